Context: an optimization exercise on an open-source flow, tuned for small area. The choices shown serve that exercise and are no tape-out recipe. Function was checked by simulation only, so behaviour that the tests miss may differ from the original. Order is by start time. A run may have started before the one above it ended, and the first run may already hold edits. The series may have gaps, and a smaller design here may also do less where the tests do not look. Power and IR drop assume default switching activity.

==> design.v <==
localparam int xlen       = 32;
localparam int reg_addr_w = 5;
localparam logic [6:0] op_lui    = 7'b0110111;
localparam logic [6:0] op_auipc  = 7'b0010111;
localparam logic [6:0] op_jal    = 7'b1101111;
localparam logic [6:0] op_jalr   = 7'b1100111;
localparam logic [6:0] op_branch = 7'b1100011;
localparam logic [6:0] op_load   = 7'b0000011;
localparam logic [6:0] op_store  = 7'b0100011;
localparam logic [6:0] op_imm    = 7'b0010011;
localparam logic [6:0] op_reg    = 7'b0110011;
localparam logic [6:0] op_system = 7'b1110011;
localparam logic [2:0] f3_csrrw  = 3'b001;
localparam logic [2:0] f3_csrrwi = 3'b101;
localparam logic [2:0] imm_i = 3'd0;
localparam logic [2:0] imm_s = 3'd1;
localparam logic [2:0] imm_b = 3'd2;
localparam logic [2:0] imm_u = 3'd3;
localparam logic [2:0] imm_j = 3'd4;
localparam logic [3:0] alu_add  = 4'd0;
localparam logic [3:0] alu_sub  = 4'd1;
localparam logic [3:0] alu_sll  = 4'd2;
localparam logic [3:0] alu_slt  = 4'd3;
localparam logic [3:0] alu_sltu = 4'd4;
localparam logic [3:0] alu_xor  = 4'd5;
localparam logic [3:0] alu_srl  = 4'd6;
localparam logic [3:0] alu_sra  = 4'd7;
localparam logic [3:0] alu_or   = 4'd8;
localparam logic [3:0] alu_and  = 4'd9;
localparam logic [3:0] alu_lui  = 4'd10;   
localparam logic [11:0] csr_mstatus      = 12'h300;
localparam logic [11:0] csr_mscratch     = 12'h340;
localparam logic [11:0] csr_result_bytes = 12'h801;
localparam logic [11:0] csr_cycle        = 12'hC00;
localparam logic csr_src_reg = 1'b0;
localparam logic csr_src_imm = 1'b1;
localparam logic [1:0] res_alu = 2'd0;
localparam logic [1:0] res_mem = 2'd1;
localparam logic [1:0] res_pc4 = 2'd2;
localparam logic [1:0] res_csr = 2'd3;
localparam int ctrl_w = 14;
`timescale 1ns/10ps
module control_unit (
    input  logic [31:0] instr,
    output logic [13:0] ctrl,
    output logic [2:0]  imm_src,
    output logic        csr_write,
    output logic        csr_src
);
localparam int xlen       = 32;
localparam int reg_addr_w = 5;
localparam logic [6:0] op_lui    = 7'b0110111;
localparam logic [6:0] op_auipc  = 7'b0010111;
localparam logic [6:0] op_jal    = 7'b1101111;
localparam logic [6:0] op_jalr   = 7'b1100111;
localparam logic [6:0] op_branch = 7'b1100011;
localparam logic [6:0] op_load   = 7'b0000011;
localparam logic [6:0] op_store  = 7'b0100011;
localparam logic [6:0] op_imm    = 7'b0010011;
localparam logic [6:0] op_reg    = 7'b0110011;
localparam logic [6:0] op_system = 7'b1110011;
localparam logic [2:0] f3_csrrw  = 3'b001;
localparam logic [2:0] f3_csrrwi = 3'b101;
localparam logic [2:0] imm_i = 3'd0;
localparam logic [2:0] imm_s = 3'd1;
localparam logic [2:0] imm_b = 3'd2;
localparam logic [2:0] imm_u = 3'd3;
localparam logic [2:0] imm_j = 3'd4;
localparam logic [3:0] alu_add  = 4'd0;
localparam logic [3:0] alu_sub  = 4'd1;
localparam logic [3:0] alu_sll  = 4'd2;
localparam logic [3:0] alu_slt  = 4'd3;
localparam logic [3:0] alu_sltu = 4'd4;
localparam logic [3:0] alu_xor  = 4'd5;
localparam logic [3:0] alu_srl  = 4'd6;
localparam logic [3:0] alu_sra  = 4'd7;
localparam logic [3:0] alu_or   = 4'd8;
localparam logic [3:0] alu_and  = 4'd9;
localparam logic [3:0] alu_lui  = 4'd10;   
localparam logic [11:0] csr_mstatus      = 12'h300;
localparam logic [11:0] csr_mscratch     = 12'h340;
localparam logic [11:0] csr_result_bytes = 12'h801;
localparam logic [11:0] csr_cycle        = 12'hC00;
localparam logic csr_src_reg = 1'b0;
localparam logic csr_src_imm = 1'b1;
localparam logic [1:0] res_alu = 2'd0;
localparam logic [1:0] res_mem = 2'd1;
localparam logic [1:0] res_pc4 = 2'd2;
localparam logic [1:0] res_csr = 2'd3;
localparam int ctrl_w = 14;
    logic [6:0] opcode;
    logic [2:0] funct3;
    logic       funct7_5;
    logic       valid;
    logic       reg_write;
    logic       mem_write;
    logic       mem_read;
    logic       branch;
    logic       jump;
    logic       alu_src;
    logic [3:0] alu_op;
    logic [1:0] result_src;
    logic       csr_op;
    assign opcode   = instr[6:0];
    assign funct3   = instr[14:12];
    assign funct7_5 = instr[30];
    function automatic logic [3:0] alu_from_funct(input logic [2:0] f3,
                                                  input logic       f7_5,
                                                  input logic       is_reg);
        logic [3:0] op;
        case (f3)
            3'b000: begin
                if (is_reg && f7_5) op = alu_sub;
                else                op = alu_add;
            end
            3'b001: op = alu_sll;
            3'b010: op = alu_slt;
            3'b011: op = alu_sltu;
            3'b100: op = alu_xor;
            3'b101: begin
                if (f7_5) op = alu_sra;
                else      op = alu_srl;
            end
            3'b110: op = alu_or;
            default: op = alu_and;
        endcase
        alu_from_funct = op;
    endfunction
    always_comb begin
        valid      = 1'b0;
        reg_write  = 1'b0;
        mem_write  = 1'b0;
        mem_read   = 1'b0;
        branch     = 1'b0;
        jump       = 1'b0;
        alu_src    = 1'b0;
        alu_op     = alu_add;
        result_src = res_alu;
        csr_op     = 1'b0;
        imm_src    = imm_i;
        csr_write  = 1'b0;
        csr_src    = csr_src_reg;
        case (opcode)
            op_lui: begin
                valid     = 1'b1;
                reg_write = 1'b1;
                alu_src   = 1'b1;
                alu_op    = alu_lui;
                imm_src   = imm_u;
            end
            op_auipc: begin
                valid     = 1'b1;
                reg_write = 1'b1;
                alu_src   = 1'b1;
                imm_src   = imm_u;
            end
            op_jal: begin
                valid      = 1'b1;
                reg_write  = 1'b1;
                jump       = 1'b1;
                result_src = res_pc4;
                imm_src    = imm_j;
            end
            op_jalr: begin
                valid      = 1'b1;
                reg_write  = 1'b1;
                jump       = 1'b1;
                alu_src    = 1'b1;
                result_src = res_pc4;
            end
            op_branch: begin
                valid   = 1'b1;
                branch  = 1'b1;
                alu_op  = alu_sub;
                imm_src = imm_b;
            end
            op_load: begin
                valid      = 1'b1;
                reg_write  = 1'b1;
                mem_read   = 1'b1;
                alu_src    = 1'b1;
                result_src = res_mem;
            end
            op_store: begin
                valid     = 1'b1;
                mem_write = 1'b1;
                alu_src   = 1'b1;
                imm_src   = imm_s;
            end
            op_imm: begin
                valid     = 1'b1;
                reg_write = 1'b1;
                alu_src   = 1'b1;
                alu_op    = alu_from_funct(funct3, funct7_5, 1'b0);
            end
            op_reg: begin
                valid     = 1'b1;
                reg_write = 1'b1;
                alu_op    = alu_from_funct(funct3, funct7_5, 1'b1);
            end
            op_system: begin
                if (funct3 == f3_csrrw || funct3 == f3_csrrwi) begin
                    valid      = 1'b1;
                    reg_write  = 1'b1;
                    result_src = res_csr;
                    csr_op     = 1'b1;
                    csr_write  = 1'b1;
                    if (funct3 == f3_csrrwi) csr_src = csr_src_imm;
                    else                     csr_src = csr_src_reg;
                end
            end
            default: begin
                valid = 1'b0;
            end
        endcase
    end
    assign ctrl = {valid, reg_write, mem_write, mem_read, branch, jump, alu_src,
                   alu_op, result_src, csr_op};
endmodule
`timescale 1ns/10ps
module imm_extend (
    input  logic [31:0] instr,
    input  logic [2:0]  imm_src,
    output logic [31:0] imm_ext
);
localparam int xlen       = 32;
localparam int reg_addr_w = 5;
localparam logic [6:0] op_lui    = 7'b0110111;
localparam logic [6:0] op_auipc  = 7'b0010111;
localparam logic [6:0] op_jal    = 7'b1101111;
localparam logic [6:0] op_jalr   = 7'b1100111;
localparam logic [6:0] op_branch = 7'b1100011;
localparam logic [6:0] op_load   = 7'b0000011;
localparam logic [6:0] op_store  = 7'b0100011;
localparam logic [6:0] op_imm    = 7'b0010011;
localparam logic [6:0] op_reg    = 7'b0110011;
localparam logic [6:0] op_system = 7'b1110011;
localparam logic [2:0] f3_csrrw  = 3'b001;
localparam logic [2:0] f3_csrrwi = 3'b101;
localparam logic [2:0] imm_i = 3'd0;
localparam logic [2:0] imm_s = 3'd1;
localparam logic [2:0] imm_b = 3'd2;
localparam logic [2:0] imm_u = 3'd3;
localparam logic [2:0] imm_j = 3'd4;
localparam logic [3:0] alu_add  = 4'd0;
localparam logic [3:0] alu_sub  = 4'd1;
localparam logic [3:0] alu_sll  = 4'd2;
localparam logic [3:0] alu_slt  = 4'd3;
localparam logic [3:0] alu_sltu = 4'd4;
localparam logic [3:0] alu_xor  = 4'd5;
localparam logic [3:0] alu_srl  = 4'd6;
localparam logic [3:0] alu_sra  = 4'd7;
localparam logic [3:0] alu_or   = 4'd8;
localparam logic [3:0] alu_and  = 4'd9;
localparam logic [3:0] alu_lui  = 4'd10;   
localparam logic [11:0] csr_mstatus      = 12'h300;
localparam logic [11:0] csr_mscratch     = 12'h340;
localparam logic [11:0] csr_result_bytes = 12'h801;
localparam logic [11:0] csr_cycle        = 12'hC00;
localparam logic csr_src_reg = 1'b0;
localparam logic csr_src_imm = 1'b1;
localparam logic [1:0] res_alu = 2'd0;
localparam logic [1:0] res_mem = 2'd1;
localparam logic [1:0] res_pc4 = 2'd2;
localparam logic [1:0] res_csr = 2'd3;
localparam int ctrl_w = 14;
    always_comb begin
        case (imm_src)
            imm_i: imm_ext = {{20{instr[31]}}, instr[31:20]};
            imm_s: imm_ext = {{20{instr[31]}}, instr[31:25], instr[11:7]};
            imm_b: imm_ext = {{19{instr[31]}}, instr[31], instr[7], instr[30:25],
                              instr[11:8], 1'b0};
            imm_u: imm_ext = {instr[31:12], 12'b0};
            imm_j: imm_ext = {{11{instr[31]}}, instr[31], instr[19:12], instr[20],
                              instr[30:21], 1'b0};
            default: imm_ext = '0;
        endcase
    end
endmodule
`timescale 1ns/10ps
module regfile (
    input  logic        clk,
    input  logic [4:0]  a1,
    input  logic [4:0]  a2,
    input  logic [4:0]  wb_rd,
    input  logic [31:0] wb_result,
    input  logic        wb_reg_write,
    output logic [31:0] rd1,
    output logic [31:0] rd2
);
    logic [31:0] regs [0:31];
    function automatic logic [31:0] read_port(input logic [4:0]  a,
                                              input logic [4:0]  w_rd,
                                              input logic [31:0] w_result,
                                              input logic        w_en,
                                              input logic [31:0] r_value);
        logic [31:0] value;
        if (a == 5'd0)                value = 32'd0;
        else if (w_en && w_rd == a)   value = w_result;
        else                          value = r_value;
        read_port = value;
    endfunction
    always_ff @(posedge clk) begin
        if (wb_reg_write && wb_rd != 5'd0) begin
            regs[wb_rd] <= wb_result;
        end
    end
    always_comb begin
        rd1 = read_port(a1, wb_rd, wb_result, wb_reg_write, regs[a1]);
        rd2 = read_port(a2, wb_rd, wb_result, wb_reg_write, regs[a2]);
    end
endmodule
`timescale 1ns/10ps
module csr_file (
    input  logic        clk,
    input  logic        arst_n,
    input  logic        we,
    input  logic [11:0] addr,
    input  logic [31:0] wdata,
    output logic [31:0] rdata,
    output logic [31:0] status,
    output logic [31:0] result_bytes
);
localparam int xlen       = 32;
localparam int reg_addr_w = 5;
localparam logic [6:0] op_lui    = 7'b0110111;
localparam logic [6:0] op_auipc  = 7'b0010111;
localparam logic [6:0] op_jal    = 7'b1101111;
localparam logic [6:0] op_jalr   = 7'b1100111;
localparam logic [6:0] op_branch = 7'b1100011;
localparam logic [6:0] op_load   = 7'b0000011;
localparam logic [6:0] op_store  = 7'b0100011;
localparam logic [6:0] op_imm    = 7'b0010011;
localparam logic [6:0] op_reg    = 7'b0110011;
localparam logic [6:0] op_system = 7'b1110011;
localparam logic [2:0] f3_csrrw  = 3'b001;
localparam logic [2:0] f3_csrrwi = 3'b101;
localparam logic [2:0] imm_i = 3'd0;
localparam logic [2:0] imm_s = 3'd1;
localparam logic [2:0] imm_b = 3'd2;
localparam logic [2:0] imm_u = 3'd3;
localparam logic [2:0] imm_j = 3'd4;
localparam logic [3:0] alu_add  = 4'd0;
localparam logic [3:0] alu_sub  = 4'd1;
localparam logic [3:0] alu_sll  = 4'd2;
localparam logic [3:0] alu_slt  = 4'd3;
localparam logic [3:0] alu_sltu = 4'd4;
localparam logic [3:0] alu_xor  = 4'd5;
localparam logic [3:0] alu_srl  = 4'd6;
localparam logic [3:0] alu_sra  = 4'd7;
localparam logic [3:0] alu_or   = 4'd8;
localparam logic [3:0] alu_and  = 4'd9;
localparam logic [3:0] alu_lui  = 4'd10;   
localparam logic [11:0] csr_mstatus      = 12'h300;
localparam logic [11:0] csr_mscratch     = 12'h340;
localparam logic [11:0] csr_result_bytes = 12'h801;
localparam logic [11:0] csr_cycle        = 12'hC00;
localparam logic csr_src_reg = 1'b0;
localparam logic csr_src_imm = 1'b1;
localparam logic [1:0] res_alu = 2'd0;
localparam logic [1:0] res_mem = 2'd1;
localparam logic [1:0] res_pc4 = 2'd2;
localparam logic [1:0] res_csr = 2'd3;
localparam int ctrl_w = 14;
    logic [xlen-1:0] mstatus_q;
    logic [xlen-1:0] mscratch_q;
    logic [xlen-1:0] result_bytes_q;
    logic [xlen-1:0] cycle_q;
    always_ff @(posedge clk or negedge arst_n) begin
        if (!arst_n) begin
            mstatus_q      <= '0;
            mscratch_q     <= '0;
            result_bytes_q <= '0;
            cycle_q        <= '0;
        end else begin
            cycle_q <= cycle_q + 1'b1;
            if (we) begin
                case (addr)
                    csr_mstatus:      mstatus_q      <= wdata;
                    csr_mscratch:     mscratch_q     <= wdata;
                    csr_result_bytes: result_bytes_q <= wdata;
                    default: ;
                endcase
            end
        end
    end
    always_comb begin
        case (addr)
            csr_mstatus:      rdata = mstatus_q;
            csr_mscratch:     rdata = mscratch_q;
            csr_result_bytes: rdata = result_bytes_q;
            csr_cycle:        rdata = cycle_q;
            default:          rdata = '0;
        endcase
    end
    assign status       = mstatus_q;
    assign result_bytes = result_bytes_q;
endmodule
`timescale 1ns/10ps
module instr_decode (
    input  logic        clk,
    input  logic        arst_n,
    input  logic        fetch_valid,
    input  logic [31:0] fetch_instr,
    input  logic [31:0] fetch_pc,
    input  logic [31:0] fetch_pc_plus4,
    input  logic [4:0]  wb_rd,
    input  logic [31:0] wb_result,
    input  logic        wb_reg_write,
    output logic [13:0] dec_ctrl,
    output logic [31:0] dec_pc,
    output logic [31:0] dec_pc_plus4,
    output logic [4:0]  dec_rs1,
    output logic [4:0]  dec_rs2,
    output logic [4:0]  dec_rd,
    output logic [31:0] dec_rd1,
    output logic [31:0] dec_rd2,
    output logic [31:0] dec_imm_ext,
    output logic [31:0] dec_csr_rdata,
    output logic [31:0] status,
    output logic [31:0] result_bytes
);
localparam int xlen       = 32;
localparam int reg_addr_w = 5;
localparam logic [6:0] op_lui    = 7'b0110111;
localparam logic [6:0] op_auipc  = 7'b0010111;
localparam logic [6:0] op_jal    = 7'b1101111;
localparam logic [6:0] op_jalr   = 7'b1100111;
localparam logic [6:0] op_branch = 7'b1100011;
localparam logic [6:0] op_load   = 7'b0000011;
localparam logic [6:0] op_store  = 7'b0100011;
localparam logic [6:0] op_imm    = 7'b0010011;
localparam logic [6:0] op_reg    = 7'b0110011;
localparam logic [6:0] op_system = 7'b1110011;
localparam logic [2:0] f3_csrrw  = 3'b001;
localparam logic [2:0] f3_csrrwi = 3'b101;
localparam logic [2:0] imm_i = 3'd0;
localparam logic [2:0] imm_s = 3'd1;
localparam logic [2:0] imm_b = 3'd2;
localparam logic [2:0] imm_u = 3'd3;
localparam logic [2:0] imm_j = 3'd4;
localparam logic [3:0] alu_add  = 4'd0;
localparam logic [3:0] alu_sub  = 4'd1;
localparam logic [3:0] alu_sll  = 4'd2;
localparam logic [3:0] alu_slt  = 4'd3;
localparam logic [3:0] alu_sltu = 4'd4;
localparam logic [3:0] alu_xor  = 4'd5;
localparam logic [3:0] alu_srl  = 4'd6;
localparam logic [3:0] alu_sra  = 4'd7;
localparam logic [3:0] alu_or   = 4'd8;
localparam logic [3:0] alu_and  = 4'd9;
localparam logic [3:0] alu_lui  = 4'd10;   
localparam logic [11:0] csr_mstatus      = 12'h300;
localparam logic [11:0] csr_mscratch     = 12'h340;
localparam logic [11:0] csr_result_bytes = 12'h801;
localparam logic [11:0] csr_cycle        = 12'hC00;
localparam logic csr_src_reg = 1'b0;
localparam logic csr_src_imm = 1'b1;
localparam logic [1:0] res_alu = 2'd0;
localparam logic [1:0] res_mem = 2'd1;
localparam logic [1:0] res_pc4 = 2'd2;
localparam logic [1:0] res_csr = 2'd3;
localparam int ctrl_w = 14;
    logic [13:0]     ctrl_d;
    logic [13:0]     ctrl_n;
    logic [2:0]      imm_src;
    logic            csr_write;
    logic            csr_src;
    logic [xlen-1:0] rd1;
    logic [xlen-1:0] rd2;
    logic [xlen-1:0] imm_ext;
    logic [xlen-1:0] csr_wdata;
    logic [xlen-1:0] csr_rdata;
    logic            issue;
    logic            csr_we;
    control_unit u_control_unit (
        .instr     (fetch_instr),
        .ctrl      (ctrl_d),
        .imm_src   (imm_src),
        .csr_write (csr_write),
        .csr_src   (csr_src)
    );
    regfile u_regfile (
        .clk          (clk),
        .a1           (fetch_instr[19:15]),
        .a2           (fetch_instr[24:20]),
        .wb_rd        (wb_rd),
        .wb_result    (wb_result),
        .wb_reg_write (wb_reg_write),
        .rd1          (rd1),
        .rd2          (rd2)
    );
    imm_extend u_imm_extend (
        .instr   (fetch_instr),
        .imm_src (imm_src),
        .imm_ext (imm_ext)
    );
    assign csr_wdata = (csr_src == csr_src_imm)
                     ? {{(xlen - reg_addr_w){1'b0}}, fetch_instr[19:15]}
                     : rd1;
    assign issue  = fetch_valid & ctrl_d[13];
    assign csr_we = issue & csr_write;
    csr_file u_csr_file (
        .clk          (clk),
        .arst_n       (arst_n),
        .we           (csr_we),
        .addr         (imm_ext[11:0]),
        .wdata        (csr_wdata),
        .rdata        (csr_rdata),
        .status       (status),
        .result_bytes (result_bytes)
    );
    always_comb begin
        ctrl_n = '0;
        if (issue) begin
            ctrl_n = ctrl_d;
        end
    end
    always_ff @(posedge clk or negedge arst_n) begin
        if (!arst_n) begin
            dec_ctrl <= '0;
        end else begin
            dec_ctrl <= ctrl_n;
        end
    end
    always_ff @(posedge clk) begin
        dec_pc        <= fetch_pc;
        dec_pc_plus4  <= fetch_pc_plus4;
        dec_rs1       <= fetch_instr[19:15];
        dec_rs2       <= fetch_instr[24:20];
        dec_rd        <= fetch_instr[11:7];
        dec_rd1       <= rd1;
        dec_rd2       <= rd2;
        dec_imm_ext   <= imm_ext;
        dec_csr_rdata <= csr_rdata;
    end
endmodule
`timescale 1ns/10ps
module decode_top (
    input  logic        clk,
    input  logic        arst_n,
    input  logic        fetch_valid,
    input  logic [31:0] fetch_instr,
    input  logic [31:0] fetch_pc,
    input  logic [31:0] fetch_pc_plus4,
    input  logic [4:0]  wb_rd,
    input  logic [31:0] wb_result,
    input  logic        wb_reg_write,
    output logic        dec_valid,
    output logic        dec_reg_write,
    output logic        dec_mem_write,
    output logic        dec_mem_read,
    output logic        dec_branch,
    output logic        dec_jump,
    output logic        dec_alu_src,
    output logic [3:0]  dec_alu_op,
    output logic [1:0]  dec_result_src,
    output logic        dec_csr_op,
    output logic [31:0] dec_pc,
    output logic [31:0] dec_pc_plus4,
    output logic [4:0]  dec_rs1,
    output logic [4:0]  dec_rs2,
    output logic [4:0]  dec_rd,
    output logic [31:0] dec_rd1,
    output logic [31:0] dec_rd2,
    output logic [31:0] dec_imm_ext,
    output logic [31:0] dec_csr_rdata,
    output logic [31:0] status,
    output logic [31:0] result_bytes
);
    logic [13:0] dec_ctrl;
    instr_decode u_instr_decode (
        .clk            (clk),
        .arst_n         (arst_n),
        .fetch_valid    (fetch_valid),
        .fetch_instr    (fetch_instr),
        .fetch_pc       (fetch_pc),
        .fetch_pc_plus4 (fetch_pc_plus4),
        .wb_rd          (wb_rd),
        .wb_result      (wb_result),
        .wb_reg_write   (wb_reg_write),
        .dec_ctrl       (dec_ctrl),
        .dec_pc         (dec_pc),
        .dec_pc_plus4   (dec_pc_plus4),
        .dec_rs1        (dec_rs1),
        .dec_rs2        (dec_rs2),
        .dec_rd         (dec_rd),
        .dec_rd1        (dec_rd1),
        .dec_rd2        (dec_rd2),
        .dec_imm_ext    (dec_imm_ext),
        .dec_csr_rdata  (dec_csr_rdata),
        .status         (status),
        .result_bytes   (result_bytes)
    );
    assign {dec_valid, dec_reg_write, dec_mem_write, dec_mem_read, dec_branch, dec_jump,
            dec_alu_src, dec_alu_op, dec_result_src, dec_csr_op} = dec_ctrl;
endmodule
==> run.sh <==
#!/bin/bash
# synth_recipe.tcl (not shown) runs the flow's synth.tcl, then flattens the netlist and writes it again
# the make line also repeats each setting of config.mk as NAME=value (left out here)
make -C /OpenROAD-flow-scripts/flow DESIGN_CONFIG=/design/flow/config.mk WORK_HOME=/design/flow/orfs CLKGATE_MAP_FILE= SYNTH_SCRIPT=/design/flow/synth_recipe.tcl finish
==> config.mk <==
export PLATFORM = sky130hd
export DESIGN_NAME = decode_top
export DESIGN_NICKNAME = decode_top
export VERILOG_FILES = /design/flow/design.v
export SDC_FILE = /design/flow/constraint.sdc
export NUM_CORES = 4
export LEC_CHECK = 0
export CAP_MARGIN = 20
export CORE_MARGIN = 2
export CORE_UTILIZATION = 40
export SLEW_MARGIN = 20
==> constraint.sdc <==
create_clock -name core_clock -period 4.0 [get_ports {clk}]
set_input_delay 0.8000 -clock core_clock [delete_from_list [all_inputs] [get_ports {clk}]]
set_output_delay 0.8000 -clock core_clock [all_outputs]
set_load 0.01 [all_outputs]
==> out/qor.yml, run 1 <==
global_routing:
  grt_start_max_net_pins: 98
  gr_usage_total_pct: 24.9
  grt_pass1_vias: 35927
  antenna_found_initial: 13
  grt_first_pass_wirelength_um: 268000
  grt.overflow.total: 0
placed_design:
  detailedPlacementHpwl_um: 121000
  detailed_place.area_mm2: 0.0678
  post-place-ws_ns: -0.103
  gp_congestion: 0.857
  placedCellCount: 5625
  numPortBuffers: 421
worst_setup_path:
  worst_r2r_endpoint: "u_instr_decode.u_csr_file.result_bytes_q[3]"
  cp.required_ns: 4.71
  cp_data_arrival_time_ns: 4.12
  reg2reg_depth: 6
  r2r_slack_ns: 0.82
  critical_path.endpoint_type: "flop"
  critical_path_class: "primary input to flop"
  path_max_fanout: 16
  worstReg2RegStart: "u_instr_decode.u_regfile.regs[9][3]"
  worst_setup_path_start_kind: "primary input"
timing:
  worst_pin_slew_ns: 1.08
  worst_slew_margin_rel_pct: 27.4
  grt_setup_unrepaired: "false"
  layout_min_cycle_time_ns: 3.41
  setup-violations-final: 0
  final_hold_viol_count: 0
  fin_hold_ws_ns: 0.129
  fin_crit_sh_pct: 85.2
  finalMaxSlewViolations: 0
  achievable-frequency_mhz: 294
  final.setup.tns_ns: 0
  worst_setup_slack_final_ns: 0.593
  finalClockSkew_ns: 0.0377
pwr:
  comb_power_share_pct: 9.5
  pwr_density_cell_mw_per_mm2: 446
  power.share.clock_pct: 41.9
  p_seq_share_pct: 48.6
  cellLeakagePower_nw: 24.9
  worst_ir_drop_vdd_mv: 0.325
  total_power_mw: 32.4
  internal_power_mw: 24.8
  sw_frac_of_total_pct: 23.5
  total_switching_power_mw: 7.61
clock_tree:
  cts-buffers-inserted: 152
  hold_bufs_inserted_after_cts: 0
  ctsRootBufferMaster: "sky130_fd_sc_hd__clkbuf_16"
  cts_setup_buffers: 0
  post_cts.resized_instances: 0
  max-clock-path-buffers: 3
  worst_skew_pair.late_latency_ns: 0.79
  clock_tree.htree_level_count: 4
  clock_sink_count: 1373
  clock_tree_from_tritoncts: "built"
  clk_pin_slew_worst_setup_hold_paths_ns: 0.06
routing:
  final_antenna_net_count: 0
  drt-initial-drc-count: 3787
  dr_total_vias: 35980
  wl_um: 190000
  vias_per_cell: 6.09
  routed_wire_length_per_instance_um: 32.2
  detail_route.drc_violations: 0
  drt_first_pass_iters: 5
floorplanning:
  rows: 141
  num_io_pins: 422
  fp.dieArea_mm2: 0.151
  dieWidth_um: 389
  core_area_mm2: 0.147
  floorplan.initialDensity_pct: 40.2
  die-height_um: 389
final_layout:
  layout.cells.non_filler: 5912
  share_of_post_route_cells_with_drive_strength_above_1_pct: 30.1
  finalCoreUtilization_pct: 49.3
  nNetsFinal: 3987
  area_growth_syn_to_layout_pct: 22.7
  stdcell_area_mm2: 0.0727
yosys:
  synthesis.yosys.warnings: 5
  syn_inst: 3231
  synth_seq_cells: 1373
  synth.yosys.seq_area_share_pct: 64.9
  mean_instance_size_in_the_synthesized_netlist_um2: 18.3
  synth_enable_flop_cells: 1024
  yosysUniqueCellTypes: 76
  postSynth.asyncResetShare_pct: 10.3
  synth-main-ff-cell: "sky130_fd_sc_hd__edfxtp_1"
  mappedNetlistArea_mm2: 0.0592
outcome:
  outcome: "complete, no violations"
worst_hold_path:
  min-delay-path-class: "primary input to async pin"
run:
  max_cap_viols: 0
==> worst max-delay path by stage <==
| stage | slack (ns) | cells past startpoint | to | from |
|---|---|---|---|---|
| finish | 0.59 | 8 | u_instr_decode.u_csr_file.result_bytes_q[7] | fetch_instr[18] |
| global route | 0.47 | 8 | u_instr_decode.u_csr_file.result_bytes_q[7] | fetch_instr[18] |
| CTS | 0.74 | 8 | u_instr_decode.u_csr_file.result_bytes_q[7] | fetch_instr[18] |
| detailed placement | -0.10 | 8 | u_instr_decode.u_csr_file.result_bytes_q[7] | fetch_instr[18] |
| global placement | -0.13 | 7 | u_instr_decode.u_csr_file.result_bytes_q[21] | fetch_instr[18] |
| floorplan | 0.62 | 3 | u_instr_decode.u_regfile.regs[19][0] | wb_rd[4] |
==> routing by layer <==
layer | up-vias | wire length, um | part of all wire [%] | track usage (%)
met5 | - | 54 | 0.028 | 0
met1 | 19027 | 75500 | 40 | 33.8
met2 | 1984 | 91000 | 48 | 40.0
li1 | 14655 | - | - | -
met3 | 306 | 18700 | 9.8 | 6.03
met4 | 8 | 5140 | 2.7 | 7.50
==> state kept, by name, summed over array words and instances (netlist names), 32 cells and up <==
name,count
u_instr_decode.u_csr_file.result_bytes_q,32
u_instr_decode.dec_csr_rdata,32
u_instr_decode.dec_pc_plus4,32
u_instr_decode.u_csr_file.cycle_q,32
u_instr_decode.u_csr_file.mstatus_q,32
u_instr_decode.u_csr_file.mscratch_q,32
u_instr_decode.dec_rd2,32
u_instr_decode.dec_imm_ext,32
u_instr_decode.dec_rd1,32
u_instr_decode.u_regfile.regs,1024
u_instr_decode.dec_pc,32
==> cell families (layout without fill, tap and decap cells) <==
| group | Yosys count | after routing | synth area share (%) |
|---|---|---|---|
| mux | 725 | 725 | 24.1 |
| compound gates | 394 | 394 | 4.62 |
| flops | 1373 | 1373 | 64.9 |
| fa+ha+maj | 1 | 1 | 0.0211 |
| simple gates | 392 | 392 | 3.48 |
| buf+inv | 306 | 1024 | 2.29 |
| xor+xnor | 39 | 39 | 0.577 |
| other cells | 1 | 34 | 0.00633 |
==> layout make-up <==
| type | count | area, um2 |
|---|---|---|
| multi-input combinational | 1583 | 19800 |
| tap | 1930 | 2410 |
| antenna | 2 | 5.00 |
| clock inverter | 57 | 485 |
| sequential | 1373 | 38400 |
| inverter | 63 | 236 |
| clock buffer | 228 | 4390 |
| fill | 12125 | 74600 |
| timing repair buffer | 676 | 6900 |
==> Yosys cell counts (32+ instances only) <==
cell type | number | area (um2)
sky130_fd_sc_hd__nor4_1 | 32 | 200
sky130_fd_sc_hd__nand3_1 | 61 | 305
sky130_fd_sc_hd__nand2_1 | 100 | 375
sky130_fd_sc_hd__edfxtp_1 | 1024 | 30700
sky130_fd_sc_hd__buf_2 | 69 | 345
sky130_fd_sc_hd__mux2_2 | 67 | 754
sky130_fd_sc_hd__mux4_2 | 533 | 12000
sky130_fd_sc_hd__o221ai_1 | 32 | 280
sky130_fd_sc_hd__clkbuf_1 | 126 | 473
sky130_fd_sc_hd__mux2_4 | 50 | 751
sky130_fd_sc_hd__dfxtp_1 | 207 | 4140
sky130_fd_sc_hd__dfrtp_1 | 142 | 3550
sky130_fd_sc_hd__a22oi_1 | 36 | 270
sky130_fd_sc_hd__nor2_1 | 75 | 282
sky130_fd_sc_hd__inv_1 | 61 | 229
sky130_fd_sc_hd__o22ai_1 | 135 | 845
sky130_fd_sc_hd__mux2i_1 | 71 | 711
sky130_fd_sc_hd__a21oi_1 | 39 | 195
==> power by group through the flow <==
| stage | Sequential [mW] | Clock (mW) | Combinational, mW |
|---|---|---|---|
| final | 15.8 | 13.6 | 3.07 |
| after global routing | 15.8 | 14.4 | 3.22 |
| after CTS | 15.8 | 13.9 | 3.08 |
| after detailed placement | 16.1 | 0 | 3.06 |
| after global placement | 16.1 | 0 | 3.06 |
| after floorplan | 16.1 | 0 | 1.40 |
==> critical path, cell delays in order <==
cell and delay (ns):
sky130_fd_sc_hd__clkdlybuf4s50_1 0.56, sky130_fd_sc_hd__xor2_1 0.23, sky130_fd_sc_hd__nor4_1 0.60, sky130_fd_sc_hd__and2_2 0.48, sky130_fd_sc_hd__buf_4 0.36, sky130_fd_sc_hd__a211oi_1 0.10, sky130_fd_sc_hd__nor3_1 0.69, sky130_fd_sc_hd__mux2_2 0.28
==> layout by cell type, fill, tap and decap left out, types with 71 or more instances in the layout <==
cell / Yosys / routed
sky130_fd_sc_hd__edfxtp_1: 1024 / 1024
sky130_fd_sc_hd__o22ai_1: 135 / 135
sky130_fd_sc_hd__dfrtp_1: 142 / 142
sky130_fd_sc_hd__clkbuf_16: 0 / 160
sky130_fd_sc_hd__mux2i_1: 71 / 71
sky130_fd_sc_hd__buf_4: 12 / 195
sky130_fd_sc_hd__nand2_1: 100 / 98
sky130_fd_sc_hd__mux4_2: 533 / 533
sky130_fd_sc_hd__dfxtp_1: 207 / 207
sky130_fd_sc_hd__clkdlybuf4s50_1: 0 / 412
==> inputs of run 2 (changes only) <==
--- a/design.v
+++ b/design.v
@@ -289,34 +289,134 @@
     output logic [31:0] rd2
 );
-    logic [31:0] regs [0:31];
-    function automatic logic [31:0] read_port(input logic [4:0]  a,
-                                              input logic [4:0]  w_rd,
-                                              input logic [31:0] w_result,
-                                              input logic        w_en,
-                                              input logic [31:0] r_value);
-        logic [31:0] value;
-        if (a == 5'd0)                value = 32'd0;
-        else if (w_en && w_rd == a)   value = w_result;
-        else                          value = r_value;
-        read_port = value;
-    endfunction
-    always_ff @(posedge clk) begin
-        if (wb_reg_write && wb_rd != 5'd0) begin
-            regs[wb_rd] <= wb_result;
+    logic [31:1] we;
+    logic [31:1] hold;
+    logic [31:1] sel1;
+    logic [31:1] sel2;
+    logic        fwd1;
+    logic        fwd2;
+    rf_wdec u_wdec (
+        .en   (wb_reg_write),
+        .a    (wb_rd),
+        .we   (we),
+        .hold (hold)
+    );
+    rf_rdec u_rdec1 (
+        .a     (a1),
+        .wb_en (wb_reg_write),
+        .wb_rd (wb_rd),
+        .sel   (sel1),
+        .fwd   (fwd1)
+    );
+    rf_rdec u_rdec2 (
+        .a     (a2),
+        .wb_en (wb_reg_write),
+        .wb_rd (wb_rd),
+        .sel   (sel2),
+        .fwd   (fwd2)
+    );
+    rf_core u_core (
+        .clk       (clk),
+        .we        (we),
+        .hold      (hold),
+        .wb_result (wb_result),
+        .sel1      (sel1),
+        .fwd1      (fwd1),
+        .sel2      (sel2),
+        .fwd2      (fwd2),
+        .rd1       (rd1),
+        .rd2       (rd2)
+    );
+endmodule
+module rf_wdec (
+    input  logic        en,
+    input  logic [4:0]  a,
+    output logic [31:1] we,
+    output logic [31:1] hold
+);
+    always_comb begin
+        for (int i = 1; i < 32; i++) begin
+            we[i]   = en && a == 5'(i);
+            hold[i] = !(en && a == 5'(i));
         end
     end
+endmodule
+module rf_rdec (
+    input  logic [4:0]  a,
+    input  logic        wb_en,
+    input  logic [4:0]  wb_rd,
+    output logic [31:1] sel,
+    output logic        fwd
+);
     always_comb begin
-        rd1 = read_port(a1, wb_rd, wb_result, wb_reg_write, regs[a1]);
-        rd2 = read_port(a2, wb_rd, wb_result, wb_reg_write, regs[a2]);
+        fwd = wb_en && wb_rd == a && a != 5'd0;
+        for (int i = 1; i < 32; i++) sel[i] = !fwd && a == 5'(i);
+    end
+endmodule
+module rf_core (
+    input  logic        clk,
+    input  logic [31:1] we,
+    input  logic [31:1] hold,
+    input  logic [31:0] wb_result,
+    input  logic [31:1] sel1,
+    input  logic        fwd1,
+    input  logic [31:1] sel2,
+    input  logic        fwd2,
+    output logic [31:0] rd1,
+    output logic [31:0] rd2
+);
+    logic [31:0] regs [1:31];
+    always_ff @(posedge clk) begin
+        for (int i = 1; i < 32; i++) begin
+            regs[i] <= (regs[i] & {32{hold[i]}}) | (wb_result & {32{we[i]}});
+        end
+    end
+    for (genvar b = 0; b < 32; b++) begin : g_bit
+        logic [31:1] col;
+        for (genvar i = 1; i < 32; i++) begin : g_col
+            assign col[i] = regs[i][b];
+        end
+        rf_read_bit u_rd1 (.q(col), .sel(sel1), .w(wb_result[b]), .fwd(fwd1), .rd(rd1[b]));
+        rf_read_bit u_rd2 (.q(col), .sel(sel2), .w(wb_result[b]), .fwd(fwd2), .rd(rd2[b]));
     end
 endmodule
+module rf_read_bit (
+    input  logic [31:1] q,
+    input  logic [31:1] sel,
+    input  logic        w,
+    input  logic        fwd,
+    output logic        rd
+);
+    logic [10:0] n;
+    for (genvar k = 0; k < 10; k++) begin : g_grp
+        rf_aoi222 u_aoi (
+            .a0 (q[3*k+1]), .b0 (sel[3*k+1]),
+            .a1 (q[3*k+2]), .b1 (sel[3*k+2]),
+            .a2 (q[3*k+3]), .b2 (sel[3*k+3]),
+            .y  (n[k])
+        );
+    end
+    assign n[10] = ~((q[31] & sel[31]) | (w & fwd));
+    assign rd = ~(&n);
+endmodule
+module rf_aoi222 (
+    input  logic a0,
+    input  logic b0,
+    input  logic a1,
+    input  logic b1,
+    input  logic a2,
+    input  logic b2,
+    output logic y
+);
+    assign y = ~((a0 & b0) | (a1 & b1) | (a2 & b2));
+endmodule
 `timescale 1ns/10ps
 module csr_file (
     input  logic        clk,
     input  logic        arst_n,
-    input  logic        we,
-    input  logic [11:0] addr,
-    input  logic [31:0] wdata,
-    output logic [31:0] rdata,
+    input  logic [11:0] raddr,       
+    output logic [31:0] rdata,       
+    input  logic        pend,        
+    input  logic [11:0] waddr,       
+    input  logic [31:0] wdata,       
     output logic [31:0] status,
     output logic [31:0] result_bytes
@@ -367,4 +467,10 @@
     logic [xlen-1:0] result_bytes_q;
     logic [xlen-1:0] cycle_q;
+    logic [xlen-1:0] mstatus_e;
+    logic [xlen-1:0] mscratch_e;
+    logic [xlen-1:0] result_bytes_e;
+    assign mstatus_e      = (pend && waddr == csr_mstatus)      ? wdata : mstatus_q;
+    assign mscratch_e     = (pend && waddr == csr_mscratch)     ? wdata : mscratch_q;
+    assign result_bytes_e = (pend && waddr == csr_result_bytes) ? wdata : result_bytes_q;
     always_ff @(posedge clk or negedge arst_n) begin
         if (!arst_n) begin
@@ -374,26 +480,21 @@
             cycle_q        <= '0;
         end else begin
-            cycle_q <= cycle_q + 1'b1;
-            if (we) begin
-                case (addr)
-                    csr_mstatus:      mstatus_q      <= wdata;
-                    csr_mscratch:     mscratch_q     <= wdata;
-                    csr_result_bytes: result_bytes_q <= wdata;
-                    default: ;
-                endcase
-            end
+            cycle_q        <= cycle_q + 1'b1;
+            mstatus_q      <= mstatus_e;
+            mscratch_q     <= mscratch_e;
+            result_bytes_q <= result_bytes_e;
         end
     end
     always_comb begin
-        case (addr)
-            csr_mstatus:      rdata = mstatus_q;
-            csr_mscratch:     rdata = mscratch_q;
-            csr_result_bytes: rdata = result_bytes_q;
+        case (raddr)
+            csr_mstatus:      rdata = mstatus_e;
+            csr_mscratch:     rdata = mscratch_e;
+            csr_result_bytes: rdata = result_bytes_e;
             csr_cycle:        rdata = cycle_q;
             default:          rdata = '0;
         endcase
     end
-    assign status       = mstatus_q;
-    assign result_bytes = result_bytes_q;
+    assign status       = mstatus_e;
+    assign result_bytes = result_bytes_e;
 endmodule
 `timescale 1ns/10ps
@@ -473,5 +574,5 @@
     logic [xlen-1:0] csr_rdata;
     logic            issue;
-    logic            csr_we;
+    logic            csri_q;
     control_unit u_control_unit (
         .instr     (fetch_instr),
@@ -496,16 +597,14 @@
         .imm_ext (imm_ext)
     );
-    assign csr_wdata = (csr_src == csr_src_imm)
-                     ? {{(xlen - reg_addr_w){1'b0}}, fetch_instr[19:15]}
-                     : rd1;
-    assign issue  = fetch_valid & ctrl_d[13];
-    assign csr_we = issue & csr_write;
+    assign issue = fetch_valid & ctrl_d[13];
+    assign csr_wdata = csri_q ? {{(xlen - reg_addr_w){1'b0}}, dec_rs1} : dec_rd1;
     csr_file u_csr_file (
         .clk          (clk),
         .arst_n       (arst_n),
-        .we           (csr_we),
-        .addr         (imm_ext[11:0]),
-        .wdata        (csr_wdata),
+        .raddr        (imm_ext[11:0]),
         .rdata        (csr_rdata),
+        .pend         (dec_ctrl[0]),
+        .waddr        (dec_imm_ext[11:0]),
+        .wdata        (csr_wdata),
         .status       (status),
         .result_bytes (result_bytes)
@@ -534,4 +633,5 @@
         dec_imm_ext   <= imm_ext;
         dec_csr_rdata <= csr_rdata;
+        csri_q        <= fetch_instr[14];
     end
 endmodule
==> flow/run.sh (new file) <==
#!/bin/bash
# The standard layout, with the smallest buffer on the ports, and the buffers
# that synthesis inserted removed at floorplan (placement repairs drive again).
export BUFFER_PORTS_ARGS="-buffer_cell sky130_fd_sc_hd__buf_1"
export REMOVE_ABC_BUFFERS=1
bash standard.sh > standard.log 2>&1
==> standard.sh (new file) <==
#!/bin/bash
# synth_recipe.tcl (not shown) runs the flow's synth.tcl, then flattens the netlist and writes it again
# the make line also repeats each setting of config.mk as NAME=value (left out here)
make -C /OpenROAD-flow-scripts/flow DESIGN_CONFIG=/design/flow/config.mk WORK_HOME=/design/flow/orfs CLKGATE_MAP_FILE= SYNTH_SCRIPT=/design/flow/synth_recipe.tcl "${@:-finish}"
--- a/config.mk
+++ b/config.mk
@@ -8,4 +8,9 @@
 export CAP_MARGIN = 20
 export CORE_MARGIN = 2
-export CORE_UTILIZATION = 40
+export CORE_UTILIZATION = 45
+export CTS_BUF_LIST = sky130_fd_sc_hd__clkbuf_8
+export CTS_CLUSTER_DIAMETER = 45
+export CTS_CLUSTER_SIZE = 14
+export GPL_TIMING_DRIVEN = 0
 export SLEW_MARGIN = 20
+export SYNTH_HIERARCHICAL = 1
removed: run.sh
==> run 2 against run 1 <==
  * Now fails the layout checks on negative setup slack
  * Design area down 12%
  * Via count up 34%
  * Cell count up 11%
  * Routed wire length up 19%
  * Clock power down 19%
  * Worst setup slack worse by 0.65 ns
  * First-iteration DRC count rose to 2.9 times the previous value
  * Synthesized cell count up 36%
  * Critical path type unchanged
  * Largest cell class unchanged
  * Largest power group unchanged
==> out/qor.yml, run 2 <==
outcome:
  outcome: "finished with violations"  # was complete, no violations
  layout.failed_checks: "negative setup slack"
worst_setup_path:
  critical_path.endpoint_type: "flop"  # unchanged
  critical_path_class: "primary input to flop"  # unchanged
  cp_data_arrival_time_ns: 4.76  # was 4.12 ns
  cp.required_ns: 4.71  # about the same
  path_max_fanout: 18  # was 16
  worst_setup_path_start_kind: "primary input"  # unchanged
  r2r_slack_ns: 1.37  # was 0.82 ns
pwr:
  worst_ir_drop_vdd_mv: 0.363  # was 0.325 mV
  total_power_mw: 32.4  # about the same
  cellLeakagePower_nw: 25.8  # was 24.9 nW
  pwr_density_cell_mw_per_mm2: 509  # was 446 mW/mm2
timing:
  setup-violations-final: 3  # was 0
  final_hold_viol_count: 0  # unchanged
  fin_crit_sh_pct: 101  # was 85.2%
  achievable-frequency_mhz: 247  # was 294 MHz
  finalMaxSlewViolations: 0  # unchanged
  worst_setup_slack_final_ns: -0.0555  # was 0.593 ns
  grt_setup_unrepaired: "false"  # unchanged
  worst_slew_margin_rel_pct: 24.4  # was 27.4%
  final.setup.tns_ns: -0.135  # was 0 ns
  fin_hold_ws_ns: 0.0706  # was 0.129 ns
  layout_min_cycle_time_ns: 4.06  # was 3.41 ns
  finalClockSkew_ns: 0.0484  # was 0.0377 ns
  worst_pin_slew_ns: 1.13  # was 1.08 ns
final_layout:
  largest_register_ffs: 992  # was 1024
  area_growth_syn_to_layout_pct: 18.8  # was 22.7%
  layout_commonest_cell: "sky130_fd_sc_hd__dfxtp_1"  # was sky130_fd_sc_hd__edfxtp_1
  most-common-layout-cells: "sky130_fd_sc_hd__dfxtp_1 (1199), sky130_fd_sc_hd__a22o_1 (1027), sky130_fd_sc_hd__a222oi_1 (640)"  # was sky130_fd_sc_hd__edfxtp_1 (1024), sky130_fd_sc_hd__mux4_2 (533), sky130_fd_sc_hd__clkdlybuf4s50_1 (412)
  seqCellArea_mm2: 0.0276  # was 0.0384 mm2
  stdcell_area_mm2: 0.0637  # was 0.0727 mm2
  finalCoreUtilization_pct: 54.0  # was 49.3%
  nNetsFinal: 5045  # was 3987
  area_of_the_multi_input_gates_mm2: 0.0239  # was 0.0198 mm2
  filler_cell_count: 9988  # was 12125
  largest_register: "u_instr_decode.u_regfile.u_core.regs"  # was u_instr_decode.u_regfile.regs
  layout.cells.non_filler: 6571  # was 5912
  share_of_post_route_cells_with_drive_strength_above_1_pct: 18.4  # was 30.1%
routing:
  vias_per_cell: 7.36  # was 6.09
  routed_wire_length_per_instance_um: 34.5  # was 32.2 um
  final_antenna_net_count: 0  # unchanged
  drt-initial-drc-count: 10963  # was 3787
  drt_first_pass_iters: 14  # was 5
  detail_route.drc_violations: 0  # unchanged
  wl_um: 226000  # was 190000 um
  dr_total_vias: 48385  # was 35980
floorplanning:
  core_area_mm2: 0.118  # was 0.147 mm2
  dieWidth_um: 349  # was 389 um
  floorplan.initialDensity_pct: 45.4  # was 40.2%
  fp.dieArea_mm2: 0.122  # was 0.151 mm2
  num_io_pins: 422  # unchanged
  die-height_um: 349  # was 389 um
  rows: 126  # was 141
yosys:
  synthesis.yosys.warnings: 14  # was 5
  mean_instance_size_in_the_synthesized_netlist_um2: 12.2  # was 18.3 um2
  syn_inst: 4400  # was 3231
  mappedNetlistArea_mm2: 0.0536  # was 0.0592 mm2
global_routing:
  antenna_found_initial: 16  # was 13
  grt_first_pass_wirelength_um: 321000  # was 268000 um
  grt_pass1_vias: 45663  # was 35927
  gr_usage_total_pct: 35.4  # was 24.9%
  grt_start_max_net_pins: 34  # was 98
  grt.overflow.total: 0  # unchanged
run:
  max_cap_viols: 0  # unchanged
clock_tree:
  worst_skew_pair.late_latency_ns: 0.91  # was 0.79 ns
  clock_tree.htree_level_count: 4  # unchanged
  clock_sink_count: 1342  # was 1373
  ctsRootBufferMaster: "sky130_fd_sc_hd__clkbuf_8"  # was sky130_fd_sc_hd__clkbuf_16
  clock_tree_from_tritoncts: "built"  # unchanged
  cts-buffers-inserted: 150  # was 152
  max-clock-path-buffers: 3  # unchanged
  clk_pin_slew_worst_setup_hold_paths_ns: 0.08  # was 0.06 ns
worst_hold_path:
  min-delay-path-class: "primary input to flop"  # was primary input to async pin
placed_design:
  post-place-ws_ns: -1.46  # was -0.103 ns
  detailed_place.area_mm2: 0.0594  # was 0.0678 mm2
  numPortBuffers: 421  # unchanged
  detailedPlacementHpwl_um: 154000  # was 121000 um
  placedCellCount: 6225  # was 5625
  gp_congestion: 0.929  # was 0.857
==> run 2: path summary, 6_finish.rpt <==
path | startpoint | end | cells past startpoint
worst max register to register | u_instr_decode.dec_imm_ext[5] | u_instr_decode.dec_csr_rdata[10] | 5
worst min-delay path | fetch_pc[1] | u_instr_decode.dec_pc[1] | 1
max in group asynchronous | arst_n | u_instr_decode.dec_ctrl[3] | 5
worst min register to register | u_instr_decode.u_csr_file.cycle_q[31] | u_instr_decode.u_csr_file.cycle_q[31] | 1
worst max-delay path | wb_rd[2] | u_instr_decode.dec_rd1[27] | 15
min in group asynchronous | arst_n | u_instr_decode.u_csr_file.mscratch_q[27] | 2
==> run 2: layout make-up <==
type / instances / area share, %
Timing Repair Buffer: 723 / 10.4
Inverter: 14 / 0.0825
Clock buffer: 163 / 3.52
Multi-Input combinational cell: 2676 / 37.5
Tap cell: 1536 / 3.02
Antenna cell: 6 / 0.0236
Sequential cell: 1342 / 43.3
Clock inverter: 111 / 2.11
==> run 2: layer usage <==
layer	part of all wire [%]	GRT usage [%]	up-vias
li1	-	-	19713
met1	38	46.5	23649
met2	41	49.9	4264
met3	14	12.4	751
met4	6.1	21.1	8
met5	0.025	0.200	-
==> run 2: worst max-delay path: stages <==
cell,delay (ns)
sky130_fd_sc_hd__clkbuf_4,0.23
sky130_fd_sc_hd__xor2_1,0.23
sky130_fd_sc_hd__nor4_4,0.26
sky130_fd_sc_hd__buf_4,0.26
sky130_fd_sc_hd__buf_4,0.24
sky130_fd_sc_hd__buf_4,0.23
sky130_fd_sc_hd__buf_6,0.20
sky130_fd_sc_hd__buf_8,0.17
sky130_fd_sc_hd__a211oi_4,0.16
sky130_fd_sc_hd__buf_8,0.25
sky130_fd_sc_hd__buf_6,0.17
sky130_fd_sc_hd__buf_6,0.15
sky130_fd_sc_hd__a222oi_1,0.33
sky130_fd_sc_hd__nand4_1,0.32
sky130_fd_sc_hd__or4_4,0.69
==> run 2: what timing repair did <==
action,4_1_cts,5_1_grt
gates resized for setup,38,15
endpoints found under the hold margin,79,0
setup buffers,0,2
endpoints found under the setup margin,87,32
pin swaps,2,4
hold buffers,63,0
==> run 2: power breakdown <==
part / switching (mW) / internal [mW] / total [mW]
Sequential: 1.76 / 15.6 / 17.3
Combinational: 2.09 / 1.98 / 4.07
Clock: 5.50 / 5.52 / 11.0
==> inputs of run 3 (changes only) <==
==> flow/run.sh (replaced) <==
#!/bin/bash
# The standard layout, with the smallest buffer on the ports.
export BUFFER_PORTS_ARGS="-buffer_cell sky130_fd_sc_hd__buf_1"
bash standard.sh > standard.log 2>&1
==> run 3 against run 2 <==
  * The layout still fails its checks (negative setup slack)
  * Combinational power is essentially flat
  * Global-route usage shrank 0.31 points
  * Synthesized cell count is the same
  * Fmax grew 1.2%
  * Worst setup slack gained 0.047 ns
  * First-iteration DRC count shrank 16%
  * Die area is the same
  * Sequential cell count is the same
  * Sequential power is essentially flat
  * Core utilization grew 0.29 points
  * Power grew 0.19%
  * Count of clock-buffer cells in the layout grew 12
  * Critical path type unchanged
  * Largest power group unchanged
  * Highest routed layer unchanged
==> out/qor.yml, run 3 <==
routing:
  routed_wire_length_per_instance_um: 32.8  # was 34.5 um
  dr_total_vias: 47959  # was 48385
  final_antenna_net_count: 0  # unchanged
  drt_first_pass_iters: 13  # was 14
  detail_route.drc_violations: 0  # unchanged
  drt-initial-drc-count: 9243  # was 10963
  vias_per_cell: 7.02  # was 7.36
  wl_um: 224000  # was 226000 um
clock_tree:
  clk_pin_slew_worst_setup_hold_paths_ns: 0.08  # about the same
  max-clock-path-buffers: 3  # unchanged
  worst_skew_pair.late_latency_ns: 0.94  # was 0.91 ns
  ctsRootBufferMaster: "sky130_fd_sc_hd__clkbuf_8"  # unchanged
  cts-buffers-inserted: 155  # was 150
  clock_tree.htree_level_count: 4  # unchanged
  clock_tree_from_tritoncts: "built"  # unchanged
  clock_sink_count: 1342  # unchanged
pwr:
  cellLeakagePower_nw: 26.3  # was 25.8 nW
  pwr_density_cell_mw_per_mm2: 507  # was 509 mW/mm2
  worst_ir_drop_vdd_mv: 0.389  # was 0.363 mV
placed_design:
  detailed_place.area_mm2: 0.0597  # was 0.0594 mm2
  placedCellCount: 6475  # was 6225
  gp_congestion: 0.982  # was 0.929
  detailedPlacementHpwl_um: 161000  # was 154000 um
  numPortBuffers: 418  # was 421
floorplanning:
  num_io_pins: 422  # unchanged
  floorplan.initialDensity_pct: 45.4  # unchanged
  fp.dieArea_mm2: 0.122  # unchanged
  core_area_mm2: 0.118  # unchanged
  dieWidth_um: 349  # unchanged
  rows: 126  # unchanged
  die-height_um: 349  # unchanged
worst_setup_path:
  path_max_fanout: 16  # was 18
  cp_data_arrival_time_ns: 4.79  # was 4.76 ns
  cp.required_ns: 4.79  # was 4.71 ns
  reg2reg_depth: 7  # was 5
  cpPeakStageDelay_ns: 0.65  # was 0.69 ns
  critical_path.endpoint_type: "flop"  # unchanged
  path_buf_inv: 4  # was 9
  cp_cell_instances: "clkdlybuf4s15_2 > and2_1 > clkbuf_2 > a211oi_4 > buf_6 > buf_6 > a222oi_1 > nand4_1 > or4_4"  # was clkbuf_4 > xor2_1 > nor4_4 > buf_4 > buf_4 > buf_4 > buf_6 > buf_8 > a211oi_4 > buf_8 > buf_6 > buf_6 > a222oi_1 > nand4_1 > or4_4
  worst_setup_path_start_kind: "primary input"  # unchanged
  crit_family: "simple AND/OR/NAND/NOR gates"  # was buffers and inverters
  critical_path_depth: 9  # was 15
  critPathSlowestCell: "sky130_fd_sc_hd__or4_4"  # unchanged
  path_common_cell: "sky130_fd_sc_hd__buf_6"
  critical_path_class: "primary input to flop"  # unchanged
global_routing:
  grt_most_used_layer: "met2"  # unchanged
  grt.overflow.total: 0  # unchanged
  antenna_found_initial: 11  # was 16
  grt_start_max_net_pins: 31  # was 34
  grt_pass1_vias: 44684  # was 45663
  gr_usage_total_pct: 35.1  # was 35.4%
  gr-usage-met1_pct: 44.5  # was 46.5%
  global_route_met3_utilization_pct: 6.71  # was 12.4%
  grt_first_pass_wirelength_um: 315000  # was 321000 um
  gr-usage-met2_pct: 52.7  # was 49.9%
yosys:
  synthesis.yosys.warnings: 14  # unchanged
  syn_inst: 4400  # unchanged
  mappedNetlistArea_mm2: 0.0536  # unchanged
  mean_instance_size_in_the_synthesized_netlist_um2: 12.2  # unchanged
final_layout:
  share_of_post_route_cells_with_drive_strength_above_1_pct: 19.7  # was 18.4%
  largest_register_ffs: 992  # unchanged
  finalCoreUtilization_pct: 54.2  # was 54.0%
  area_growth_syn_to_layout_pct: 19.5  # was 18.8%
  stdcell_area_mm2: 0.0640  # was 0.0637 mm2
  most-common-layout-cells: "sky130_fd_sc_hd__dfxtp_1 (1200), sky130_fd_sc_hd__a22o_1 (1027), sky130_fd_sc_hd__a222oi_1 (640)"  # was sky130_fd_sc_hd__dfxtp_1 (1199), sky130_fd_sc_hd__a22o_1 (1027), sky130_fd_sc_hd__a222oi_1 (640)
  layout_commonest_cell: "sky130_fd_sc_hd__dfxtp_1"  # unchanged
  largest_register: "u_instr_decode.u_regfile.u_core.regs"  # unchanged
  layout.cells.non_filler: 6832  # was 6571
  nNetsFinal: 5299  # was 5045
timing:
  worst_pin_slew_ns: 0.943  # was 1.13 ns
  achievable-frequency_mhz: 249  # was 247 MHz
  final.setup.tns_ns: -0.00840  # was -0.135 ns
  setup-violations-final: 1  # was 3
  final_hold_viol_count: 0  # unchanged
  grt_setup_unrepaired: "false"  # unchanged
  fin_crit_sh_pct: 100  # was 101%
  worst_slew_margin_rel_pct: 36.9  # was 24.4%
  layout_min_cycle_time_ns: 4.01  # was 4.06 ns
  finalMaxSlewViolations: 0  # unchanged
  worst_setup_slack_final_ns: -0.00840  # was -0.0555 ns
  finalClockSkew_ns: 0.0480  # was 0.0484 ns
outcome:
  layout.failed_checks: "negative setup slack"  # unchanged
  outcome: "finished with violations"  # unchanged
run:
  max_cap_viols: 0  # unchanged
worst_hold_path:
  number_of_cells_traversed_by_the_worst_hold_path: 1  # unchanged
  min-delay-path-class: "primary input to flop"  # unchanged
-- run 3: final timing paths --
check                                                             start                                      endpoint  slack [ns]
min in group asynchronous                                        arst_n  u_instr_decode.u_csr_file.result_bytes_q[13]        0.23
max reg2reg                               u_instr_decode.dec_imm_ext[1]               u_instr_decode.dec_csr_rdata[2]        1.76
max                                                            wb_rd[4]                     u_instr_decode.dec_rd1[0]      -0.008
min                                                      fetch_instr[8]                      u_instr_decode.dec_rd[1]        0.12
min reg2reg                u_instr_decode.u_regfile.u_core.regs[19][20]  u_instr_decode.u_regfile.u_core.regs[19][20]        0.50
max in group asynchronous                                        arst_n         u_instr_decode.u_csr_file.cycle_q[10]        2.99
-- run 3: stage by stage --
step,total power [mW],hold WS (ns),setup WS [ns]
CTS,32.4,0.0289,0.0286
floorplan,19.5,0.459,0.248
global route,33.6,0.0661,0.0273
finish,32.5,0.120,-0.00840
global placement,21.1,0.473,-4.77
detailed placement,21.4,0.477,-1.56
-- run 3: metal layers --
| metal | vias to the layer above | share of wire [%] |
|---|---|---|
| li1 | 20222 | - |
| met1 | 23617 | 38 |
| met2 | 3439 | 43 |
| met3 | 673 | 10 |
| met4 | 8 | 8.8 |
| met5 | - | 0.031 |
-- run 3: repair_timing --
item | 4_1_cts | 5_1_grt
setup endpoints to repair | 55 | 18
setup buffers | 0 | 0
hold endpoints to repair | 119 | 0
gates resized for setup | 9 | 2
hold buffers | 67 | 0
-- run 3: power by group --
| part | internal (mW) | switching [mW] | total [mW] |
|---|---|---|---|
| clock network | 5.40 | 5.67 | 11.1 |
| logic | 2.00 | 2.07 | 4.07 |
| registers | 15.6 | 1.77 | 17.3 |
| total | 23.0 | 9.51 | 32.5 |
-- run 3: final cells by class --
| type | count | area [um2] |
|---|---|---|
| antenna | 5 | 12.5 |
| buffer | 366 | 3190 |
| clock buffer | 175 | 2410 |
| clock inverter | 112 | 1230 |
| fill | 10347 | 54000 |
| inverter | 14 | 52.6 |
| multi-input combinational | 2676 | 23500 |
| sequential | 1342 | 27600 |
| tap | 1536 | 1920 |
| timing repair buffer | 606 | 4120 |
==> inputs of run 4 (changes only) <==
--- a/design.v
+++ b/design.v
@@ -350,5 +350,5 @@
     always_comb begin
         fwd = wb_en && wb_rd == a && a != 5'd0;
-        for (int i = 1; i < 32; i++) sel[i] = !fwd && a == 5'(i);
+        for (int i = 1; i < 32; i++) sel[i] = (a == 5'(i));
     end
 endmodule
@@ -396,6 +396,6 @@
         );
     end
-    assign n[10] = ~((q[31] & sel[31]) | (w & fwd));
-    assign rd = ~(&n);
+    assign n[10] = ~(q[31] & sel[31]);
+    assign rd = fwd ? w : ~(&n);
 endmodule
 module rf_aoi222 (
==> flow/run.sh (replaced) <==
#!/bin/bash
# The standard layout, with the smallest buffer on the ports, and the buffers
# that synthesis inserted removed at floorplan (placement repairs drive again).
export BUFFER_PORTS_ARGS="-buffer_cell sky130_fd_sc_hd__buf_1"
export REMOVE_ABC_BUFFERS=1
bash standard.sh > standard.log 2>&1
--- a/config.mk
+++ b/config.mk
@@ -13,4 +13,5 @@
 export CTS_CLUSTER_SIZE = 14
 export GPL_TIMING_DRIVEN = 0
+export SETUP_SLACK_MARGIN = 0.1
 export SLEW_MARGIN = 20
 export SYNTH_HIERARCHICAL = 1
==> run 4 against run 3 <==
  * The run now finishes clean
  * Routed wire length rose by 3.6%
  * Worst setup slack better by 0.025 ns
  * Die area fell by 0.45%
  * Sequential share of layout area is 0.078 points higher
  * Highest routed layer unchanged
==> out/qor.yml, run 4 <==
yosys:
  mappedNetlistArea_mm2: 0.0534  # was 0.0536 mm2
  mean_instance_size_in_the_synthesized_netlist_um2: 12.0  # was 12.2 um2
  syn_inst: 4438  # was 4400
  synthesis.yosys.warnings: 14  # unchanged
routing:
  detail_route.drc_violations: 0  # unchanged
  drt-initial-drc-count: 11263  # was 9243
  drt_first_pass_iters: 13  # unchanged
  routed_wire_length_per_instance_um: 35.0  # was 32.8 um
  dr_total_vias: 48486  # was 47959
  final_antenna_net_count: 0  # unchanged
  wl_um: 232000  # was 224000 um
  vias_per_cell: 7.31  # was 7.02
worst_setup_path:
  worst_setup_path_startpoint: "u_instr_decode.dec_imm_ext[4]"  # was wb_rd[4]
  worstReg2RegStart: "u_instr_decode.dec_imm_ext[4]"  # was u_instr_decode.dec_imm_ext[1]
  worst_setup_path_start_kind: "flop"  # was primary input
  cp_data_arrival_time_ns: 3.18  # was 4.79 ns
  critical_path.endpoint_type: "output port"  # was flop
  path_max_fanout: 5  # was 16
  critical_path_class: "flop to output port"  # was primary input to flop
  cp.required_ns: 3.20  # was 4.79 ns
timing:
  worst_slew_margin_rel_pct: 19.3  # was 36.9%
  worst_pin_slew_ns: 1.18  # was 0.943 ns
  grt_setup_unrepaired: "true"  # was false
  finalClockSkew_ns: 0.0510  # was 0.0480 ns
  finalMaxSlewViolations: 0  # unchanged
  fin_hold_ws_ns: 0.0793  # was 0.120 ns
  achievable-frequency_mhz: 251  # was 249 MHz
  setup-violations-final: 0  # was 1
  fin_crit_sh_pct: 99.6  # was 100%
  layout_min_cycle_time_ns: 3.98  # was 4.01 ns
  final_hold_viol_count: 0  # unchanged
final_layout:
  largest_register: "u_instr_decode.u_regfile.u_core.regs"  # unchanged
  share_of_post_route_cells_with_drive_strength_above_1_pct: 18.5  # was 19.7%
  layout_commonest_cell: "sky130_fd_sc_hd__dfxtp_1"  # unchanged
  filler_cell_count: 9940  # was 10347
  area_growth_syn_to_layout_pct: 19.8  # was 19.5%
  nNetsFinal: 5105  # was 5299
  finalCoreUtilization_pct: 54.2  # about the same
  largest_register_ffs: 992  # unchanged
  most-common-layout-cells: "sky130_fd_sc_hd__dfxtp_1 (1193), sky130_fd_sc_hd__a22o_1 (963), sky130_fd_sc_hd__a222oi_1 (640)"  # was sky130_fd_sc_hd__dfxtp_1 (1200), sky130_fd_sc_hd__a22o_1 (1027), sky130_fd_sc_hd__a222oi_1 (640)
floorplanning:
  floorplan.initialDensity_pct: 45.3  # was 45.4%
  num_io_pins: 422  # unchanged
  die-height_um: 348  # was 349 um
  fp.dieArea_mm2: 0.121  # was 0.122 mm2
  dieWidth_um: 348  # was 349 um
  core_area_mm2: 0.118  # about the same
  rows: 126  # unchanged
worst_hold_path:
  hold_path_startpoint: "fetch_pc[1]"  # was fetch_instr[8]
  min-delay-path-class: "primary input to flop"  # unchanged
clock_tree:
  clock_sink_count: 1342  # unchanged
  clock_tree.htree_level_count: 4  # unchanged
  worst_skew_pair.late_latency_ns: 0.90  # was 0.94 ns
  cts-buffers-inserted: 155  # unchanged
  clock_tree_from_tritoncts: "built"  # unchanged
  ctsRootBufferMaster: "sky130_fd_sc_hd__clkbuf_8"  # unchanged
  max-clock-path-buffers: 3  # unchanged
  clk_pin_slew_worst_setup_hold_paths_ns: 0.09  # was 0.08 ns
outcome:
  outcome: "complete, no violations"  # was finished with violations
global_routing:
  grt_start_max_net_pins: 34  # was 31
  grt_first_pass_wirelength_um: 326000  # was 315000 um
  grt_pass1_vias: 46180  # was 44684
  grt.overflow.total: 0  # unchanged
  antenna_found_initial: 12  # was 11
  gr_usage_total_pct: 36.4  # was 35.1%
pwr:
  cellLeakagePower_nw: 25.9  # was 26.3 nW
  worst_ir_drop_vdd_mv: 0.405  # was 0.389 mV
  pwr_density_cell_mw_per_mm2: 503  # was 507 mW/mm2
placed_design:
  detailedPlacementHpwl_um: 153000  # was 161000 um
  gp_congestion: 0.929  # was 0.982
  numPortBuffers: 421  # was 418
run:
  max_cap_viols: 0  # unchanged
[run 4: per-stage QoR]
stage | setup TNS (ns) | instance area, um2 | instances | worst slack [ns] | total power [mW]
after CTS | -0.00191 | 63400 | 6604 | -0.00191 | 32.0
after global placement | -2180.58 | 53800 | 6035 | -4.81 | 20.9
after global routing | -0.737 | 63900 | 6633 | -0.0759 | 33.2
after detailed placement | -56.65 | 58500 | 6200 | -1.61 | 21.3
after floorplan | -94.96 | 50300 | 4078 | -1.13 | 19.4
final | 0 | 64000 | 6636 | 0.0162 | 32.2
[run 4: report_power, final]
part | internal [mW] | leakage (nW) | switching, mW
logic | 1.93 | 12.1 | 2.11
clock network | 5.08 | 1.78 | 5.71
registers | 15.6 | 12.0 | 1.75
[run 4: critical path, stage by stage, from the launching register on]
cell and delay (ns):
sky130_fd_sc_hd__dfxtp_2 0.34, sky130_fd_sc_hd__or4b_4 0.59, sky130_fd_sc_hd__nor4_4 0.32, sky130_fd_sc_hd__buf_6 0.16, sky130_fd_sc_hd__buf_12 0.11, sky130_fd_sc_hd__buf_12 0.12
sky130_fd_sc_hd__buf_4 0.15, sky130_fd_sc_hd__mux2i_2 0.25, sky130_fd_sc_hd__inv_1 0.10, sky130_fd_sc_hd__buf_2 0.15
[run 4: worst paths after layout]
check / end / slack [ns] / cells past startpoint
setup reg to reg: u_instr_decode.u_csr_file.result_bytes_q[27] / 0.26 / 21
max in group asynchronous: u_instr_decode.u_csr_file.cycle_q[20] / 2.81 / 4
min in group asynchronous: u_instr_decode.u_csr_file.result_bytes_q[4] / 0.44 / 2
hold reg to reg: u_instr_decode.u_csr_file.cycle_q[31] / 0.49 / 1
setup / recovery: result_bytes[24] / 0.02 / 9
hold / removal: u_instr_decode.dec_pc[1] / 0.08 / 1
[run 4: per-layer routing]
metal / vias to the layer above / GRT usage (%) / wire length, um
li1: 19732 / - / -
met1: 23604 / 45.7 / 85700
met2: 4168 / 52.4 / 97200
met3: 974 / 14.0 / 33900
met4: 8 / 22.2 / 15200
met5: - / 0 / 161
[run 4: cell type report]
cell class / count / area [um2] / share of cell area, %
inverters: 144 / 541 / 0.845
well taps: 1536 / 1920 / 3.01
repair buffers: 732 / 6920 / 10.8
diodes: 6 / 15.0 / 0.0235
clock inverters: 107 / 1100 / 1.73
flip-flops and latches: 1342 / 27600 / 43.1
multi-input cells: 2592 / 23400 / 36.6
clock buffers: 177 / 2440 / 3.81
[run 4: timing repair]
item | in CTS | in global routing
setup buffers | 56 | 28
gates resized for setup | 74 | 95
hold buffers | 64 | 0
hold endpoints to repair | 77 | 0
pin swaps | 4 | 4
setup endpoints to repair | 82 | 72
==> inputs of run 5 (changes only) <==
--- a/config.mk
+++ b/config.mk
@@ -9,7 +9,4 @@
 export CORE_MARGIN = 2
 export CORE_UTILIZATION = 45
-export CTS_BUF_LIST = sky130_fd_sc_hd__clkbuf_8
-export CTS_CLUSTER_DIAMETER = 45
-export CTS_CLUSTER_SIZE = 14
 export GPL_TIMING_DRIVEN = 0
 export SETUP_SLACK_MARGIN = 0.1
==> run 5 against run 4 <==
  * Still clean
  * Clock skew down 0.021 ns
  * Worst setup slack better by 0.12 ns
  * Sequential cell count unchanged
  * Power up 9.7%
  * Combinational power down 2%
  * Worst hold slack worse by 0.048 ns
  * Critical path depth down 2
  * Cell count down 2.0%
  * Fmax up 3.2%
  * Critical path type is now primary input to flop
  * Largest power group unchanged
  * Highest routed layer unchanged
==> out/qor.yml, run 5 <==
timing:
  grt_setup_unrepaired: "true"  # unchanged
  worst_slew_margin_rel_pct: 22.4  # was 19.3%
  achievable-frequency_mhz: 259  # was 251 MHz
  setup-violations-final: 0  # unchanged
  finalClockSkew_ns: 0.0296  # was 0.0510 ns
  worst_pin_slew_ns: 1.13  # was 1.18 ns
  final_hold_viol_count: 0  # unchanged
  final.setup.tns_ns: 0  # unchanged
  worst_setup_slack_final_ns: 0.139  # was 0.0162 ns
  fin_crit_sh_pct: 96.5  # was 99.6%
  layout_min_cycle_time_ns: 3.86  # was 3.98 ns
  finalMaxSlewViolations: 0  # unchanged
global_routing:
  grt.overflow.total: 0  # unchanged
  grt_start_max_net_pins: 34  # unchanged
  grt_pass1_vias: 45462  # was 46180
  grt_first_pass_wirelength_um: 322000  # was 326000 um
  antenna_found_initial: 12  # unchanged
  gr_usage_total_pct: 35.9  # was 36.4%
final_layout:
  largest_register: "u_instr_decode.u_regfile.u_core.regs"  # unchanged
  area_growth_syn_to_layout_pct: 19.9  # was 19.8%
  area_of_the_multi_input_gates_mm2: 0.0232  # was 0.0234 mm2
  most-common-layout-cells: "sky130_fd_sc_hd__dfxtp_1 (1196), sky130_fd_sc_hd__a22o_1 (963), sky130_fd_sc_hd__a222oi_1 (640)"  # was sky130_fd_sc_hd__dfxtp_1 (1193), sky130_fd_sc_hd__a22o_1 (963), sky130_fd_sc_hd__a222oi_1 (640)
  seqCellArea_mm2: 0.0276  # about the same
  layout_commonest_cell: "sky130_fd_sc_hd__dfxtp_1"  # unchanged
  nNetsFinal: 4987  # was 5105
  share_of_post_route_cells_with_drive_strength_above_1_pct: 16.1  # was 18.5%
  finalCoreUtilization_pct: 54.3  # was 54.2%
  largest_register_ffs: 992  # unchanged
  filler_cell_count: 9886  # was 9940
  layout.cells.non_filler: 6506  # was 6636
worst_hold_path:
  min-delay-path-class: "primary input to async pin"  # was primary input to flop
pwr:
  sw_frac_of_total_pct: 27.0  # was 29.8%
  pwr_density_cell_mw_per_mm2: 551  # was 503 mW/mm2
  total_switching_power_mw: 9.54  # was 9.57 mW
  internal_power_mw: 25.8  # was 22.6 mW
  p_seq_share_pct: 49.2  # was 53.9%
  cellLeakagePower_nw: 25.9  # about the same
  comb_power_share_pct: 11.2  # was 12.6%
  power.share.clock_pct: 39.6  # was 33.5%
  worst_ir_drop_vdd_mv: 0.427  # was 0.405 mV
floorplanning:
  die-height_um: 348  # unchanged
  rows: 126  # unchanged
  num_io_pins: 422  # unchanged
  dieWidth_um: 348  # unchanged
  core_area_mm2: 0.118  # unchanged
  floorplan.initialDensity_pct: 45.3  # unchanged
  fp.dieArea_mm2: 0.121  # unchanged
yosys:
  syn_inst: 4438  # unchanged
  synthesis.yosys.warnings: 14  # unchanged
  mappedNetlistArea_mm2: 0.0534  # unchanged
  mean_instance_size_in_the_synthesized_netlist_um2: 12.0  # unchanged
worst_setup_path:
  critPathSlowestCell: "sky130_fd_sc_hd__nand4_1"  # was sky130_fd_sc_hd__or4b_4
  cp_cell_instances: "buf_1 > nand2b_1 > nor2_4 > a222oi_1 > nand4_1 > a2111oi_2 > mux2i_1"  # was or4b_4 > nor4_4 > buf_6 > buf_12 > buf_12 > buf_4 > mux2i_2 > inv_1 > buf_2
  worst_setup_path_start_kind: "primary input"  # was flop
  cp_data_arrival_time_ns: 4.49  # was 3.18 ns
  critical_path_class: "primary input to flop"  # was flop to output port
  cpPeakStageDelay_ns: 0.84  # was 0.59 ns
  worst_r2r_endpoint: "u_instr_decode.dec_csr_rdata[16]"  # was u_instr_decode.u_csr_file.result_bytes_q[27]
  r2r_slack_ns: 1.28  # was 0.26 ns
  cp.required_ns: 4.63  # was 3.20 ns
  reg2reg_depth: 13  # was 21
  critical_path.endpoint_type: "flop"  # was output port
  path_max_fanout: 18  # was 5
  worstReg2RegStart: "u_instr_decode.dec_imm_ext[7]"  # was u_instr_decode.dec_imm_ext[4]
placed_design:
  numPortBuffers: 421  # unchanged
  gp_congestion: 0.929  # unchanged
  placedCellCount: 6200  # unchanged
  post-place-ws_ns: -1.61  # unchanged
  detailedPlacementHpwl_um: 153000  # unchanged
clock_tree:
  clock_sink_count: 1342  # unchanged
  clock_tree.htree_level_count: 4  # unchanged
  hold_bufs_inserted_after_cts: 0  # was 64
  max-clock-path-buffers: 3  # unchanged
  cts-buffers-inserted: 144  # was 155
  worst_skew_pair.late_latency_ns: 0.78  # was 0.90 ns
  clk_pin_slew_worst_setup_hold_paths_ns: 0.06  # was 0.09 ns
  clock_tree_from_tritoncts: "built"  # unchanged
  ctsRootBufferMaster: "sky130_fd_sc_hd__clkbuf_16"  # was sky130_fd_sc_hd__clkbuf_8
outcome:
  outcome: "complete, no violations"  # unchanged
routing:
  wl_um: 229000  # was 232000 um
  final_antenna_net_count: 0  # unchanged
  drt-initial-drc-count: 10975  # was 11263
  drt_first_pass_iters: 14  # was 13
  vias_per_cell: 7.35  # was 7.31
  routed_wire_length_per_instance_um: 35.2  # was 35.0 um
  dr_total_vias: 47812  # was 48486
  detail_route.drc_violations: 0  # unchanged
run:
  max_cap_viols: 0  # unchanged
==> run 5: cell type report <==
type / instances / area share, %
Sequential cell: 1342 / 43.1
Multi-Input combinational cell: 2592 / 36.3
Timing Repair Buffer: 625 / 9.08
Clock buffer: 204 / 6.49
Tap cell: 1536 / 3.00
Clock inverter: 59 / 1.20
Inverter: 144 / 0.844
Antenna cell: 4 / 0.0156
==> run 5: worst max path at each step <==
stage | slack (ns) | end | start | depth (start not counted)
2_1_floorplan | -1.13 | u_instr_decode.dec_csr_rdata[14] | fetch_instr[4] | 10
3_3_place_gp | -4.81 | u_instr_decode.dec_ctrl[7] | arst_n | 1
3_5_place_dp | -1.61 | u_instr_decode.dec_csr_rdata[27] | fetch_instr[6] | 12
4_1_cts | 0.10 | status[25] | u_instr_decode.dec_imm_ext[4] | 9
5_1_grt | 0.08 | status[28] | u_instr_decode.dec_imm_ext[3] | 9
6_report | 0.14 | u_instr_decode.dec_rd2[16] | fetch_instr[24] | 7
==> run 5: repair_timing <==
item,4_1_cts,5_1_grt
pin swaps,5,4
hold endpoints to repair,0,0
gates resized for setup,29,45
gates cloned,0,0
endpoints found under the setup margin,70,62
setup buffers,15,24
==> run 5: per-stage QoR <==
stage	hold slack (ns)	power, mW	instance area (um2)
finish	0.0317	35.3	64000
CTS	0.000972	35.2	63700
global placement	0.469	20.9	53800
floorplan	0.442	19.4	50300
global route	0.0336	36.4	64000
detailed placement	0.476	21.3	58500
==> run 5: critical path: cells and delay by family <==
family          cells  cell delay (ns)
compound gates      2             1.08
buf+inv             1             0.42
mux                 1             0.13
simple gates        3             1.99
==> run 5: layer usage <==
layer | vias to the layer above | part of all wire, % | GRT usage [%]
li1 | 19513 | - | -
met1 | 23383 | 37 | 45.5
met2 | 4020 | 42 | 51.8
met3 | 880 | 14 | 13.2
met4 | 16 | 6.4 | 21.7
met5 | - | 0.087 | 0.640
==> run 5: power groups by stage <==
stage / Clock [mW] / Sequential [mW] / Combinational [mW]
floorplan: 0 / 17.2 / 2.21
global placement: 0 / 17.4 / 3.52
detailed placement: 0 / 17.5 / 3.83
CTS: 14.1 / 17.2 / 3.85
global route: 14.6 / 17.6 / 4.19
finish: 14.0 / 17.4 / 3.96
==> inputs of run 6 (changes only) <==
--- a/design.v
+++ b/design.v
@@ -416,6 +416,5 @@
     input  logic [11:0] raddr,       
     output logic [31:0] rdata,       
-    input  logic        pend,        
-    input  logic [11:0] waddr,       
+    input  logic [2:0]  pend,        
     input  logic [31:0] wdata,       
     output logic [31:0] status,
@@ -470,7 +469,7 @@
     logic [xlen-1:0] mscratch_e;
     logic [xlen-1:0] result_bytes_e;
-    assign mstatus_e      = (pend && waddr == csr_mstatus)      ? wdata : mstatus_q;
-    assign mscratch_e     = (pend && waddr == csr_mscratch)     ? wdata : mscratch_q;
-    assign result_bytes_e = (pend && waddr == csr_result_bytes) ? wdata : result_bytes_q;
+    assign mstatus_e      = pend[0] ? wdata : mstatus_q;
+    assign mscratch_e     = pend[1] ? wdata : mscratch_q;
+    assign result_bytes_e = pend[2] ? wdata : result_bytes_q;
     always_ff @(posedge clk or negedge arst_n) begin
         if (!arst_n) begin
@@ -575,4 +574,5 @@
     logic            issue;
     logic            csri_q;
+    logic [2:0]      pend_q;
     control_unit u_control_unit (
         .instr     (fetch_instr),
@@ -604,6 +604,5 @@
         .raddr        (imm_ext[11:0]),
         .rdata        (csr_rdata),
-        .pend         (dec_ctrl[0]),
-        .waddr        (dec_imm_ext[11:0]),
+        .pend         (pend_q),
         .wdata        (csr_wdata),
         .status       (status),
@@ -619,6 +618,11 @@
         if (!arst_n) begin
             dec_ctrl <= '0;
+            pend_q   <= '0;
         end else begin
             dec_ctrl <= ctrl_n;
+            pend_q   <= {3{issue & csr_write}} &
+                        {fetch_instr[31:20] == csr_result_bytes,
+                         fetch_instr[31:20] == csr_mscratch,
+                         fetch_instr[31:20] == csr_mstatus};
         end
     end
==> run 6 against run 5 <==
  * The layout now fails its checks (negative setup slack)
  * Global-route usage grew 0.79 points
  * Fmax shrank 4.6%
  * Design area shrank 0.14%
  * Power grew 0.25%
  * First-iteration DRC count grew 3.7%
==> out/qor.yml, run 6 <==
outcome:
  outcome: "finished with violations"  # was complete, no violations
  layout.failed_checks: "negative setup slack"
routing:
  drt_first_pass_iters: 17  # was 14
  wl_um: 233000  # was 229000 um
  vias_per_cell: 7.51  # was 7.35
  detail_route.drc_violations: 0  # unchanged
  drt-initial-drc-count: 11386  # was 10975
  routed_wire_length_per_instance_um: 36.2  # was 35.2 um
  final_antenna_net_count: 0  # unchanged
  dr_total_vias: 48315  # was 47812
worst_setup_path:
  worst_setup_path_startpoint: "fetch_instr[17]"  # was fetch_instr[24]
  cp.required_ns: 4.60  # was 4.63 ns
  critical_path_class: "primary input to flop"  # unchanged
  worst_setup_path_start_kind: "primary input"  # unchanged
  worstReg2RegStart: "u_instr_decode.u_regfile.u_core.regs[13][15]"  # was u_instr_decode.dec_imm_ext[7]
  path_max_fanout: 18  # unchanged
  cp_data_arrival_time_ns: 4.64  # was 4.49 ns
  critical_path.endpoint_type: "flop"  # unchanged
timing:
  layout_min_cycle_time_ns: 4.05  # was 3.86 ns
  grt_setup_unrepaired: "false"  # was true
  worst_slew_margin_rel_pct: 23.9  # was 22.4%
  final.setup.tns_ns: -0.0457  # was 0 ns
  setup-violations-final: 1  # was 0
  worst_setup_slack_final_ns: -0.0457  # was 0.139 ns
  finalMaxSlewViolations: 0  # unchanged
  finalClockSkew_ns: 0.0346  # was 0.0296 ns
  achievable-frequency_mhz: 247  # was 259 MHz
  fin_hold_ws_ns: 0.117  # was 0.0317 ns
  fin_crit_sh_pct: 101  # was 96.5%
  final_hold_viol_count: 0  # unchanged
  worst_pin_slew_ns: 1.11  # was 1.13 ns
global_routing:
  grt_pass1_vias: 45595  # was 45462
  antenna_found_initial: 14  # was 12
  grt_first_pass_wirelength_um: 329000  # was 322000 um
  grt_start_max_net_pins: 34  # unchanged
  gr_usage_total_pct: 36.7  # was 35.9%
  grt.overflow.total: 0  # unchanged
final_layout:
  filler_cell_count: 9851  # was 9886
  nNetsFinal: 4923  # was 4987
  largest_register_ffs: 992  # unchanged
  most-common-layout-cells: "sky130_fd_sc_hd__dfxtp_1 (1199), sky130_fd_sc_hd__a22o_1 (968), sky130_fd_sc_hd__a222oi_1 (645)"  # was sky130_fd_sc_hd__dfxtp_1 (1196), sky130_fd_sc_hd__a22o_1 (963), sky130_fd_sc_hd__a222oi_1 (640)
  layout_commonest_cell: "sky130_fd_sc_hd__dfxtp_1"  # unchanged
  seqCellArea_mm2: 0.0277  # was 0.0276 mm2
  share_of_post_route_cells_with_drive_strength_above_1_pct: 16.6  # was 16.1%
  area_growth_syn_to_layout_pct: 19.5  # was 19.9%
  stdcell_area_mm2: 0.0639  # was 0.0640 mm2
  area_of_the_multi_input_gates_mm2: 0.0233  # was 0.0232 mm2
  largest_register: "u_instr_decode.u_regfile.u_core.regs"  # unchanged
clock_tree:
  clock_sink_count: 1345  # was 1342
  cts-buffers-inserted: 144  # unchanged
  clk_pin_slew_worst_setup_hold_paths_ns: 0.06  # about the same
  clock_tree_from_tritoncts: "built"  # unchanged
  max-clock-path-buffers: 3  # unchanged
  clock_tree.htree_level_count: 4  # unchanged
  ctsRootBufferMaster: "sky130_fd_sc_hd__clkbuf_16"  # unchanged
  worst_skew_pair.late_latency_ns: 0.78  # about the same
worst_hold_path:
  min-delay-path-class: "primary input to flop"  # was primary input to async pin
  hold_path_startpoint: "fetch_pc[24]"
floorplanning:
  num_io_pins: 422  # unchanged
  core_area_mm2: 0.118  # unchanged
  rows: 126  # unchanged
  die-height_um: 349  # was 348 um
  dieWidth_um: 349  # was 348 um
  fp.dieArea_mm2: 0.122  # was 0.121 mm2
  floorplan.initialDensity_pct: 45.4  # was 45.3%
yosys:
  synthesis.yosys.warnings: 14  # unchanged
  syn_inst: 4397  # was 4438
  mean_instance_size_in_the_synthesized_netlist_um2: 12.2  # was 12.0 um2
  mappedNetlistArea_mm2: 0.0535  # was 0.0534 mm2
pwr:
  worst_ir_drop_vdd_mv: 0.553  # was 0.427 mV
  total_power_mw: 35.4  # was 35.3 mW
  pwr_density_cell_mw_per_mm2: 553  # was 551 mW/mm2
  cellLeakagePower_nw: 25.5  # was 25.9 nW
placed_design:
  gp_congestion: 0.907  # was 0.929
  detailed_place.area_mm2: 0.0588  # was 0.0585 mm2
  detailedPlacementHpwl_um: 154000  # was 153000 um
  post-place-ws_ns: -1.90  # was -1.61 ns
  numPortBuffers: 421  # unchanged
run:
  max_cap_viols: 0  # unchanged
[run 6: layout make-up]
cell class	count	area share (%)
repair buffers	606	8.92
diodes	3	0.0117
inverters	81	0.476
multi-input cells	2607	36.5
well taps	1536	3.01
flip-flops and latches	1345	43.3
clock inverters	49	1.15
clock buffers	210	6.66
[run 6: path summary, 6_finish.rpt]
kind / end / slack, ns / depth (start not counted)
worst min-delay path: u_instr_decode.dec_pc[24] / 0.12 / 1
worst max-delay path: u_instr_decode.dec_rd1[13] / -0.05 / 8
min in group asynchronous: u_instr_decode.u_csr_file.mstatus_q[7] / 0.54 / 2
max in group asynchronous: u_instr_decode.u_csr_file.mstatus_q[3] / 2.34 / 6
worst min register to register: u_instr_decode.u_regfile.u_core.regs[25][25] / 0.49 / 1
worst max register to register: u_instr_decode.dec_rd2[15] / 1.52 / 4
[run 6: worst max-delay path, cell delays in order]
cell                        delay (ns)
sky130_fd_sc_hd__buf_1            0.52
sky130_fd_sc_hd__nand2b_1         0.82
sky130_fd_sc_hd__nor2_4           0.32
sky130_fd_sc_hd__buf_16           0.27
sky130_fd_sc_hd__a222oi_1         0.38
sky130_fd_sc_hd__nand4_1          0.70
sky130_fd_sc_hd__a2111oi_2        0.51
sky130_fd_sc_hd__mux2i_1          0.27
[run 6: per-stage QoR]
stage               cells  util (%)
finish               6437      54.2
global route         6436      54.2
CTS                  6426      54.1
detailed placement   6159      49.8
global placement     5990      45.8
floorplan            4033         -
[run 6: metal layers]
layer	wire [um]	share of wire [%]	up-vias	global-route usage (%)
met5	221	0.095	-	0.160
met4	15900	6.8	16	22.1
met3	34100	15	945	14.4
met2	96500	41	4302	52.6
met1	86100	37	23631	46.2
li1	-	-	19421	-
[run 6: report_power, final]
group / switching [mW] / internal, mW / total, mW
sequential: 1.77 / 15.6 / 17.4
combinational: 2.11 / 1.90 / 4.00
clock: 5.81 / 8.17 / 14.0
[run 6: repair_timing]
item	CTS	global route
setup buffers	7	8
endpoints found under the hold margin	19	0
hold buffers	1	0
pin swaps	3	5
endpoints found under the setup margin	32	22
resized for setup	7	6

-- what the ideal ports hide --
How much do the figures lean on ideal ports? The routed layouts below were timed once more, with nothing changed but the port constraints. Step 1, drivers: a clkbuf_16 drives clk and a buf_2 each remaining input, both assumed. Step 2 times the ports against the registers' clock, not the clock port: input delays grow and output delays shrink by t, the midpoint of the rising clock arrivals with the driver on. a / b / c = ideal / step 1 / step 2; a / b = the first two.
run | t, ns | slack for setup (ns) | hold slack, ns
run 1 | 0.849 | 0.593 / 0.632 / -0.217 | 0.129 / 0.097 / 0.476
run 2 | 0.957 | -0.056 / -0.051 / -1.007 | 0.071 / 0.023 / 0.494
run 3 | 0.989 | -0.008 / -0.012 / -1.001 | 0.120 / 0.070 / 0.503
run 4 | 0.947 | 0.016 / -0.053 / -0.799 | 0.079 / 0.032 / 0.495
run 5 | 0.838 | 0.139 / 0.095 / -0.662 | 0.032 / -0.018 / 0.486
run 6 | 0.839 | -0.046 / -0.008 / -0.847 | 0.117 / 0.068 / 0.494
Met with ideal ports but missed after step 2: setup timing in run 1, run 4 and run 5. For run 3, which loses most, drivers alone change the setup slack by -0.004 ns; drivers and shift together by -0.993 ns.
